From an optimization exercise on the open Yosys and OpenROAD flow, aimed at a short achievable clock period and few clock cycles; shortcuts taken in it are not production practice. In this exercise RTL edits were held to simulation tests only and were not proved equivalent to the original. The runs stand in the order in which they began. Some may have run side by side, so a run need not build on the results above it, and the first need not be the original design. Not every run is shown, and edits may drop behaviour that the tests do not exercise. Power and IR drop assume default switching activity.

File: design/flow/constraint.sdc
create_clock -name core_clock -period 8.5 [get_ports {clk}]
set_input_delay 1.7000 -clock core_clock [delete_from_list [all_inputs] [get_ports {clk}]]
set_output_delay 1.7000 -clock core_clock [all_outputs]
set_load 0.01 [all_outputs]
File: design/flow/run.sh
#!/bin/bash
# synth_recipe.tcl (not shown) runs the flow's synth.tcl, then flattens the netlist and writes it again
# the make line also repeats each setting of config.mk as NAME=value (left out here)
make -C /OpenROAD-flow-scripts/flow DESIGN_CONFIG=/design/flow/config.mk WORK_HOME=/design/flow/orfs CLKGATE_MAP_FILE= SYNTH_SCRIPT=/design/flow/synth_recipe.tcl finish
File: design/flow/design.v
`timescale 1ns/10ps
package rv_isa_pkg;
    typedef enum logic [6:0] {
        OPC_LOAD   = 7'b0000011,
        OPC_STORE  = 7'b0100011,
        OPC_OP_IMM = 7'b0010011,
        OPC_OP     = 7'b0110011,
        OPC_BRANCH = 7'b1100011,
        OPC_JAL    = 7'b1101111
    } rv_opcode_e;
    typedef enum logic [3:0] {
        ALU_ADD = 4'd0,
        ALU_SUB = 4'd1,
        ALU_SLL = 4'd2,
        ALU_SLT = 4'd3,
        ALU_XOR = 4'd4,
        ALU_SRL = 4'd5,
        ALU_SRA = 4'd6,
        ALU_OR  = 4'd7,
        ALU_AND = 4'd8
    } alu_op_e;
    localparam logic [2:0] F3_ADD  = 3'b000;
    localparam logic [2:0] F3_SLL  = 3'b001;
    localparam logic [2:0] F3_SLT  = 3'b010;
    localparam logic [2:0] F3_SLTU = 3'b011;    
    localparam logic [2:0] F3_XOR  = 3'b100;
    localparam logic [2:0] F3_SR   = 3'b101;    
    localparam logic [2:0] F3_OR   = 3'b110;
    localparam logic [2:0] F3_AND  = 3'b111;
    localparam logic [2:0] F3_BEQ  = 3'b000;
    localparam logic [2:0] F3_BNE  = 3'b001;
    localparam logic [2:0] F3_LD   = 3'b011;
    localparam logic [2:0] F3_SD   = 3'b011;
endpackage
`timescale 1ns/10ps
package rv_pipe_pkg;
    localparam logic [32-1:0] PC_STEP = 4;
    localparam int SEL_ADD = 0;
    localparam int SEL_SUB = 1;
    localparam int SEL_SLL = 2;
    localparam int SEL_SLT = 3;
    localparam int SEL_XOR = 4;
    localparam int SEL_SRL = 5;
    localparam int SEL_SRA = 6;      
    localparam int SEL_OR  = 7;
    localparam int SEL_AND = 8;
    localparam int SEL_LD  = 9;
    localparam int SEL_JAL = 10;
    localparam int NSEL    = 11;
endpackage
`timescale 1ns/10ps
module rv_regfile (
    input  logic                 clk,
    input  logic                 rst,
    input  logic [5-1:0] rs1_i,
    input  logic [5-1:0] rs2_i,
    input  logic                 wen_i,      
    input  logic [5-1:0] rd_i,
    input  logic [64-1:0]  wdata_i,
    output logic [64-1:0]  rdata1_o,
    output logic [64-1:0]  rdata2_o
);
    logic [64-1:0] regs [32];
    assign regs[0] = '0;
    for (genvar i = 1; i < 32; i++) begin : g_reg
        always_ff @(posedge clk or posedge rst) begin
            if (rst) begin
                regs[i] <= '0;
            end else if (wen_i && rd_i == i) begin
                regs[i] <= wdata_i;
            end
        end
    end
    assign rdata1_o = regs[rs1_i];
    assign rdata2_o = regs[rs2_i];
endmodule
`timescale 1ns/10ps
module rv_fetch_decode
(
    input  logic [32-1:0]         instr_i,
    output logic                        reg_write_o,     
    output logic                        load_o,
    output logic                        store_o,
    output logic                        branch_o,
    output logic                        bne_o,
    output logic                        jal_o,
    output logic                        addi_o,          
    output logic                        use_imm_o,       
    output logic [rv_pipe_pkg::NSEL-1:0] sel_o,          
    output logic [64-1:0]         imm_o,           
    output logic [32-1:0]         jump_off_o       
);
    localparam int XLEN = 64;
    logic [6:0]      opcode;
    logic [2:0]      funct3;
    logic            alt;
    logic [XLEN-1:0] i_imm;
    logic [XLEN-1:0] s_imm;
    logic [31:0]     b_imm;
    logic [31:0]     j_imm;
    logic [rv_pipe_pkg::NSEL-1:0] alu_sel;
    assign opcode = instr_i[6:0];
    assign funct3 = instr_i[14:12];
    assign alt    = instr_i[30];
    assign i_imm = {{(XLEN-12){instr_i[31]}}, instr_i[31:20]};
    assign s_imm = {{(XLEN-12){instr_i[31]}}, instr_i[31:25], instr_i[11:7]};
    assign b_imm = {{20{instr_i[31]}}, instr_i[7], instr_i[30:25], instr_i[11:8], 1'b0};
    assign j_imm = {{12{instr_i[31]}}, instr_i[19:12], instr_i[20], instr_i[30:21], 1'b0};
    always_comb begin
        alu_sel = '0;
        case (funct3)
            3'b000: alu_sel[(alt && opcode[5]) ? rv_pipe_pkg::SEL_SUB : rv_pipe_pkg::SEL_ADD] = 1'b1;
            3'b001: alu_sel[rv_pipe_pkg::SEL_SLL] = 1'b1;
            3'b010: alu_sel[rv_pipe_pkg::SEL_SLT] = 1'b1;
            3'b100: alu_sel[rv_pipe_pkg::SEL_XOR] = 1'b1;
            3'b101: begin
                alu_sel[rv_pipe_pkg::SEL_SRL] = 1'b1;
                alu_sel[rv_pipe_pkg::SEL_SRA] = alt;
            end
            3'b110: alu_sel[rv_pipe_pkg::SEL_OR]  = 1'b1;
            3'b111: alu_sel[rv_pipe_pkg::SEL_AND] = 1'b1;
            default: alu_sel = '0;
        endcase
    end
    always_comb begin
        reg_write_o = 1'b0;
        load_o      = 1'b0;
        store_o     = 1'b0;
        branch_o    = 1'b0;
        bne_o       = funct3[0];
        jal_o       = 1'b0;
        addi_o      = 1'b0;
        use_imm_o   = 1'b1;
        sel_o       = '0;
        imm_o       = i_imm;
        jump_off_o  = b_imm;
        case (opcode)
            rv_isa_pkg::OPC_LOAD: if (funct3 == rv_isa_pkg::F3_LD) begin
                reg_write_o = 1'b1;
                load_o      = 1'b1;
                sel_o[rv_pipe_pkg::SEL_LD] = 1'b1;
            end
            rv_isa_pkg::OPC_STORE: if (funct3 == rv_isa_pkg::F3_SD) begin
                store_o = 1'b1;
                imm_o   = s_imm;
            end
            rv_isa_pkg::OPC_OP_IMM: if (funct3 != rv_isa_pkg::F3_SLTU) begin
                reg_write_o = 1'b1;
                sel_o       = alu_sel;
                addi_o      = (funct3 == rv_isa_pkg::F3_ADD);
            end
            rv_isa_pkg::OPC_OP: if (funct3 != rv_isa_pkg::F3_SLTU) begin
                reg_write_o = 1'b1;
                use_imm_o   = 1'b0;
                sel_o       = alu_sel;
            end
            rv_isa_pkg::OPC_BRANCH: if (funct3[2:1] == 2'b00) begin
                branch_o  = 1'b1;
                use_imm_o = 1'b0;
            end
            rv_isa_pkg::OPC_JAL: begin
                reg_write_o = 1'b1;
                jal_o       = 1'b1;
                jump_off_o  = j_imm;
                sel_o[rv_pipe_pkg::SEL_JAL] = 1'b1;
            end
            default: ;
        endcase
        if (instr_i[11:7] == '0) begin                   
            reg_write_o = 1'b0;
            addi_o      = 1'b0;
        end
    end
endmodule
`timescale 1ns/10ps
module rv_add #(
    parameter int W = 64,
    parameter int L = 6          
) (
    input  logic [W-1:0] a_i,
    input  logic [W-1:0] b_i,
    input  logic         cin_i,
    output logic [W-1:0] sum_o
);
    logic [W-1:0] p0;
    logic [W-1:0] g [L+1];
    logic [W-1:0] p [L+1];
    assign p0 = a_i ^ b_i;
    always_comb begin
        g[0] = a_i & b_i;
        p[0] = p0;
        g[0][0] = g[0][0] | (p0[0] & cin_i);
        for (int l = 1; l <= L; l++) begin
            for (int i = 0; i < W; i++) begin
                if (i >= (1 << (l - 1))) begin
                    g[l][i] = g[l-1][i] | (p[l-1][i] & g[l-1][i - (1 << (l - 1))]);
                    p[l][i] = p[l-1][i] & p[l-1][i - (1 << (l - 1))];
                end else begin
                    g[l][i] = g[l-1][i];
                    p[l][i] = p[l-1][i];
                end
            end
        end
    end
    assign sum_o = p0 ^ {g[L][W-2:0], cin_i};
endmodule
module rv_execute
(
    input  logic [64-1:0]          a_i,
    input  logic [64-1:0]          b_i,
    input  logic [5:0]                   shl_i,      
    input  logic [5:0]                   shr_i,      
    input  logic [rv_pipe_pkg::NSEL-1:0] sel_i,
    input  logic [64-1:0]          load_data_i,
    input  logic [32-1:0]          link_i,
    output logic [64-1:0]          result_o
);
    localparam int XLEN = 64;
    logic [XLEN-1:0] sum;
    logic [XLEN-1:0] diff;
    logic [XLEN-1:0] sll;
    logic [XLEN-1:0] sr;
    logic            fill;
    logic            lt;
    rv_add #(.W(XLEN)) i_add (.a_i(a_i), .b_i(b_i),  .cin_i(1'b0), .sum_o(sum));
    rv_add #(.W(XLEN)) i_sub (.a_i(a_i), .b_i(~b_i), .cin_i(1'b1), .sum_o(diff));
    assign fill = sel_i[rv_pipe_pkg::SEL_SRA] & a_i[XLEN-1];
    assign sll  = a_i << shl_i;
    assign sr   = XLEN'($signed({fill, a_i}) >>> shr_i);
    assign lt   = (a_i[XLEN-1] != b_i[XLEN-1]) ? a_i[XLEN-1] : diff[XLEN-1];
    always_comb begin
        result_o = ({XLEN{sel_i[rv_pipe_pkg::SEL_ADD]}} & sum)
                 | ({XLEN{sel_i[rv_pipe_pkg::SEL_SUB]}} & diff)
                 | ({XLEN{sel_i[rv_pipe_pkg::SEL_SLL]}} & sll)
                 | ({XLEN{sel_i[rv_pipe_pkg::SEL_SLT]}} & XLEN'(lt))
                 | ({XLEN{sel_i[rv_pipe_pkg::SEL_XOR]}} & (a_i ^ b_i))
                 | ({XLEN{sel_i[rv_pipe_pkg::SEL_SRL]}} & sr)
                 | ({XLEN{sel_i[rv_pipe_pkg::SEL_OR]}}  & (a_i | b_i))
                 | ({XLEN{sel_i[rv_pipe_pkg::SEL_AND]}} & (a_i & b_i))
                 | ({XLEN{sel_i[rv_pipe_pkg::SEL_LD]}}  & load_data_i)
                 | ({XLEN{sel_i[rv_pipe_pkg::SEL_JAL]}} & XLEN'(link_i));
    end
endmodule
`timescale 1ns/10ps
module rv_mem_wb
(
    input  logic [32-1:0] base_i,
    input  logic [32-1:0] offset_i,
    output logic [32-1:0] addr_o
);
    rv_add #(.W(32), .L(5)) i_add (.a_i(base_i), .b_i(offset_i), .cin_i(1'b0), .sum_o(addr_o));
endmodule
`timescale 1ns/10ps
module rv_core
(
    input  logic                clk,
    input  logic                rst,
    output logic [32-1:0] imem_addr_o,
    input  logic [32-1:0] imem_rdata_i,
    output logic                dmem_wen_o,
    output logic [32-1:0] dmem_addr_o,
    output logic [64-1:0] dmem_wdata_o,
    input  logic [64-1:0] dmem_rdata_i
);
    localparam int XLEN = 64;
    localparam int PCW  = 32;
    localparam int NSEL = rv_pipe_pkg::NSEL;
    logic [PCW-1:0]       pc_f;
    logic                 ex_rw;
    logic [5-1:0] ex_rd;
    logic                 ex_st;
    logic                 ex_br;
    logic                 ex_bne;
    logic                 ex_pred;      
    logic                 ex_addi;      
    logic [NSEL-1:0]      ex_sel;
    logic [XLEN-1:0]      ex_a;         
    logic [XLEN-1:0]      ex_b;         
    logic [PCW-1:0]       ex_addr;      
    logic [XLEN-1:0]      ex_sd;        
    logic [5:0]           ex_shl;       
    logic [5:0]           ex_shr;
    logic                 wb_en;
    logic [5-1:0] wb_rd;
    logic [XLEN-1:0]      wb_data;
    logic [PCW-1:0]       ex_seq;       
    logic [PCW-1:0]       ex_alt;       
    logic                 d_rw;
    logic                 d_ld;
    logic                 d_st;
    logic                 d_br;
    logic                 d_bne;
    logic                 d_jal;
    logic                 d_addi;
    logic                 zchk;         
    logic                 sum_zero;     
    logic                 d_use_imm;
    logic [NSEL-1:0]      d_sel;
    logic [XLEN-1:0]      d_imm;
    logic [PCW-1:0]       d_off;
    logic [5-1:0] rs1;
    logic [5-1:0] rs2;
    logic [5-1:0] rd;
    logic [XLEN-1:0]      rf1;
    logic [XLEN-1:0]      rf2;
    logic                 fwd1;
    logic                 fwd2;
    logic                 wfwd1;
    logic                 wfwd2;
    logic [XLEN-1:0]      rv1;          
    logic [XLEN-1:0]      rv2;
    logic [XLEN-1:0]      b_d;
    logic                 d_pred;
    logic [PCW-1:0]       d_seq;
    logic [PCW-1:0]       d_tgt;
    logic                 d_mem;
    logic                 hold;         
    logic [PCW-1:0]       d_addr;
    logic                 equal;
    logic                 wrong;        
    logic [XLEN-1:0]      result;
    assign rs1 = imem_rdata_i[19:15];
    assign rs2 = imem_rdata_i[24:20];
    assign rd  = imem_rdata_i[11:7];
    assign imem_addr_o = pc_f;
    rv_fetch_decode i_decode (
        .instr_i     (imem_rdata_i),
        .reg_write_o (d_rw),
        .load_o      (d_ld),
        .store_o     (d_st),
        .branch_o    (d_br),
        .bne_o       (d_bne),
        .jal_o       (d_jal),
        .addi_o      (d_addi),
        .use_imm_o   (d_use_imm),
        .sel_o       (d_sel),
        .imm_o       (d_imm),
        .jump_off_o  (d_off)
    );
    assign sum_zero = ((ex_a ^ ex_b) == {ex_a[XLEN-2:0] | ex_b[XLEN-2:0], 1'b0});
    assign zchk     = ex_addi && (((rs1 == ex_rd) && (rs2 == '0)) || ((rs2 == ex_rd) && (rs1 == '0)));
    assign d_pred = d_jal || (d_br && ((zchk ? sum_zero : (rs1 == rs2)) ^ d_bne));
    assign d_seq  = pc_f + rv_pipe_pkg::PC_STEP;
    rv_add #(.W(PCW), .L(5)) i_tgt (.a_i(pc_f), .b_i(d_off), .cin_i(1'b0), .sum_o(d_tgt));
    rv_regfile i_regfile (
        .clk      (clk),
        .rst      (rst),
        .rs1_i    (rs1),
        .rs2_i    (rs2),
        .wen_i    (wb_en),
        .rd_i     (wb_rd),
        .wdata_i  (wb_data),
        .rdata1_o (rf1),
        .rdata2_o (rf2)
    );
    assign equal = (ex_a == ex_b);
    assign wrong = ex_br && ((equal ^ ex_bne) != ex_pred);
    rv_execute i_execute (
        .a_i         (ex_a),
        .b_i         (ex_b),
        .shl_i       (ex_shl),
        .shr_i       (ex_shr),
        .sel_i       (ex_sel),
        .load_data_i (dmem_rdata_i),
        .link_i      (ex_seq),
        .result_o    (result)
    );
    assign dmem_wen_o   = ex_st;
    assign dmem_addr_o  = ex_addr;
    assign dmem_wdata_o = ex_sd;
    rv_mem_wb i_agu (
        .base_i   (rv1[PCW-1:0]),
        .offset_i (d_imm[PCW-1:0]),
        .addr_o   (d_addr)
    );
    assign fwd1 = ex_rw && (ex_rd == rs1);
    assign fwd2 = ex_rw && (ex_rd == rs2);
    assign wfwd1 = wb_en && (wb_rd == rs1);
    assign wfwd2 = wb_en && (wb_rd == rs2);
    assign rv1 = wfwd1 ? wb_data : rf1;
    assign rv2 = wfwd2 ? wb_data : rf2;
    assign b_d = (fwd2 && !d_use_imm) ? result : (d_use_imm ? d_imm : rv2);
    assign d_mem = d_ld || d_st;
    assign hold  = d_mem && fwd1;
    always_ff @(posedge clk or posedge rst) begin
        if (rst) begin
            pc_f   <= 32'h0000_0000;
            ex_rw  <= 1'b0;
            ex_rd  <= '0;
            ex_st  <= 1'b0;
            ex_br  <= 1'b0;
            ex_bne <= 1'b0;
            ex_pred <= 1'b0;
            ex_addi <= 1'b0;
            ex_sel <= '0;
            ex_a   <= '0;
            ex_b   <= '0;
            ex_addr <= '0;
            ex_sd  <= '0;
            ex_shl <= '0;
            ex_shr <= '0;
            wb_en  <= 1'b0;
            wb_rd  <= '0;
            wb_data <= '0;
            ex_seq <= '0;
            ex_alt <= '0;
        end else begin
            pc_f   <= wrong ? ex_alt : hold ? pc_f : (d_pred ? d_tgt : d_seq);
            ex_rw  <= d_rw && !wrong && !hold;
            ex_st  <= d_st && !wrong && !hold;
            ex_br  <= d_br && !wrong;
            ex_sel <= (wrong || hold) ? '0 : d_sel;
            ex_rd  <= rd;
            ex_bne <= d_bne;
            ex_pred <= d_pred;
            ex_addi <= d_addi && !wrong && !hold;
            ex_a   <= fwd1 ? result : rv1;
            ex_b   <= b_d;
            ex_addr <= d_addr;
            ex_sd  <= fwd2 ? result : rv2;
            ex_shl <= d_sel[rv_pipe_pkg::SEL_SLL] ? b_d[5:0] : '0;
            ex_shr <= d_sel[rv_pipe_pkg::SEL_SRL] ? b_d[5:0] : '0;
            wb_en  <= ex_rw;
            wb_rd  <= ex_rd;
            wb_data <= result;
            ex_seq <= d_seq;
            ex_alt <= d_pred ? d_seq : d_tgt;
        end
    end
endmodule
File: design/flow/config.mk
export PLATFORM = sky130hd
export DESIGN_NAME = rv_core
export DESIGN_NICKNAME = rv_core
export VERILOG_FILES = /design/flow/design.v
export SDC_FILE = /design/flow/constraint.sdc
export NUM_CORES = 4
export LEC_CHECK = 0
export ABC_CLOCK_PERIOD_IN_PS = 3500
export CAP_MARGIN = 20
export CELL_PAD_IN_SITES_DETAIL_PLACEMENT = 1
export CORE_MARGIN = 2
export CORE_UTILIZATION = 33
export GPL_ROUTABILITY_DRIVEN = 1
export GPL_TIMING_DRIVEN = 1
export PLACE_DENSITY = 0.5
export SETUP_SLACK_MARGIN = 4.3
export SLEW_MARGIN = 20
export TNS_END_PERCENT = 30
==> results.cfg, run 1 <==
[clocking]
clockRootBuffer = sky130_fd_sc_hd__clkbuf_16
tritoncts.num_buffers = 287
clk-insertion-delay-late_ns = 0.98
max_clock_buf_depth = 4
clk_pin_slew_ns = 0.06
clock_tree.htree_level_count = 5
cts.sink_count = 2407
clock_tree_from_tritoncts = done

[placed_design]
gpl.final_weighted_congestion = 1.03
postPlaceCellArea_mm2 = 0.146
place_hpwl_um = 560000
preCtsSetupSlack_ns = 0.0299
portBuffers = 226

[synth]
ys_warn_count = 11
yosysMostFrequentCell = sky130_fd_sc_hd__dfrtp_1
share_of_the_yosys_chip_area_belonging_to_registers = 0.447
post_synth_main_area_contributors = sky130_fd_sc_hd__dfrtp_1 (45%), sky130_fd_sc_hd__mux2_2 (17%), sky130_fd_sc_hd__a22oi_1 (4.2%)
leading_cell_types_by_count_after_synthesis = sky130_fd_sc_hd__dfrtp_1 (2407), sky130_fd_sc_hd__mux2_2 (1984), sky130_fd_sc_hd__clkbuf_1 (883)
postSynth.topFlopCell = sky130_fd_sc_hd__dfrtp_1
netlist.area_leader.share = 0.447
post_synth.cell_area_avg_um2 = 10.9
netlist.top_cell.by_area = sky130_fd_sc_hd__dfrtp_1
postSynthCellCount = 12300
postSynth.asyncResetShare = 1.00
synth_edf_count = 0
ys_ff_latch = 2407
syn_area_mm2 = 0.135
post_synth_num_cell_types = 110

[setup_path]
worst-r2r-setup-slack_ns = 2.73
timing.critical_path.cells = buf_2 -> buf_12 -> or2_4 -> buf_6 -> nor2_4 -> buf_12 -> buf_6 -> a22o_1 -> a221oi_1 -> nand4_1 -> nor3_4 -> buf_4 -> o21ai_0 -> ha_1 -> o21a_1 -> nor2_4 -> nand3b_1 -> a31oi_4 -> a311o_1 -> a41oi_2 -> a21oi_2 -> a311oi_2 -> a21oi_2 -> xor2_1
path_max_fanout = 14
timing.rr.start = ex_a[44]
rr_worst_depth = 23
timing.setup.critical_path_class = input port to flip-flop
r2r_end = ex_shr[0]
critical_path.endpoint_type = flip-flop
cp_slowest_stage_delay_ns = 0.40
critPathLaunchType = input port
critPathArrivalTime_ns = 6.66
required_ns = 9.33
slowest_stage = sky130_fd_sc_hd__a311o_1

[timing]
setup_slack_ns = 2.67
final.period_utilization = 0.686
max_freq_mhz = 171
rsz0062_at_grt = yes
timing_hold_violations_final = 0
fin_crit_ns = 5.83
timing_worst_slew_pin_value_ns = 1.34
maxSlewViolCount = 0
finClkSkew_ns = 0.0584
setup_viol_count_final = 0
worst_slew_margin_rel = 0.107

[hold_path]
worst_hold_path.endpoint = ex_alt[0]
holdCritPathClass = flip-flop to flip-flop
min-delay-start = pc_f[0]
min_delay_path_depth = 0

[global_routing]
grt_antenna_before_repair = 90
vias_in_the_first_global_route = 129000
grt_first_pass_wirelength_um = 1160000
grt.overflow.total = 0
globalRouteTotalUtil = 0.405
grt_max_degree = 166

[route]
post-route-drc-count = 0
vias = 129000
dr.pass1.iters = 10
ant_nets = 0
wl_per_cell_um = 47.1
drtIter0Drc = 19300
avgViaCountPerCell = 7.02
totalWireLength_um = 866000

[power_and_ir_drop]
max-vdd-ir-drop_mv = 0.149
p_seq_frac = 0.437
leakagePower_nw = 73.2
power.switching_mw = 7.83
comb_power_share = 0.098
pwr-share-clk = 0.465
power_density_mw_per_mm2 = 172
switching_share = 0.280
p_int_mw = 20.2

[cells_and_area]
fill_cells = 43400
finish.net_count = 13000
post_route_cells_drive_above_1_share = 0.329
syn2layout_area_growth_pct = 20.9
finish.instance_area_mm2 = 0.163

[job]
max_cap_violations = 0

[die]
fp.dieH_um = 643
dieWidth_um = 643
fp-row-count = 234
floorplan.die_area_mm2 = 0.413
floorplan.core_area_mm2 = 0.406
start_util = 0.331
io-pin-count = 227

[run_status]
status = no timing/DRC/antenna violations
critical path: cells and delay by family:
kind	cells	cell delay, ns
compound gates	10	2.10
xor+xnor	1	0.15
fa+ha+maj	1	0.35
buf+inv	6	1.09
simple gates	6	1.14
per-layer routing:
layer	GRT usage	routed length, µm	up-vias	part of all wire
li1	-	-	48000	-
met1	0.489	318000	67400	0.37
met2	0.591	362000	10100	0.42
met3	0.134	100000	3566	0.12
met4	0.319	85300	44	0.099
met5	0.00116	326	-	0.00038
worst max-delay path by stage:
stage / cells after the start / end / from / slack (ns)
3_5_place_dp: 26 / ex_addr[30] / imem_rdata_i[17] / 0.03
6_report: 24 / ex_addr[30] / imem_rdata_i[19] / 2.67
5_1_grt: 24 / ex_addr[30] / imem_rdata_i[19] / 2.60
3_3_place_gp: 26 / ex_addr[30] / imem_rdata_i[17] / -0.18
2_1_floorplan: 1 / ex_a[0] / rst / -26.66
4_1_cts: 26 / ex_shr[0] / ex_b[10] / 2.78
cells by family (layout without fill, tap and decap cells):
group                    after synthesis  in the layout  share of synthesized area
buffers and inverters               1437           2005                     0.0410
other                                  0             68                          0
flip-flops                          2407           2407                      0.447
multiplexers                        2268           2268                      0.199
AO/OA/AOI/OAI                       3520           3520                      0.197
adder cells (fa/ha/maj)              258            258                     0.0242
AND/OR/NAND/NOR                     2174           2175                     0.0756
XOR/XNOR                             250            250                     0.0163
power by group through the flow:
stage          logic, mW  clock network [mW]  registers (mW)
5_1_grt             2.86                13.5            12.2
2_1_floorplan       1.31                   0            12.2
3_3_place_gp        2.36                   0            12.4
6_report            2.75                13.0            12.2
3_5_place_dp        2.42                   0            12.4
4_1_cts             2.64                13.1            12.2
stage by stage:
step / power [mW] / hold WS, ns / setup TNS, ns / std cells / util
6_report: 28.0 / 0.409 / 0 / 18400 / 0.401
5_1_grt: 28.6 / 0.434 / 0 / 18300 / 0.401
4_1_cts: 27.9 / 0.415 / 0 / 18300 / 0.397
3_5_place_dp: 14.8 / 0.399 / 0 / 17500 / 0.360
3_3_place_gp: 14.8 / 0.398 / -0.387 / 17500 / 0.359
2_1_floorplan: 13.5 / 0.375 / - / 12300 / -
registers in the layout, indices dropped and copies added, names as in the netlist:
name,count
ex_seq,31
ex_br,1
ex_sd,64
ex_shr,6
i_regfile.regs,1984
ex_b,64
ex_shl,6
ex_addi,1
ex_st,1
ex_bne,1
ex_sel,11
ex_pred,1
wb_data,64
ex_a,64
ex_rw,1
pc_f,32
ex_alt,32
wb_rd,5
ex_addr,32
ex_rd,5
wb_en,1
what timing repair did:
action | 4_1_cts | 5_1_grt
pin swaps | 206 | 86
hold buffers | 0 | 0
setup buffers | 239 | 51
resized for setup | 756 | 176
gates cloned | 8 | 1
setup endpoints to repair | 373 | 336
final cells by class:
class	instances	area, µm²	share of cell area
inverters	297	1150	0.00705
multi-input cells	8471	72800	0.447
clock inverters	112	1350	0.00827
repair buffers	1198	12000	0.0736
flip-flops and latches	2407	60300	0.371
well taps	5428	6790	0.0417
diodes	68	170	0.00104
clock buffers	398	8270	0.0508
cells in the final DEF, fill, tap and decap left out, types with 185 or more instances in the layout:
| cell type | n |
|---|---|
| sky130_fd_sc_hd__xnor2_1 | 191 |
| sky130_fd_sc_hd__inv_1 | 267 |
| sky130_fd_sc_hd__nand2_1 | 731 |
| sky130_fd_sc_hd__mux2_2 | 1980 |
| sky130_fd_sc_hd__nand3_1 | 366 |
| sky130_fd_sc_hd__nor2_1 | 349 |
| sky130_fd_sc_hd__ha_1 | 185 |
| sky130_fd_sc_hd__a22oi_1 | 748 |
| sky130_fd_sc_hd__dfrtp_1 | 2345 |
| sky130_fd_sc_hd__a22o_1 | 540 |
| sky130_fd_sc_hd__o21ai_0 | 405 |
| sky130_fd_sc_hd__a221oi_1 | 581 |
| sky130_fd_sc_hd__clkbuf_16 | 293 |
| sky130_fd_sc_hd__buf_4 | 707 |
| sky130_fd_sc_hd__a21oi_1 | 376 |
| sky130_fd_sc_hd__clkdlybuf4s50_1 | 198 |
Testbench counts, summed over its fixed seeds: cycles 30,764.
==> inputs of run 2 (changes only) <==
--- a/design/flow/design.v
+++ b/design/flow/design.v
@@ -175,5 +175,13 @@
 `timescale 1ns/10ps
-module rv_add #(
-    parameter int W = 64,
-    parameter int L = 6          
+module rv_add_xor #(
+    parameter int W = 64
+) (
+    input  logic [W-1:0] a_i,
+    input  logic [W-1:0] b_i,
+    output logic [W-1:0] p_o
+);
+    assign p_o = a_i ^ b_i;
+endmodule
+module rv_add_and #(
+    parameter int W = 64
 ) (
@@ -181,2 +189,12 @@
     input  logic [W-1:0] b_i,
+    output logic [W-1:0] g_o
+);
+    assign g_o = a_i & b_i;
+endmodule
+module rv_add_tree #(
+    parameter int W = 64,
+    parameter int L = 6          
+) (
+    input  logic [W-1:0] p_i,
+    input  logic [W-1:0] g_i,
     input  logic         cin_i,
@@ -184,10 +202,8 @@
 );
-    logic [W-1:0] p0;
     logic [W-1:0] g [L+1];
     logic [W-1:0] p [L+1];
-    assign p0 = a_i ^ b_i;
     always_comb begin
-        g[0] = a_i & b_i;
-        p[0] = p0;
-        g[0][0] = g[0][0] | (p0[0] & cin_i);
+        g[0] = g_i;
+        p[0] = p_i;
+        g[0][0] = g_i[0] | (p_i[0] & cin_i);
         for (int l = 1; l <= L; l++) begin
@@ -204,3 +220,18 @@
     end
-    assign sum_o = p0 ^ {g[L][W-2:0], cin_i};
+    assign sum_o = p_i ^ {g[L][W-2:0], cin_i};
+endmodule
+module rv_add #(
+    parameter int W = 64,
+    parameter int L = 6          
+) (
+    input  logic [W-1:0] a_i,
+    input  logic [W-1:0] b_i,
+    input  logic         cin_i,
+    output logic [W-1:0] sum_o
+);
+    logic [W-1:0] p;
+    logic [W-1:0] g;
+    rv_add_xor #(.W(W)) i_p (.a_i(a_i), .b_i(b_i), .p_o(p));
+    rv_add_and #(.W(W)) i_g (.a_i(a_i), .b_i(b_i), .g_o(g));
+    rv_add_tree #(.W(W), .L(L)) i_tree (.p_i(p), .g_i(g), .cin_i(cin_i), .sum_o(sum_o));
 endmodule
@@ -215,30 +246,49 @@
     input  logic [32-1:0]          link_i,
-    output logic [64-1:0]          result_o
+    output logic [64-1:0]          sum_o,
+    output logic [64-1:0]          diff_o,
+    output logic [64-1:0]          sll_o,
+    output logic [64-1:0]          sr_o,
+    output logic                         lt_o,
+    output logic [64-1:0]          early_o     
 );
     localparam int XLEN = 64;
-    logic [XLEN-1:0] sum;
-    logic [XLEN-1:0] diff;
-    logic [XLEN-1:0] sll;
-    logic [XLEN-1:0] sr;
-    logic            fill;
-    logic            lt;
-    rv_add #(.W(XLEN)) i_add (.a_i(a_i), .b_i(b_i),  .cin_i(1'b0), .sum_o(sum));
-    rv_add #(.W(XLEN)) i_sub (.a_i(a_i), .b_i(~b_i), .cin_i(1'b1), .sum_o(diff));
-    assign fill = sel_i[rv_pipe_pkg::SEL_SRA] & a_i[XLEN-1];
-    assign sll  = a_i << shl_i;
-    assign sr   = XLEN'($signed({fill, a_i}) >>> shr_i);
-    assign lt   = (a_i[XLEN-1] != b_i[XLEN-1]) ? a_i[XLEN-1] : diff[XLEN-1];
+    logic fill;
+    rv_add #(.W(XLEN)) i_add (.a_i(a_i), .b_i(b_i),  .cin_i(1'b0), .sum_o(sum_o));
+    rv_add #(.W(XLEN)) i_sub (.a_i(a_i), .b_i(~b_i), .cin_i(1'b1), .sum_o(diff_o));
+    assign fill  = sel_i[rv_pipe_pkg::SEL_SRA] & a_i[XLEN-1];
+    assign sll_o = a_i << shl_i;
+    assign sr_o  = XLEN'($signed({fill, a_i}) >>> shr_i);
+    assign lt_o  = (a_i[XLEN-1] != b_i[XLEN-1]) ? a_i[XLEN-1] : diff_o[XLEN-1];
     always_comb begin
-        result_o = ({XLEN{sel_i[rv_pipe_pkg::SEL_ADD]}} & sum)
-                 | ({XLEN{sel_i[rv_pipe_pkg::SEL_SUB]}} & diff)
-                 | ({XLEN{sel_i[rv_pipe_pkg::SEL_SLL]}} & sll)
-                 | ({XLEN{sel_i[rv_pipe_pkg::SEL_SLT]}} & XLEN'(lt))
-                 | ({XLEN{sel_i[rv_pipe_pkg::SEL_XOR]}} & (a_i ^ b_i))
-                 | ({XLEN{sel_i[rv_pipe_pkg::SEL_SRL]}} & sr)
-                 | ({XLEN{sel_i[rv_pipe_pkg::SEL_OR]}}  & (a_i | b_i))
-                 | ({XLEN{sel_i[rv_pipe_pkg::SEL_AND]}} & (a_i & b_i))
-                 | ({XLEN{sel_i[rv_pipe_pkg::SEL_LD]}}  & load_data_i)
-                 | ({XLEN{sel_i[rv_pipe_pkg::SEL_JAL]}} & XLEN'(link_i));
+        early_o = ({XLEN{sel_i[rv_pipe_pkg::SEL_XOR]}} & (a_i ^ b_i))
+                | ({XLEN{sel_i[rv_pipe_pkg::SEL_OR]}}  & (a_i | b_i))
+                | ({XLEN{sel_i[rv_pipe_pkg::SEL_AND]}} & (a_i & b_i))
+                | ({XLEN{sel_i[rv_pipe_pkg::SEL_LD]}}  & load_data_i)
+                | ({XLEN{sel_i[rv_pipe_pkg::SEL_JAL]}} & XLEN'(link_i));
     end
 endmodule
+module rv_pick #(
+    parameter int W = 64
+) (
+    input  logic [W-1:0] sum_i,
+    input  logic [W-1:0] diff_i,
+    input  logic [W-1:0] sll_i,
+    input  logic [W-1:0] sr_i,
+    input  logic         lt_i,
+    input  logic [W-1:0] early_i,
+    input  logic [W-1:0] other_i,
+    input  logic         s_add_i,
+    input  logic         s_sub_i,
+    input  logic         s_sll_i,
+    input  logic         s_sr_i,
+    input  logic         s_slt_i,
+    input  logic         s_early_i,
+    input  logic         s_other_i,
+    output logic [W-1:0] y_o
+);
+    assign y_o = ({W{s_add_i}} & sum_i) | ({W{s_sub_i}} & diff_i)
+               | ({W{s_sll_i}} & sll_i) | ({W{s_sr_i}} & sr_i)
+               | W'(s_slt_i & lt_i)
+               | ({W{s_early_i}} & early_i) | ({W{s_other_i}} & other_i);
+endmodule
 `timescale 1ns/10ps
@@ -246,3 +296,5 @@
 (
-    input  logic [32-1:0] base_i,
+    input  logic [32-1:0] rf_base_i,
+    input  logic [32-1:0] wb_base_i,
+    input  logic                use_wb_i,
     input  logic [32-1:0] offset_i,
@@ -250,3 +302,7 @@
 );
-    rv_add #(.W(32), .L(5)) i_add (.a_i(base_i), .b_i(offset_i), .cin_i(1'b0), .sum_o(addr_o));
+    logic [32-1:0] rf_addr;
+    logic [32-1:0] wb_addr;
+    assign rf_addr = rf_base_i + offset_i;
+    assign wb_addr = wb_base_i + offset_i;
+    assign addr_o  = use_wb_i ? wb_addr : rf_addr;
 endmodule
@@ -321,2 +377,15 @@
     logic [XLEN-1:0]      result;
+    logic [XLEN-1:0]      x_sum;        
+    logic [XLEN-1:0]      x_diff;
+    logic [XLEN-1:0]      x_sll;
+    logic [XLEN-1:0]      x_sr;
+    logic                 x_lt;
+    logic [XLEN-1:0]      x_early;
+    logic                 fb;           
+    logic [XLEN-1:0]      b_other;      
+    logic                 fs;           
+    logic [XLEN-1:0]      a_d;
+    logic [XLEN-1:0]      sd_d;
+    logic [5:0]           shl_d;
+    logic [5:0]           shr_d;
     assign rs1 = imem_rdata_i[19:15];
@@ -365,3 +434,62 @@
         .link_i      (ex_seq),
-        .result_o    (result)
+        .sum_o       (x_sum),
+        .diff_o      (x_diff),
+        .sll_o       (x_sll),
+        .sr_o        (x_sr),
+        .lt_o        (x_lt),
+        .early_o     (x_early)
+    );
+    rv_pick #(.W(XLEN)) i_result (
+        .sum_i (x_sum), .diff_i (x_diff), .sll_i (x_sll), .sr_i (x_sr), .lt_i (x_lt),
+        .early_i (x_early), .other_i ('0),
+        .s_add_i (ex_sel[rv_pipe_pkg::SEL_ADD]), .s_sub_i (ex_sel[rv_pipe_pkg::SEL_SUB]),
+        .s_sll_i (ex_sel[rv_pipe_pkg::SEL_SLL]), .s_sr_i (ex_sel[rv_pipe_pkg::SEL_SRL]),
+        .s_slt_i (ex_sel[rv_pipe_pkg::SEL_SLT]), .s_early_i (1'b1), .s_other_i (1'b0),
+        .y_o (result)
+    );
+    rv_pick #(.W(XLEN)) i_fwd_a (
+        .sum_i (x_sum), .diff_i (x_diff), .sll_i (x_sll), .sr_i (x_sr), .lt_i (x_lt),
+        .early_i (x_early), .other_i (rv1),
+        .s_add_i (fwd1 & ex_sel[rv_pipe_pkg::SEL_ADD]), .s_sub_i (fwd1 & ex_sel[rv_pipe_pkg::SEL_SUB]),
+        .s_sll_i (fwd1 & ex_sel[rv_pipe_pkg::SEL_SLL]), .s_sr_i (fwd1 & ex_sel[rv_pipe_pkg::SEL_SRL]),
+        .s_slt_i (fwd1 & ex_sel[rv_pipe_pkg::SEL_SLT]), .s_early_i (fwd1), .s_other_i (!fwd1),
+        .y_o (a_d)
+    );
+    rv_pick #(.W(XLEN)) i_fwd_b (
+        .sum_i (x_sum), .diff_i (x_diff), .sll_i (x_sll), .sr_i (x_sr), .lt_i (x_lt),
+        .early_i (x_early), .other_i (b_other),
+        .s_add_i (fb & ex_sel[rv_pipe_pkg::SEL_ADD]), .s_sub_i (fb & ex_sel[rv_pipe_pkg::SEL_SUB]),
+        .s_sll_i (fb & ex_sel[rv_pipe_pkg::SEL_SLL]), .s_sr_i (fb & ex_sel[rv_pipe_pkg::SEL_SRL]),
+        .s_slt_i (fb & ex_sel[rv_pipe_pkg::SEL_SLT]), .s_early_i (fb), .s_other_i (!fb),
+        .y_o (b_d)
+    );
+    rv_pick #(.W(XLEN)) i_fwd_sd (
+        .sum_i (x_sum), .diff_i (x_diff), .sll_i (x_sll), .sr_i (x_sr), .lt_i (x_lt),
+        .early_i (x_early), .other_i (rv2),
+        .s_add_i (fwd2 & ex_sel[rv_pipe_pkg::SEL_ADD]), .s_sub_i (fwd2 & ex_sel[rv_pipe_pkg::SEL_SUB]),
+        .s_sll_i (fwd2 & ex_sel[rv_pipe_pkg::SEL_SLL]), .s_sr_i (fwd2 & ex_sel[rv_pipe_pkg::SEL_SRL]),
+        .s_slt_i (fwd2 & ex_sel[rv_pipe_pkg::SEL_SLT]), .s_early_i (fwd2), .s_other_i (!fwd2),
+        .y_o (sd_d)
+    );
+    rv_pick #(.W(6)) i_fwd_shl (
+        .sum_i (x_sum[5:0]), .diff_i (x_diff[5:0]), .sll_i (x_sll[5:0]), .sr_i (x_sr[5:0]), .lt_i (x_lt),
+        .early_i (x_early[5:0]), .other_i (b_other[5:0] & {6{d_sel[rv_pipe_pkg::SEL_SLL]}}),
+        .s_add_i (fs & d_sel[rv_pipe_pkg::SEL_SLL] & ex_sel[rv_pipe_pkg::SEL_ADD]),
+        .s_sub_i (fs & d_sel[rv_pipe_pkg::SEL_SLL] & ex_sel[rv_pipe_pkg::SEL_SUB]),
+        .s_sll_i (fs & d_sel[rv_pipe_pkg::SEL_SLL] & ex_sel[rv_pipe_pkg::SEL_SLL]),
+        .s_sr_i  (fs & d_sel[rv_pipe_pkg::SEL_SLL] & ex_sel[rv_pipe_pkg::SEL_SRL]),
+        .s_slt_i (fs & d_sel[rv_pipe_pkg::SEL_SLL] & ex_sel[rv_pipe_pkg::SEL_SLT]),
+        .s_early_i (fs & d_sel[rv_pipe_pkg::SEL_SLL]), .s_other_i (!fs),
+        .y_o (shl_d)
+    );
+    rv_pick #(.W(6)) i_fwd_shr (
+        .sum_i (x_sum[5:0]), .diff_i (x_diff[5:0]), .sll_i (x_sll[5:0]), .sr_i (x_sr[5:0]), .lt_i (x_lt),
+        .early_i (x_early[5:0]), .other_i (b_other[5:0] & {6{d_sel[rv_pipe_pkg::SEL_SRL]}}),
+        .s_add_i (fs & d_sel[rv_pipe_pkg::SEL_SRL] & ex_sel[rv_pipe_pkg::SEL_ADD]),
+        .s_sub_i (fs & d_sel[rv_pipe_pkg::SEL_SRL] & ex_sel[rv_pipe_pkg::SEL_SUB]),
+        .s_sll_i (fs & d_sel[rv_pipe_pkg::SEL_SRL] & ex_sel[rv_pipe_pkg::SEL_SLL]),
+        .s_sr_i  (fs & d_sel[rv_pipe_pkg::SEL_SRL] & ex_sel[rv_pipe_pkg::SEL_SRL]),
+        .s_slt_i (fs & d_sel[rv_pipe_pkg::SEL_SRL] & ex_sel[rv_pipe_pkg::SEL_SLT]),
+        .s_early_i (fs & d_sel[rv_pipe_pkg::SEL_SRL]), .s_other_i (!fs),
+        .y_o (shr_d)
     );
@@ -371,4 +499,6 @@
     rv_mem_wb i_agu (
-        .base_i   (rv1[PCW-1:0]),
-        .offset_i (d_imm[PCW-1:0]),
+        .rf_base_i (rf1[PCW-1:0]),
+        .wb_base_i (wb_data[PCW-1:0]),
+        .use_wb_i  (wfwd1),
+        .offset_i  (d_imm[PCW-1:0]),
         .addr_o   (d_addr)
@@ -381,3 +511,5 @@
     assign rv2 = wfwd2 ? wb_data : rf2;
-    assign b_d = (fwd2 && !d_use_imm) ? result : (d_use_imm ? d_imm : rv2);
+    assign fb      = fwd2 && !d_use_imm;
+    assign fs      = fb;
+    assign b_other = d_use_imm ? d_imm : rv2;
     assign d_mem = d_ld || d_st;
@@ -416,8 +548,8 @@
             ex_addi <= d_addi && !wrong && !hold;
-            ex_a   <= fwd1 ? result : rv1;
+            ex_a   <= a_d;
             ex_b   <= b_d;
             ex_addr <= d_addr;
-            ex_sd  <= fwd2 ? result : rv2;
-            ex_shl <= d_sel[rv_pipe_pkg::SEL_SLL] ? b_d[5:0] : '0;
-            ex_shr <= d_sel[rv_pipe_pkg::SEL_SRL] ? b_d[5:0] : '0;
+            ex_sd  <= sd_d;
+            ex_shl <= shl_d;
+            ex_shr <= shr_d;
             wb_en  <= ex_rw;
--- a/design/flow/config.mk
+++ b/design/flow/config.mk
@@ -7,3 +7,2 @@
 export LEC_CHECK = 0
-export ABC_CLOCK_PERIOD_IN_PS = 3500
 export CAP_MARGIN = 20
@@ -17,2 +16,3 @@
 export SLEW_MARGIN = 20
-export TNS_END_PERCENT = 30
+export SYNTH_HIERARCHICAL = 1
+export TNS_END_PERCENT = 100
==> run 2 against run 1 <==
Effect of this change:
- the layout now fails its checks (antenna rules)
- die area is 12% higher
- worst hold slack lost 0.020 ns
- global-route usage is 0.24 points lower
- worst setup slack better by 0.80 ns
- sequential power about the same
- routed wire length up 13%
- critical path depth down 6
- fmax increased by 16%
- clock skew rose by 0.0091 ns
- critical endpoint is now ex_addr[23]
==> results.cfg, run 2 <==
[clocking]
max_clock_buf_depth = 4
tritoncts.num_buffers = 287
clk_pin_slew_ns = 0.06
post_cts_hold_buffer_count = 0
clk-insertion-delay-late_ns = 1.01
cts.sink_count = 2408
clock_tree_from_tritoncts = done
clockRootBuffer = sky130_fd_sc_hd__clkbuf_16
clock_tree.htree_level_count = 5

[hold_path]
worst_hold_path.endpoint = wb_en
min_delay_path_depth = 0
holdCritPathClass = flip-flop to flip-flop
min-delay-start = ex_rw

[route]
totalWireLength_um = 980000
ant_nets = 2
vias = 154000
wl_per_cell_um = 46.9
avgViaCountPerCell = 7.37
post-route-drc-count = 0
dr.pass1.iters = 13
drtIter0Drc = 28900

[cells_and_area]
total_area_of_multi_input_combinational_cells_mm2 = 0.0901
finish.net_count = 14800
syn2layout_area_growth_pct = 22.8
post_route_cells_drive_above_1_share = 0.356
seqCellArea_mm2 = 0.0604
layout_commonest_cell = sky130_fd_sc_hd__dfrtp_1
most-common-layout-cells = sky130_fd_sc_hd__dfrtp_1 (2343), sky130_fd_sc_hd__mux2_2 (2241), sky130_fd_sc_hd__a22oi_1 (1934)
registers.top_by_ff_count = i_regfile.regs
fill_cells = 48300
largest_register_ffs = 1984

[placed_design]
gpl.final_weighted_congestion = 1.01
place_hpwl_um = 586000
preCtsSetupSlack_ns = 1.01
portBuffers = 226

[job]
max_cap_violations = 0

[timing]
rsz0062_at_grt = yes
maxSlewViolCount = 0
setup_slack_ns = 3.47
worst_slew_margin_rel = 0.0806
setup_viol_count_final = 0
finClkSkew_ns = 0.0676
fin_crit_ns = 5.03
timing_worst_slew_pin_value_ns = 1.38
timing_hold_violations_final = 0
timing.setup.tns_ns = 0
max_freq_mhz = 199
final.period_utilization = 0.592

[die]
fp.dieH_um = 679
fp-row-count = 247
floorplan.die_area_mm2 = 0.461
start_util = 0.332
floorplan.core_area_mm2 = 0.453
io-pin-count = 227
dieWidth_um = 679

[setup_path]
timing.setup.critical_path_class = input port to flip-flop
required_ns = 9.37
r2r_end = ex_shl[0]
worst-r2r-setup-slack_ns = 3.48
critPathLaunchType = input port
critical_path.endpoint_type = flip-flop
critPathArrivalTime_ns = 5.90
path_max_fanout = 30
timing.rr.start = ex_a[0]
rr_worst_depth = 19

[global_routing]
grt_antenna_before_repair = 142
grt_max_degree = 160
vias_in_the_first_global_route = 143000
grt_first_pass_wirelength_um = 1290000
globalRouteTotalUtil = 0.402
grt.overflow.total = 0

[run_status]
status = finished with violations
check_failures = antenna rules

[power_and_ir_drop]
max-vdd-ir-drop_mv = 0.165
power_density_mw_per_mm2 = 161
leakagePower_nw = 85.4

[synth]
syn_area_mm2 = 0.150
post_synth.cell_area_avg_um2 = 10.6
postSynthCellCount = 14200
ys_warn_count = 17
-- run 2: timing repair --
action,in CTS,in global routing
gates resized for setup,1199,689
pin swaps,271,341
setup buffers,363,196
gates cloned,88,18
endpoints found under the setup margin,356,282
-- run 2: worst max-delay path, cell delays in order --
cell and delay, ns:
sky130_fd_sc_hd__bufbuf_16 0.26, sky130_fd_sc_hd__bufbuf_16 0.27, sky130_fd_sc_hd__buf_4 0.15, sky130_fd_sc_hd__nor3_2 0.07, sky130_fd_sc_hd__buf_6 0.23, sky130_fd_sc_hd__a22oi_1 0.26
sky130_fd_sc_hd__nand3_1 0.09, sky130_fd_sc_hd__or4_4 0.62, sky130_fd_sc_hd__mux2_4 0.33, sky130_fd_sc_hd__ha_4 0.29, sky130_fd_sc_hd__and3_4 0.18, sky130_fd_sc_hd__and3_4 0.18
sky130_fd_sc_hd__a211oi_4 0.05, sky130_fd_sc_hd__buf_6 0.15, sky130_fd_sc_hd__a2111oi_4 0.48, sky130_fd_sc_hd__or2_1 0.21, sky130_fd_sc_hd__buf_4 0.12, sky130_fd_sc_hd__xor2_1 0.14
-- run 2: per-layer routing --
layer / up-vias / routed length (µm) / track usage
li1: 55300 / - / -
met1: 79400 / 370000 / 0.518
met2: 14900 / 373000 / 0.529
met3: 4319 / 148000 / 0.180
met4: 74 / 88400 / 0.277
met5: - / 1940 / 0.0133
-- run 2: layout make-up --
cell class / count / share of cell area
multi-input cells: 10100 / 0.488
flip-flops and latches: 2408 / 0.327
repair buffers: 1364 / 0.0825
clock buffers: 400 / 0.0449
well taps: 5976 / 0.0405
clock inverters: 110 / 0.00856
inverters: 324 / 0.00667
diodes: 200 / 0.00271
-- run 2: power by group --
group          internal [mW]  leakage [nW]  total, mW  switching (mW)
Combinational           1.32          47.5       3.89            2.57
Sequential              11.8          33.0       12.3           0.504
Clock                   7.73          4.84       13.5            5.76
-- run 2: worst max path at each step --
stage               slack, ns             start               endpoint  cells after the start
detailed placement       1.01  imem_rdata_i[19]            ex_addr[28]                     17
finish                   3.47  imem_rdata_i[17]            ex_addr[23]                     18
global route             3.40  imem_rdata_i[18]            ex_addr[31]                     19
floorplan              -20.74               rst  i_regfile.regs[10][0]                      1
global placement         1.06  imem_rdata_i[19]            ex_addr[28]                     17
CTS                      3.58           ex_a[8]              ex_shl[0]                     17
-- run 2: through the flow --
stage / hold slack (ns) / area (µm²) / cells / total power, mW / utilization
floorplan: 0.354 / 151000 / 14200 / 14.0 / -
finish: 0.389 / 185000 / 20900 / 29.7 / 0.408
global placement: 0.375 / 159000 / 19500 / 15.4 / 0.350
detailed placement: 0.373 / 159000 / 19500 / 15.5 / 0.350
CTS: 0.396 / 179000 / 20500 / 29.2 / 0.395
global route: 0.401 / 184000 / 20700 / 30.2 / 0.407
Testbench counts for the RTL of run 2, summed over its fixed seeds: cycles 30,764.
==> inputs of run 3 (changes only) <==
--- a/design/flow/design.v
+++ b/design/flow/design.v
@@ -51,2 +51,61 @@
 `timescale 1ns/10ps
+module rv_rf_pairs #(
+    parameter int W = 64
+) (
+    input  logic [31:0]     sel_i,
+    input  logic [32*W-1:0] regs_i,
+    output logic [16*W-1:0] n_o
+);
+    for (genvar j = 0; j < 16; j++) begin : g_pair
+        assign n_o[j*W +: W] = ~(({W{sel_i[2*j]}} & regs_i[2*j*W +: W]) |
+                                 ({W{sel_i[2*j+1]}} & regs_i[(2*j+1)*W +: W]));
+    end
+endmodule
+module rv_rf_quads #(
+    parameter int W = 64
+) (
+    input  logic [16*W-1:0] n_i,
+    output logic [4*W-1:0]  q_o
+);
+    for (genvar k = 0; k < 4; k++) begin : g_quad
+        assign q_o[k*W +: W] = ~(n_i[4*k*W +: W] & n_i[(4*k+1)*W +: W] &
+                                 n_i[(4*k+2)*W +: W] & n_i[(4*k+3)*W +: W]);
+    end
+endmodule
+module rv_rf_nor2 #(
+    parameter int W = 64
+) (
+    input  logic [4*W-1:0] q_i,
+    output logic [2*W-1:0] m_o
+);
+    assign m_o[0 +: W] = ~(q_i[0 +: W]   | q_i[W +: W]);
+    assign m_o[W +: W] = ~(q_i[2*W +: W] | q_i[3*W +: W]);
+endmodule
+module rv_rf_nand2 #(
+    parameter int W = 64
+) (
+    input  logic [2*W-1:0] m_i,
+    output logic [W-1:0]   y_o
+);
+    assign y_o = ~(m_i[0 +: W] & m_i[W +: W]);
+endmodule
+module rv_rf_read #(
+    parameter int W = 64
+) (
+    input  logic [4:0]      rs_i,
+    input  logic [32*W-1:0] regs_i,
+    output logic [W-1:0]    data_o
+);
+    logic [31:0]     sel;
+    logic [16*W-1:0] n;
+    logic [4*W-1:0]  q;
+    logic [2*W-1:0]  m;
+    for (genvar i = 0; i < 32; i++) begin : g_sel
+        assign sel[i] = (rs_i == 5'(i));
+    end
+    rv_rf_pairs #(.W(W)) i_pairs (.sel_i(sel), .regs_i(regs_i), .n_o(n));
+    rv_rf_quads #(.W(W)) i_quads (.n_i(n), .q_o(q));
+    rv_rf_nor2  #(.W(W)) i_nor2  (.q_i(q), .m_o(m));
+    rv_rf_nand2 #(.W(W)) i_nand2 (.m_i(m), .y_o(data_o));
+endmodule
 module rv_regfile (
@@ -62,4 +121,8 @@
 );
-    logic [64-1:0] regs [32];
+    logic [64-1:0]           regs [32];
+    logic [32*64-1:0] regs_flat;
     assign regs[0] = '0;
+    for (genvar i = 0; i < 32; i++) begin : g_flat
+        assign regs_flat[i*64 +: 64] = regs[i];
+    end
     for (genvar i = 1; i < 32; i++) begin : g_reg
@@ -73,4 +136,4 @@
     end
-    assign rdata1_o = regs[rs1_i];
-    assign rdata2_o = regs[rs2_i];
+    rv_rf_read #(.W(64)) i_read1 (.rs_i(rs1_i), .regs_i(regs_flat), .data_o(rdata1_o));
+    rv_rf_read #(.W(64)) i_read2 (.rs_i(rs2_i), .regs_i(regs_flat), .data_o(rdata2_o));
 endmodule
@@ -193,2 +256,16 @@
 endmodule
+module rv_ks_level #(
+    parameter int W = 64,
+    parameter int D = 1
+) (
+    input  logic [W-1:0] g_i,
+    input  logic [W-1:0] p_i,
+    output logic [W-1:0] g_o,
+    output logic [W-1:0] p_o
+);
+    assign g_o[D-1:0] = g_i[D-1:0];
+    assign p_o[D-1:0] = p_i[D-1:0];
+    assign g_o[W-1:D] = g_i[W-1:D] | (p_i[W-1:D] & g_i[W-1-D:0]);
+    assign p_o[W-1:D] = p_i[W-1:D] & p_i[W-1-D:0];
+endmodule
 module rv_add_tree #(
@@ -204,19 +281,13 @@
     logic [W-1:0] p [L+1];
-    always_comb begin
-        g[0] = g_i;
-        p[0] = p_i;
-        g[0][0] = g_i[0] | (p_i[0] & cin_i);
-        for (int l = 1; l <= L; l++) begin
-            for (int i = 0; i < W; i++) begin
-                if (i >= (1 << (l - 1))) begin
-                    g[l][i] = g[l-1][i] | (p[l-1][i] & g[l-1][i - (1 << (l - 1))]);
-                    p[l][i] = p[l-1][i] & p[l-1][i - (1 << (l - 1))];
-                end else begin
-                    g[l][i] = g[l-1][i];
-                    p[l][i] = p[l-1][i];
-                end
-            end
-        end
+    assign g[0] = {g_i[W-1:1], g_i[0] | (p_i[0] & cin_i)};
+    assign p[0] = p_i;
+    for (genvar l = 1; l <= L; l++) begin : g_lvl
+        rv_ks_level #(.W(W), .D(1 << (l - 1))) i_lvl (
+            .g_i (g[l-1]),
+            .p_i (p[l-1]),
+            .g_o (g[l]),
+            .p_o (p[l])
+        );
     end
-    assign sum_o = p_i ^ {g[L][W-2:0], cin_i};
+    rv_add_xor #(.W(W)) i_sum (.a_i(p_i), .b_i({g[L][W-2:0], cin_i}), .p_o(sum_o));
 endmodule
@@ -278,3 +349,5 @@
     input  logic [W-1:0] early_i,
-    input  logic [W-1:0] other_i,
+    input  logic [W-1:0] rf_i,          
+    input  logic [W-1:0] wb_i,          
+    input  logic [W-1:0] imm_i,
     input  logic         s_add_i,
@@ -285,3 +358,5 @@
     input  logic         s_early_i,
-    input  logic         s_other_i,
+    input  logic         s_rf_i,
+    input  logic         s_wb_i,
+    input  logic         s_imm_i,
     output logic [W-1:0] y_o
@@ -291,3 +366,4 @@
                | W'(s_slt_i & lt_i)
-               | ({W{s_early_i}} & early_i) | ({W{s_other_i}} & other_i);
+               | ({W{s_early_i}} & early_i) | ({W{s_rf_i}} & rf_i)
+               | ({W{s_wb_i}} & wb_i) | ({W{s_imm_i}} & imm_i);
 endmodule
@@ -304,4 +380,4 @@
     logic [32-1:0] wb_addr;
-    assign rf_addr = rf_base_i + offset_i;
-    assign wb_addr = wb_base_i + offset_i;
+    rv_add #(.W(32), .L(5)) i_rf_add (.a_i(rf_base_i), .b_i(offset_i), .cin_i(1'b0), .sum_o(rf_addr));
+    rv_add #(.W(32), .L(5)) i_wb_add (.a_i(wb_base_i), .b_i(offset_i), .cin_i(1'b0), .sum_o(wb_addr));
     assign addr_o  = use_wb_i ? wb_addr : rf_addr;
@@ -365,4 +441,2 @@
     logic                 wfwd2;
-    logic [XLEN-1:0]      rv1;          
-    logic [XLEN-1:0]      rv2;
     logic [XLEN-1:0]      b_d;
@@ -384,3 +458,2 @@
     logic                 fb;           
-    logic [XLEN-1:0]      b_other;      
     logic                 fs;           
@@ -443,6 +516,7 @@
         .sum_i (x_sum), .diff_i (x_diff), .sll_i (x_sll), .sr_i (x_sr), .lt_i (x_lt),
-        .early_i (x_early), .other_i ('0),
+        .early_i (x_early), .rf_i ('0), .wb_i ('0), .imm_i ('0),
         .s_add_i (ex_sel[rv_pipe_pkg::SEL_ADD]), .s_sub_i (ex_sel[rv_pipe_pkg::SEL_SUB]),
         .s_sll_i (ex_sel[rv_pipe_pkg::SEL_SLL]), .s_sr_i (ex_sel[rv_pipe_pkg::SEL_SRL]),
-        .s_slt_i (ex_sel[rv_pipe_pkg::SEL_SLT]), .s_early_i (1'b1), .s_other_i (1'b0),
+        .s_slt_i (ex_sel[rv_pipe_pkg::SEL_SLT]), .s_early_i (1'b1),
+        .s_rf_i (1'b0), .s_wb_i (1'b0), .s_imm_i (1'b0),
         .y_o (result)
@@ -451,6 +525,7 @@
         .sum_i (x_sum), .diff_i (x_diff), .sll_i (x_sll), .sr_i (x_sr), .lt_i (x_lt),
-        .early_i (x_early), .other_i (rv1),
+        .early_i (x_early), .rf_i (rf1), .wb_i (wb_data), .imm_i ('0),
         .s_add_i (fwd1 & ex_sel[rv_pipe_pkg::SEL_ADD]), .s_sub_i (fwd1 & ex_sel[rv_pipe_pkg::SEL_SUB]),
         .s_sll_i (fwd1 & ex_sel[rv_pipe_pkg::SEL_SLL]), .s_sr_i (fwd1 & ex_sel[rv_pipe_pkg::SEL_SRL]),
-        .s_slt_i (fwd1 & ex_sel[rv_pipe_pkg::SEL_SLT]), .s_early_i (fwd1), .s_other_i (!fwd1),
+        .s_slt_i (fwd1 & ex_sel[rv_pipe_pkg::SEL_SLT]), .s_early_i (fwd1),
+        .s_rf_i (!fwd1 & !wfwd1), .s_wb_i (!fwd1 & wfwd1), .s_imm_i (1'b0),
         .y_o (a_d)
@@ -459,6 +534,7 @@
         .sum_i (x_sum), .diff_i (x_diff), .sll_i (x_sll), .sr_i (x_sr), .lt_i (x_lt),
-        .early_i (x_early), .other_i (b_other),
+        .early_i (x_early), .rf_i (rf2), .wb_i (wb_data), .imm_i (d_imm),
         .s_add_i (fb & ex_sel[rv_pipe_pkg::SEL_ADD]), .s_sub_i (fb & ex_sel[rv_pipe_pkg::SEL_SUB]),
         .s_sll_i (fb & ex_sel[rv_pipe_pkg::SEL_SLL]), .s_sr_i (fb & ex_sel[rv_pipe_pkg::SEL_SRL]),
-        .s_slt_i (fb & ex_sel[rv_pipe_pkg::SEL_SLT]), .s_early_i (fb), .s_other_i (!fb),
+        .s_slt_i (fb & ex_sel[rv_pipe_pkg::SEL_SLT]), .s_early_i (fb),
+        .s_rf_i (!d_use_imm & !fwd2 & !wfwd2), .s_wb_i (!d_use_imm & !fwd2 & wfwd2), .s_imm_i (d_use_imm),
         .y_o (b_d)
@@ -467,6 +543,7 @@
         .sum_i (x_sum), .diff_i (x_diff), .sll_i (x_sll), .sr_i (x_sr), .lt_i (x_lt),
-        .early_i (x_early), .other_i (rv2),
+        .early_i (x_early), .rf_i (rf2), .wb_i (wb_data), .imm_i ('0),
         .s_add_i (fwd2 & ex_sel[rv_pipe_pkg::SEL_ADD]), .s_sub_i (fwd2 & ex_sel[rv_pipe_pkg::SEL_SUB]),
         .s_sll_i (fwd2 & ex_sel[rv_pipe_pkg::SEL_SLL]), .s_sr_i (fwd2 & ex_sel[rv_pipe_pkg::SEL_SRL]),
-        .s_slt_i (fwd2 & ex_sel[rv_pipe_pkg::SEL_SLT]), .s_early_i (fwd2), .s_other_i (!fwd2),
+        .s_slt_i (fwd2 & ex_sel[rv_pipe_pkg::SEL_SLT]), .s_early_i (fwd2),
+        .s_rf_i (!fwd2 & !wfwd2), .s_wb_i (!fwd2 & wfwd2), .s_imm_i (1'b0),
         .y_o (sd_d)
@@ -475,3 +552,3 @@
         .sum_i (x_sum[5:0]), .diff_i (x_diff[5:0]), .sll_i (x_sll[5:0]), .sr_i (x_sr[5:0]), .lt_i (x_lt),
-        .early_i (x_early[5:0]), .other_i (b_other[5:0] & {6{d_sel[rv_pipe_pkg::SEL_SLL]}}),
+        .early_i (x_early[5:0]), .rf_i (rf2[5:0]), .wb_i (wb_data[5:0]), .imm_i (d_imm[5:0]),
         .s_add_i (fs & d_sel[rv_pipe_pkg::SEL_SLL] & ex_sel[rv_pipe_pkg::SEL_ADD]),
@@ -481,3 +558,6 @@
         .s_slt_i (fs & d_sel[rv_pipe_pkg::SEL_SLL] & ex_sel[rv_pipe_pkg::SEL_SLT]),
-        .s_early_i (fs & d_sel[rv_pipe_pkg::SEL_SLL]), .s_other_i (!fs),
+        .s_early_i (fs & d_sel[rv_pipe_pkg::SEL_SLL]),
+        .s_rf_i (d_sel[rv_pipe_pkg::SEL_SLL] & !d_use_imm & !fwd2 & !wfwd2),
+        .s_wb_i (d_sel[rv_pipe_pkg::SEL_SLL] & !d_use_imm & !fwd2 & wfwd2),
+        .s_imm_i (d_sel[rv_pipe_pkg::SEL_SLL] & d_use_imm),
         .y_o (shl_d)
@@ -486,3 +566,3 @@
         .sum_i (x_sum[5:0]), .diff_i (x_diff[5:0]), .sll_i (x_sll[5:0]), .sr_i (x_sr[5:0]), .lt_i (x_lt),
-        .early_i (x_early[5:0]), .other_i (b_other[5:0] & {6{d_sel[rv_pipe_pkg::SEL_SRL]}}),
+        .early_i (x_early[5:0]), .rf_i (rf2[5:0]), .wb_i (wb_data[5:0]), .imm_i (d_imm[5:0]),
         .s_add_i (fs & d_sel[rv_pipe_pkg::SEL_SRL] & ex_sel[rv_pipe_pkg::SEL_ADD]),
@@ -492,3 +572,6 @@
         .s_slt_i (fs & d_sel[rv_pipe_pkg::SEL_SRL] & ex_sel[rv_pipe_pkg::SEL_SLT]),
-        .s_early_i (fs & d_sel[rv_pipe_pkg::SEL_SRL]), .s_other_i (!fs),
+        .s_early_i (fs & d_sel[rv_pipe_pkg::SEL_SRL]),
+        .s_rf_i (d_sel[rv_pipe_pkg::SEL_SRL] & !d_use_imm & !fwd2 & !wfwd2),
+        .s_wb_i (d_sel[rv_pipe_pkg::SEL_SRL] & !d_use_imm & !fwd2 & wfwd2),
+        .s_imm_i (d_sel[rv_pipe_pkg::SEL_SRL] & d_use_imm),
         .y_o (shr_d)
@@ -509,7 +592,4 @@
     assign wfwd2 = wb_en && (wb_rd == rs2);
-    assign rv1 = wfwd1 ? wb_data : rf1;
-    assign rv2 = wfwd2 ? wb_data : rf2;
     assign fb      = fwd2 && !d_use_imm;
     assign fs      = fb;
-    assign b_other = d_use_imm ? d_imm : rv2;
     assign d_mem = d_ld || d_st;
==> run 3 against run 2 <==
Effect of this change:
- the run now finishes clean
- global-route usage is 6.5 points lower
- critical path type unchanged
- clock-buffer cell count is 14 higher
- sequential cell count stayed put
- register-to-register slack better by 0.51 ns
- design area is 0.66% higher
- critical path depth is 7 lower
- worst setup slack better by 0.43 ns
- routed wire length is 9.6% lower
- total power is 9.6% higher
- clock power hardly changed
- clock skew is 0.069 ns higher
==> results.cfg, run 3 <==
[cells_and_area]
post_route_core_utilization = 0.379
registers.top_by_ff_count = i_regfile.regs
post_route_cells_drive_above_1_share = 0.311
largest_register_ffs = 1984
most-common-layout-cells = sky130_fd_sc_hd__a22oi_1 (2450), sky130_fd_sc_hd__dfrtp_1 (2361), sky130_fd_sc_hd__mux2_2 (2078)
syn2layout_area_growth_pct = 14.3
finish.net_count = 15600
layout_commonest_cell = sky130_fd_sc_hd__a22oi_1
finalNonFillerCells = 22000

[clocking]
tritoncts.num_buffers = 293
clockRootBuffer = sky130_fd_sc_hd__clkbuf_16
cts.sink_count = 2408
clock_tree.htree_level_count = 5
clk_pin_slew_ns = 0.06
clk-insertion-delay-late_ns = 1.06
max_clock_buf_depth = 4
clock_tree_from_tritoncts = done
post_cts_hold_buffer_count = 0

[synth]
post_synth.cell_area_avg_um2 = 10.9
syn_area_mm2 = 0.163
ys_warn_count = 21
postSynthCellCount = 15000

[timing]
setup_viol_count_final = 0
final.period_utilization = 0.541
timing_hold_violations_final = 0
setup_slack_ns = 3.90
max_freq_mhz = 217
fin_crit_ns = 4.60
rsz0062_at_grt = yes
maxSlewViolCount = 0
worst_slew_margin_rel = 0.0515
timing.setup.tns_ns = 0
timing_worst_slew_pin_value_ns = 1.42
finClkSkew_ns = 0.136

[die]
floorplan.die_area_mm2 = 0.499
dieWidth_um = 706
io-pin-count = 227
floorplan.core_area_mm2 = 0.491
fp-row-count = 257
fp.dieH_um = 706
start_util = 0.332

[global_routing]
globalRouteTotalUtil = 0.337
grt.overflow.total = 0
grt_first_pass_wirelength_um = 1200000
grt_antenna_before_repair = 74
grt_max_degree = 156
vias_in_the_first_global_route = 143000

[route]
vias = 146000
dr.pass1.iters = 9
avgViaCountPerCell = 6.65
ant_nets = 0
post-route-drc-count = 0
totalWireLength_um = 887000
drtIter0Drc = 21800
wl_per_cell_um = 40.3

[setup_path]
critPathArrivalTime_ns = 5.13
critical_path.endpoint_type = flip-flop
required_ns = 9.03
cp_slowest_stage_delay_ns = 0.90
path_max_fanout = 64
timing.rr.start = ex_a[8]
critPathLaunchType = input port
r2r_end = ex_sd[27]
rr_worst_depth = 11
timing.critical_path.cells = clkbuf_2 -> buf_12 -> or3b_4 -> nor2_4 -> buf_12 -> a22oi_1 -> nand4_1 -> nor2_1 -> nand2_4 -> a22oi_1 -> nand4_1
worst-r2r-setup-slack_ns = 3.99
timing.setup.critical_path_class = input port to flip-flop
slowest_stage = sky130_fd_sc_hd__nand4_1

[hold_path]
min_delay_path_depth = 0
min-delay-start = ex_rw
holdCritPathClass = flip-flop to flip-flop
worst_hold_path.endpoint = wb_en

[placed_design]
placed_cells = 21100
preCtsSetupSlack_ns = 1.17
place_hpwl_um = 596000
gpl.final_weighted_congestion = 1.04
portBuffers = 226

[power_and_ir_drop]
total_power_after_layout_mw = 32.5
leakagePower_nw = 86.2
max-vdd-ir-drop_mv = 0.213
power_density_mw_per_mm2 = 175

[run_status]
status = no timing/DRC/antenna violations

[job]
max_cap_violations = 0
[run 3: changes by cell type in the layout (fill, tap and decap cells not counted), moves of 191 or more]
cell / previous run / this run
sky130_fd_sc_hd__a21oi_1: 271 / 80
sky130_fd_sc_hd__a22oi_2: 134 / 668
sky130_fd_sc_hd__a21o_1: 99 / 998
sky130_fd_sc_hd__xor2_1: 184 / 401
sky130_fd_sc_hd__and2_1: 186 / 1001
sky130_fd_sc_hd__nand4_1: 233 / 794
sky130_fd_sc_hd__a22oi_1: 1934 / 2450
sky130_fd_sc_hd__and3_1: 809 / 26
sky130_fd_sc_hd__conb_1: 70 / 465
sky130_fd_sc_hd__nand3_1: 612 / 36
[run 3: how the worst max path moves through the flow]
stage	startpoint	endpoint	depth (start not counted)
after detailed placement	imem_rdata_i[16]	ex_addr[23]	16
after floorplan	rst	i_regfile.regs[10][0]	1
final	imem_rdata_i[20]	ex_sd[27]	11
after global placement	imem_rdata_i[16]	ex_addr[23]	16
after global routing	imem_rdata_i[15]	ex_addr[28]	17
after CTS	imem_rdata_i[16]	ex_addr[15]	19
[run 3: worst max-delay path, delay by kind of cell]
family	cells	cell delay (ns)
AOI/OAI and AO/OA	2	0.64
buffers and inverters	3	0.67
and+or+nand+nor	6	1.77
[run 3: per-layer routing]
metal | global-route usage | part of all wire | vias to the layer above
met4 | 0.197 | 0.074 | 48
met3 | 0.116 | 0.13 | 2378
li1 | - | - | 57000
met1 | 0.459 | 0.41 | 76900
met5 | 0.00336 | 0.00054 | -
met2 | 0.458 | 0.39 | 10000
[run 3: where the power goes]
group          switching, mW  internal [mW]  leakage [nW]
Sequential             0.744           12.0          32.7
Combinational           4.25           1.97          48.6
Clock                   5.68           7.91          4.94
Total                   10.7           21.9          86.2
[run 3: repair_timing]
| action | CTS | global route |
|---|---|---|
| resized for setup | 534 | 287 |
| pin swaps | 159 | 122 |
| setup buffers | 200 | 94 |
| setup endpoints to repair | 327 | 184 |
| cloned | 15 | 22 |
[run 3: per-stage QoR]
stage          hold slack, ns  instance area [µm²]
2_1_floorplan           0.366               164000
3_3_place_gp            0.398               169000
3_5_place_dp            0.394               169000
4_1_cts                 0.408               183000
5_1_grt                 0.444               186000
6_report                0.422               186000
[run 3: layout make-up]
class                           count  area (µm²)
Antenna cell                       53         133
Clock inverter                    112        1570
Clock buffer                      414        8530
Inverter                          277        1050
Multi-Input combinational cell  11200       95300
Fill cell                       53500      305000
Timing Repair Buffer             1078       11000
Tap cell                         6475        8100
Sequential cell                  2408       60300
Testbench counts for the RTL of run 3, summed over its fixed seeds: cycles 30,764.
==> inputs of run 4 (changes only) <==
--- a/design/flow/design.v
+++ b/design/flow/design.v
@@ -372,5 +372,3 @@
 (
-    input  logic [32-1:0] rf_base_i,
-    input  logic [32-1:0] wb_base_i,
-    input  logic                use_wb_i,
+    input  logic [32-1:0] base_i,
     input  logic [32-1:0] offset_i,
@@ -378,7 +376,3 @@
 );
-    logic [32-1:0] rf_addr;
-    logic [32-1:0] wb_addr;
-    rv_add #(.W(32), .L(5)) i_rf_add (.a_i(rf_base_i), .b_i(offset_i), .cin_i(1'b0), .sum_o(rf_addr));
-    rv_add #(.W(32), .L(5)) i_wb_add (.a_i(wb_base_i), .b_i(offset_i), .cin_i(1'b0), .sum_o(wb_addr));
-    assign addr_o  = use_wb_i ? wb_addr : rf_addr;
+    rv_add #(.W(32), .L(5)) i_add (.a_i(base_i), .b_i(offset_i), .cin_i(1'b0), .sum_o(addr_o));
 endmodule
@@ -582,5 +576,3 @@
     rv_mem_wb i_agu (
-        .rf_base_i (rf1[PCW-1:0]),
-        .wb_base_i (wb_data[PCW-1:0]),
-        .use_wb_i  (wfwd1),
+        .base_i    (rf1[PCW-1:0]),
         .offset_i  (d_imm[PCW-1:0]),
@@ -595,3 +587,3 @@
     assign d_mem = d_ld || d_st;
-    assign hold  = d_mem && fwd1;
+    assign hold  = d_mem && (fwd1 || wfwd1);
     always_ff @(posedge clk or posedge rst) begin
==> run 4 against run 3 <==
Effect of this change:
- global-route usage is 0.70 points higher
- routed wire length shrank 0.99%
- final cell count fell by 2.1%
- clock power about the same
- critical path depth fell by 1
- synthesized cell count down 2.4%
- first-iteration DRC count shrank 4.1%
- sequential share of layout area grew 0.85 points
- register-to-register slack gained 0.05 ns
==> results.cfg, run 4 <==
[run_status]
status = no timing/DRC/antenna violations

[setup_path]
required_ns = 9.40
path_max_fanout = 5
critical_path.endpoint_type = flip-flop
r2r_end = ex_sd[18]
worst-r2r-setup-slack_ns = 4.04
critPathLaunchType = flip-flop
timing.rr.start = ex_b[12]
critPathArrivalTime_ns = 5.36
timing.setup.critical_path_class = flip-flop to flip-flop
rr_worst_depth = 10

[cells_and_area]
seqCellArea_mm2 = 0.0603
post_route_cells_drive_above_1_share = 0.303
fill_cells = 52600
largest_register_ffs = 1984
post_route_core_utilization = 0.376
finish.net_count = 15100
registers.top_by_ff_count = i_regfile.regs
most-common-layout-cells = sky130_fd_sc_hd__a22oi_1 (2480), sky130_fd_sc_hd__dfrtp_1 (2360), sky130_fd_sc_hd__mux2_2 (2057)
total_area_of_multi_input_combinational_cells_mm2 = 0.0918
layout_commonest_cell = sky130_fd_sc_hd__a22oi_1
syn2layout_area_growth_pct = 13.3

[power_and_ir_drop]
pwr-share-clk = 0.429
p_seq_frac = 0.399
switching_share = 0.321
max-vdd-ir-drop_mv = 0.147
total_power_after_layout_mw = 31.8
power.switching_mw = 10.2
leakagePower_nw = 84.1
comb_power_share = 0.172
p_int_mw = 21.6
power_density_mw_per_mm2 = 175

[hold_path]
min-delay-start = ex_rw
worst_hold_path.endpoint = wb_en
holdCritPathClass = flip-flop to flip-flop
min_delay_path_depth = 0

[timing]
timing_worst_slew_pin_value_ns = 1.34
timing_hold_violations_final = 0
final.period_utilization = 0.525
max_freq_mhz = 224
fin_crit_ns = 4.46
finClkSkew_ns = 0.110
worst_slew_margin_rel = 0.105
timing.setup.tns_ns = 0
rsz0062_at_grt = yes
setup_viol_count_final = 0
maxSlewViolCount = 0
setup_slack_ns = 4.04

[clocking]
clock_tree_from_tritoncts = done
post_cts_hold_buffer_count = 0
clk-insertion-delay-late_ns = 1.07
clk_pin_slew_ns = 0.06
clockRootBuffer = sky130_fd_sc_hd__clkbuf_16
clock_tree.htree_level_count = 5
cts.sink_count = 2408
tritoncts.num_buffers = 297
max_clock_buf_depth = 4

[synth]
post_synth.cell_area_avg_um2 = 10.9
syn_area_mm2 = 0.160
ys_warn_count = 21
postSynthCellCount = 14600

[die]
fp-row-count = 255
floorplan.die_area_mm2 = 0.490
io-pin-count = 227
start_util = 0.331
fp.dieH_um = 700
floorplan.core_area_mm2 = 0.483
dieWidth_um = 700

[placed_design]
gpl.final_weighted_congestion = 1.03
portBuffers = 226
preCtsSetupSlack_ns = 1.33
place_hpwl_um = 603000

[global_routing]
globalRouteTotalUtil = 0.344
grt_first_pass_wirelength_um = 1200000
grt_antenna_before_repair = 80
grt.overflow.total = 0
vias_in_the_first_global_route = 142000
grt_max_degree = 167

[route]
avgViaCountPerCell = 6.64
vias = 143000
wl_per_cell_um = 40.7
post-route-drc-count = 0
dr.pass1.iters = 10
totalWireLength_um = 878000
ant_nets = 0
drtIter0Drc = 20900

[job]
max_cap_violations = 0
-- run 4: cell types whose count changed in the layout (fill, tap and decap cells not counted), moves of 22 or more --
| cell | delta |
|---|---|
| sky130_fd_sc_hd__a21o_1 | -121 |
| sky130_fd_sc_hd__nand2_4 | -22 |
| sky130_fd_sc_hd__and2_1 | -94 |
| sky130_fd_sc_hd__a22oi_1 | +30 |
| sky130_fd_sc_hd__a22oi_2 | -29 |
| sky130_fd_sc_hd__and2_4 | -28 |
| sky130_fd_sc_hd__buf_6 | -44 |
| sky130_fd_sc_hd__o22ai_1 | +26 |
| sky130_fd_sc_hd__xor2_1 | -49 |
| sky130_fd_sc_hd__nor2_1 | +30 |
-- run 4: repair_timing --
item                       in CTS  in global routing
setup buffers                 164                 53
setup endpoints to repair     353                224
gates resized for setup       294                213
cloned                         10                  9
pin swaps                      77                 49
-- run 4: worst max path at each step --
stage | slack (ns) | to | depth (start not counted) | from
5_1_grt | 4.25 | ex_addr[28] | 16 | imem_rdata_i[19]
3_3_place_gp | 1.38 | ex_addr[20] | 15 | imem_rdata_i[19]
4_1_cts | 4.30 | ex_sd[0] | 11 | ex_a[0]
2_1_floorplan | -20.74 | i_regfile.regs[10][0] | 1 | rst
6_report | 4.04 | ex_sd[18] | 10 | ex_b[12]
3_5_place_dp | 1.33 | ex_addr[20] | 15 | imem_rdata_i[19]
-- run 4: critical path, cell delays in order (launching register included) --
cell                      delay [ns]
sky130_fd_sc_hd__dfrtp_1        0.51
sky130_fd_sc_hd__inv_1          0.13
sky130_fd_sc_hd__xor2_1         0.29
sky130_fd_sc_hd__and2_1         0.46
sky130_fd_sc_hd__and2_1         0.45
sky130_fd_sc_hd__and2_1         0.32
sky130_fd_sc_hd__and2_1         0.23
sky130_fd_sc_hd__a21o_1         0.40
sky130_fd_sc_hd__xor2_1         0.98
sky130_fd_sc_hd__a22oi_1        0.22
sky130_fd_sc_hd__nand4_1        0.32
-- run 4: stage by stage --
step / hold slack (ns) / instances / instance area [µm²]
detailed placement: 0.410 / 20700 / 167000
floorplan: 0.354 / 15100 / 162000
finish: 0.417 / 21600 / 181000
global route: 0.440 / 21500 / 181000
CTS: 0.412 / 21500 / 180000
global placement: 0.391 / 20700 / 167000
-- run 4: layout make-up --
class	count	area share
diodes	37	0.000511
flip-flops and latches	2408	0.333
repair buffers	993	0.0542
well taps	6425	0.0443
inverters	281	0.00592
clock inverters	112	0.00888
clock buffers	421	0.0471
multi-input cells	10900	0.506
-- run 4: power groups by stage --
stage / Combinational (mW) / Sequential, mW / Clock, mW
global placement: 4.97 / 12.8 / 0
global route: 5.58 / 12.7 / 14.2
detailed placement: 5.00 / 12.8 / 0
CTS: 5.11 / 12.6 / 13.8
finish: 5.47 / 12.7 / 13.6
floorplan: 2.93 / 12.6 / 0
-- run 4: metal layers --
layer,track usage,up-vias,wire (µm)
met5,0,-,395
met4,0.212,46,64800
met3,0.118,2336,106000
met2,0.466,9558,345000
met1,0.466,75400,362000
li1,-,55800,-
Testbench counts for the RTL of run 4, summed over its fixed seeds: cycles 31,145.
==> inputs of run 5 (changes only) <==
--- a/design/flow/config.mk
+++ b/design/flow/config.mk
@@ -14,3 +14,3 @@
 export PLACE_DENSITY = 0.5
-export SETUP_SLACK_MARGIN = 4.3
+export SETUP_SLACK_MARGIN = 4.6
 export SLEW_MARGIN = 20
==> run 5 against run 4 <==
Effect of this change:
- clock-buffer cell count stayed put
- sequential power hardly changed
- synthesized cell count stayed put
- via count is 1.2% higher
==> results.cfg, run 5 <==
[run_status]
status = no timing/DRC/antenna violations

[clocking]
clk_pin_slew_ns = 0.06
max_clock_buf_depth = 4
tritoncts.num_buffers = 297
clk-insertion-delay-late_ns = 1.04
post_cts_hold_buffer_count = 0
clock_tree.htree_level_count = 5
clock_tree_from_tritoncts = done
cts.sink_count = 2408
clockRootBuffer = sky130_fd_sc_hd__clkbuf_16

[timing]
setup_viol_count_final = 0
maxSlewViolCount = 0
fin_crit_ns = 4.20
finClkSkew_ns = 0.113
timing.setup.tns_ns = 0
max_freq_mhz = 238
rsz0062_at_grt = yes
timing_worst_slew_pin_value_ns = 1.29
worst_slew_margin_rel = 0.130
final.period_utilization = 0.494
timing_hold_violations_final = 0

[die]
io-pin-count = 227
floorplan.die_area_mm2 = 0.490
floorplan.core_area_mm2 = 0.483
dieWidth_um = 700
fp.dieH_um = 700
start_util = 0.331
fp-row-count = 255

[placed_design]
postPlaceCellArea_mm2 = 0.167
gpl.final_weighted_congestion = 1.03
portBuffers = 226
placed_cells = 20700
place_hpwl_um = 603000

[setup_path]
critPathArrivalTime_ns = 5.05
rr_worst_depth = 9
required_ns = 9.35
path_max_fanout = 5
timing.setup.critical_path_class = input port to flip-flop
critical_path.endpoint_type = flip-flop
worst-r2r-setup-slack_ns = 4.32
critPathLaunchType = input port
timing.rr.start = ex_a[9]
r2r_end = ex_sd[34]

[cells_and_area]
largest_register_ffs = 1984
fill_cells = 52300
post_route_cells_drive_above_1_share = 0.329
registers.top_by_ff_count = i_regfile.regs
finalNonFillerCells = 21800
finish.net_count = 15300
layout_commonest_cell = sky130_fd_sc_hd__a22oi_1
post_route_core_utilization = 0.384
finish.instance_area_mm2 = 0.185
syn2layout_area_growth_pct = 15.8
most-common-layout-cells = sky130_fd_sc_hd__a22oi_1 (2460), sky130_fd_sc_hd__dfrtp_1 (2279), sky130_fd_sc_hd__mux2_2 (2057)

[global_routing]
grt.overflow.total = 0
grt_first_pass_wirelength_um = 1210000
grt_max_degree = 167
grt_antenna_before_repair = 102
globalRouteTotalUtil = 0.350
vias_in_the_first_global_route = 143000

[route]
drtIter0Drc = 21400
wl_per_cell_um = 41.2
post-route-drc-count = 0
totalWireLength_um = 896000
ant_nets = 0
dr.pass1.iters = 10
vias = 145000
avgViaCountPerCell = 6.66

[power_and_ir_drop]
leakagePower_nw = 85.6
max-vdd-ir-drop_mv = 0.149
power_density_mw_per_mm2 = 173

[hold_path]
worst_hold_path.endpoint = wb_en
min-delay-start = ex_rw
min_delay_path_depth = 0
holdCritPathClass = flip-flop to flip-flop

[synth]
post_synth.cell_area_avg_um2 = 10.9
postSynthCellCount = 14600
syn_area_mm2 = 0.160
ys_warn_count = 21

[job]
max_cap_violations = 0
-- run 5: stage by stage --
stage          hold slack (ns)  worst slack, ns  power [mW]
2_1_floorplan            0.354           -20.74        15.5
3_3_place_gp             0.391             1.38        17.8
3_5_place_dp             0.410             1.33        17.8
4_1_cts                  0.412             4.52        31.6
5_1_grt                  0.440             4.32        32.7
6_report                 0.414             4.30        32.0
-- run 5: worst max path at each step --
stage,to,cells after the start,startpoint
after global placement,ex_addr[20],15,imem_rdata_i[19]
after floorplan,i_regfile.regs[10][0],1,rst
after CTS,ex_addr[29],16,imem_rdata_i[17]
final,ex_addr[30],17,imem_rdata_i[15]
after detailed placement,ex_addr[20],15,imem_rdata_i[19]
after global routing,ex_addr[30],17,imem_rdata_i[15]
-- run 5: layout make-up --
| type | count | area (µm²) | share of cell area |
|---|---|---|---|
| diodes | 68 | 170 | 0.000918 |
| clock buffers | 421 | 8550 | 0.0461 |
| clock inverters | 112 | 1610 | 0.00868 |
| inverters | 281 | 1090 | 0.00586 |
| multi-input cells | 10900 | 93200 | 0.503 |
| flip-flops and latches | 2408 | 60500 | 0.326 |
| well taps | 6425 | 8040 | 0.0434 |
| repair buffers | 1163 | 12200 | 0.0661 |
-- run 5: power breakdown --
group	switching, mW	internal [mW]
sequential	0.723	12.0
combinational	3.89	1.77
clock	5.71	7.94
-- run 5: worst max-delay path, stage by stage --
cell and delay [ns]:
sky130_fd_sc_hd__buf_16 0.14, sky130_fd_sc_hd__nand3b_1 0.26, sky130_fd_sc_hd__buf_6 0.17, sky130_fd_sc_hd__nor2_4 0.04, sky130_fd_sc_hd__buf_12 0.15, sky130_fd_sc_hd__buf_12 0.14
sky130_fd_sc_hd__a22oi_2 0.16, sky130_fd_sc_hd__nand4_1 0.39, sky130_fd_sc_hd__nor2_1 0.26, sky130_fd_sc_hd__nand2_2 0.18, sky130_fd_sc_hd__xor2_4 0.22, sky130_fd_sc_hd__a21o_1 0.22
sky130_fd_sc_hd__a21o_1 0.21, sky130_fd_sc_hd__a21o_1 0.20, sky130_fd_sc_hd__a21o_1 0.19, sky130_fd_sc_hd__a21o_1 0.22, sky130_fd_sc_hd__xor2_1 0.17
-- run 5: repair_timing --
| action | in CTS | in global routing |
|---|---|---|
| gates resized for setup | 757 | 292 |
| setup buffers | 269 | 101 |
| gates cloned | 26 | 14 |
| pin swaps | 188 | 119 |
| endpoints found under the setup margin | 518 | 313 |
-- run 5: routing by layer --
metal / vias to the layer above / track usage / share of wire / wire [µm]
met3: 2520 / 0.127 / 0.13 / 113000
met2: 9837 / 0.474 / 0.39 / 350000
li1: 56200 / - / - / -
met4: 66 / 0.214 / 0.076 / 68200
met1: 76400 / 0.469 / 0.41 / 364000
met5: - / 0.000196 / 0.0011 / 945

-- re-timing with driven ports --
The results above use ideal ports. As a check the final layouts listed here were re-extracted and re-timed, cells and wires unchanged.
Step 1, drivers: a clkbuf_16 drives clk and a buf_2 each remaining input, both assumed.
Step 2 times the ports against the registers' clock, not the clock port: input delays grow and output delays shrink by t, the midpoint of the rising clock arrivals with the driver on.
Slacks: no drivers / after step 1 / after step 2; pairs: no drivers / after step 1.
| run | shift t [ns] | setup WS [ns] | hold slack, ns | worst setup path at the end | clock arrival spread, ns |
|---|---|---|---|---|---|
| run 1 | 1.066 | 2.668 / 2.732 / 1.666 | 0.409 / 0.409 / 0.409 | input to register | 0.060 / 0.060 |
| run 2 | 1.123 | 3.466 / 3.274 / 2.151 | 0.389 / 0.389 / 0.389 | input to register | 0.068 / 0.068 |
| run 3 | 1.127 | 3.897 / 3.994 / 2.882 | 0.422 / 0.422 / 0.422 | input to register | 0.142 / 0.143 |
| run 4 | 1.135 | 4.041 / 4.041 / 3.023 | 0.417 / 0.417 / 0.417 | input to register | 0.115 / 0.115 |
| run 5 | 1.120 | 4.298 / 4.096 / 2.976 | 0.414 / 0.414 / 0.414 | input to register | 0.116 / 0.116 |
For run 5, which loses most, drivers alone change the setup slack by -0.202 ns; drivers and shift together by -1.322 ns.
